What follows belongs to an exercise in optimizing a design on an open flow for small area, a short achievable clock period and few clock cycles; a production flow would make more cautious choices. In this exercise RTL edits were held to simulation tests only and were not proved equivalent to the original. Order is by start time. A run may have started before the one above it ended, and the first run may already hold edits. Some runs may be left out. An edit can pass the tests and still lose a function that they never use. No activity file was given, so power comes from the tool's default toggle rates.

==> flow/run.sh <==
#!/bin/bash
# synth_recipe.tcl (not shown) runs the flow's synth.tcl, then flattens the netlist and writes it again
# the make line also repeats each setting of config.mk as NAME=value (left out here)
make -C /OpenROAD-flow-scripts/flow DESIGN_CONFIG=/design/flow/config.mk WORK_HOME=/design/flow/orfs CLKGATE_MAP_FILE= SYNTH_SCRIPT=/design/flow/synth_recipe.tcl finish
==> flow/design.v <==
module swept_box_collision_resolver (
  input  logic               clk,
  input  logic               rst_n,
  input  logic               cfg_we,
  input  logic [1:0]         cfg_index,
  input  logic [30:0]        cfg_wdata,
  input  logic               in_valid,
  output logic               in_ready,
  input  logic               in_req_type,
  input  logic [5:0]         in_entry_index,
  input  logic signed [31:0] in_box_x,
  input  logic signed [31:0] in_box_y,
  input  logic [30:0]        in_box_width,
  input  logic [30:0]        in_box_height,
  input  logic               in_box_jumpthrough,
  input  logic signed [31:0] in_last_x,
  input  logic signed [31:0] in_last_y,
  input  logic signed [31:0] in_vel_x,
  input  logic signed [31:0] in_vel_y,
  output logic               out_valid,
  input  logic               out_ready,
  output logic signed [31:0] out_new_x,
  output logic signed [31:0] out_new_y,
  output logic signed [31:0] out_new_last_x,
  output logic signed [31:0] out_new_last_y,
  output logic signed [31:0] out_new_vel_x,
  output logic signed [31:0] out_new_vel_y,
  output logic [3:0]         out_contact_sides,
  output logic [5:0]         out_contact_index,
  output logic               out_any_contact,
  output logic               out_limit_reached
);
  localparam int TABLE_DEPTH = 16;
  localparam int PASS_LIMIT  = 32;
  localparam int FRAC_BITS   = 16;
  localparam int IDX_W       = $clog2(TABLE_DEPTH);
  localparam int CNT_W       = 7;
  localparam int PASS_W      = $clog2(PASS_LIMIT + 2);
  localparam int DCNT_W      = $clog2(FRAC_BITS);
  localparam int G_W  = 40;
  localparam int MB_W = FRAC_BITS + 2;
  typedef logic signed [G_W-1:0]  geo_t;
  typedef logic [MB_W-1:0]        time_t;
  typedef logic signed [MB_W-1:0] mulb_t;
  typedef logic signed [G_W+MB_W-1:0] prod_t;
  localparam time_t Q_ONE = time_t'(1) << FRAC_BITS;
  localparam geo_t  EPS   = geo_t'(1);
  localparam logic [1:0] CFG_PLATFORM_COUNT = 2'd0;
  localparam logic [1:0] CFG_PLAYER_WIDTH   = 2'd1;
  localparam logic [1:0] CFG_PLAYER_HEIGHT  = 2'd2;
  localparam logic REQ_LOAD    = 1'b0;
  localparam logic REQ_RESOLVE = 1'b1;
  localparam logic [3:0] SIDE_TOP    = 4'b0001;
  localparam logic [3:0] SIDE_BOTTOM = 4'b0010;
  localparam logic [3:0] SIDE_LEFT   = 4'b0100;
  localparam logic [3:0] SIDE_RIGHT  = 4'b1000;
  typedef struct packed {
    logic signed [31:0] left;
    logic signed [31:0] bottom;
    logic [30:0]        width;
    logic [30:0]        height;
    logic               jumpthrough;
  } entry_t;
  function automatic geo_t ext_s32(input logic signed [31:0] v);
    ext_s32 = geo_t'(v);
  endfunction
  function automatic geo_t ext_u31(input logic [30:0] v);
    ext_u31 = geo_t'({1'b0, v});
  endfunction
  function automatic geo_t sat32(input geo_t v);
    geo_t hi;
    geo_t lo;
    hi = geo_t'(32'sh7fff_ffff);
    lo = -hi - geo_t'(1);
    if (v > hi) sat32 = hi;
    else if (v < lo) sat32 = lo;
    else sat32 = v;
  endfunction
  localparam logic [4:0] ST_IDLE  = 5'd0;
  localparam logic [4:0] ST_PASS  = 5'd1;
  localparam logic [4:0] ST_RD    = 5'd2;
  localparam logic [4:0] ST_GEO   = 5'd3;
  localparam logic [4:0] ST_XCHK  = 5'd4;
  localparam logic [4:0] ST_DPREP = 5'd5;
  localparam logic [4:0] ST_DIV   = 5'd6;
  localparam logic [4:0] ST_XMUL  = 5'd7;
  localparam logic [4:0] ST_MUL   = 5'd8;
  localparam logic [4:0] ST_XPOS  = 5'd9;
  localparam logic [4:0] ST_YCHK  = 5'd10;
  localparam logic [4:0] ST_YMUL  = 5'd11;
  localparam logic [4:0] ST_YPOS  = 5'd12;
  localparam logic [4:0] ST_EVAL  = 5'd13;
  localparam logic [4:0] ST_CMP   = 5'd14;
  localparam logic [4:0] ST_NEXT  = 5'd15;
  localparam logic [4:0] ST_PEND  = 5'd16;
  localparam logic [4:0] ST_U1    = 5'd17;
  localparam logic [4:0] ST_U2    = 5'd18;
  localparam logic [4:0] ST_U3    = 5'd19;
  localparam logic [4:0] ST_U4    = 5'd20;
  localparam logic [4:0] ST_U5    = 5'd21;
  localparam logic [4:0] ST_U6    = 5'd22;
  localparam logic [4:0] ST_U7    = 5'd23;
  localparam logic [4:0] ST_DONE  = 5'd24;
  logic [CNT_W-1:0] platform_count_r;
  logic [30:0]      player_width_r;
  logic [30:0]      player_height_r;
  logic [4:0]       state_r;
  logic [4:0]       div_ret_r;
  logic [4:0]       mul_ret_r;
  logic             load_r;
  logic [CNT_W-1:0] count_r;
  logic [CNT_W-1:0] k_r;
  logic [PASS_W-1:0] passes_r;
  logic             hit_r;
  logic             hx_r;
  logic             hy_r;
  logic             any_r;
  logic             limit_r;
  logic             out_valid_r;
  geo_t  px_r, py_r, lx_r, ly_r, vx_r, vy_r;
  geo_t  mr_r, mt_r, lr_r, lt_r;
  time_t rem_r;
  logic [126:0] mem [0:TABLE_DEPTH-1];
  entry_t ent_q_r;
  geo_t   sl_r, sb_r, sr_r, st_r;
  logic   jt_r;
  logic [3:0] sides_r;
  time_t      tx_r, ty_r;
  geo_t       nx_r, ny_r;
  time_t      cur_time_r;
  geo_t       cur_area_r;
  logic       cur_axis_y_r;
  time_t      best_time_r;
  geo_t       best_area_r;
  logic       best_axis_y_r;
  logic [3:0] best_sides_r;
  logic [IDX_W-1:0] best_idx_r;
  logic [3:0]       csides_r;
  logic [IDX_W-1:0] cidx_r;
  geo_t              dnum_r, dden_r;
  logic [G_W-1:0]    drem_r, aden_r;
  time_t             dq_r;
  logic [DCNT_W-1:0] dcnt_r;
  geo_t  mul_a_r;
  mulb_t mul_b_r;
  prod_t prod_r;
  geo_t  sh;
  logic signed [31:0] o_x_r, o_y_r, o_lx_r, o_ly_r, o_vx_r, o_vy_r;
  logic [3:0]         o_sides_r;
  logic [5:0]         o_idx_r;
  logic               o_any_r, o_limit_r;
  geo_t  pw, ph;
  logic  ovl_y, ovl_x, x_right, x_left, y_bot, y_top;
  geo_t  anum, aden;
  logic  dsign_diff;
  logic [G_W:0] dtrial;
  geo_t  nyc, nxc;
  geo_t  area_y, area_x;
  time_t one_minus_t;
  logic  axis_y;
  logic  accept;
  assign pw = ext_u31(player_width_r);
  assign ph = ext_u31(player_height_r);
  assign sh = geo_t'(prod_r >>> FRAC_BITS);
  assign accept = in_valid && in_ready;
  assign in_ready = (state_r == ST_IDLE);
  assign one_minus_t = Q_ONE - best_time_r;
  always_comb begin
    ovl_y   = ((py_r < ly_r) ? py_r : ly_r) < st_r - EPS &&
              ((mt_r > lt_r) ? mt_r : lt_r) > sb_r + EPS;
    x_right = lr_r <= sl_r + EPS && mr_r > sl_r + EPS;
    x_left  = lx_r >= sr_r - EPS && px_r < sr_r - EPS;
    ovl_x   = ((px_r < lx_r) ? px_r : lx_r) < sr_r - EPS &&
              ((mr_r > lr_r) ? mr_r : lr_r) > sl_r + EPS;
    y_bot   = lt_r <= sb_r + EPS && mt_r > sb_r + EPS;
    y_top   = ly_r >= st_r - EPS && py_r < st_r - EPS;
  end
  always_comb begin
    anum = dnum_r[G_W-1] ? -dnum_r : dnum_r;
    aden = dden_r[G_W-1] ? -dden_r : dden_r;
    dsign_diff = dnum_r[G_W-1] ^ dden_r[G_W-1];
    dtrial = {drem_r, 1'b0};
  end
  always_comb begin
    nyc = ly_r + sh;
    nxc = lx_r + sh;
    area_y = (((sr_r < nx_r + pw) ? sr_r : nx_r + pw) - ((sl_r > nx_r) ? sl_r : nx_r));
    area_x = (((st_r < ny_r + ph) ? st_r : ny_r + ph) - ((sb_r > ny_r) ? sb_r : ny_r));
    axis_y = !hx_r || (hy_r && ty_r < tx_r);
  end
  always_ff @(posedge clk) begin
    if (!rst_n) begin
      platform_count_r <= '0;
      player_width_r   <= '0;
      player_height_r  <= '0;
    end else if (cfg_we) begin
      unique case (cfg_index)
        CFG_PLATFORM_COUNT: platform_count_r <= cfg_wdata[CNT_W-1:0];
        CFG_PLAYER_WIDTH:   player_width_r   <= cfg_wdata;
        CFG_PLAYER_HEIGHT:  player_height_r  <= cfg_wdata;
        default: ;
      endcase
    end
  end
  always_ff @(posedge clk) begin
    if (accept && in_req_type == REQ_LOAD) begin
      mem[in_entry_index[IDX_W-1:0]] <= {in_box_x, in_box_y, in_box_width, in_box_height,
                                          in_box_jumpthrough};
    end
    ent_q_r <= mem[k_r[IDX_W-1:0]];
  end
  always_ff @(posedge clk) begin
    prod_r <= mul_a_r * mul_b_r;
  end
  always_ff @(posedge clk) begin
    if (!rst_n) begin
      state_r     <= ST_IDLE;
      out_valid_r <= 1'b0;
      div_ret_r   <= ST_IDLE;
      mul_ret_r   <= ST_IDLE;
      k_r         <= '0;
      passes_r    <= '0;
      hit_r       <= 1'b0;
      hx_r        <= 1'b0;
      hy_r        <= 1'b0;
      any_r       <= 1'b0;
      limit_r     <= 1'b0;
      load_r      <= 1'b0;
      dcnt_r      <= '0;
    end else begin
      if (out_valid_r && out_ready && state_r != ST_DONE) out_valid_r <= 1'b0;
      unique case (state_r)
        ST_IDLE: begin
          if (accept) begin
            load_r   <= (in_req_type == REQ_LOAD);
            px_r     <= ext_s32(in_box_x);
            py_r     <= ext_s32(in_box_y);
            lx_r     <= ext_s32(in_last_x);
            ly_r     <= ext_s32(in_last_y);
            vx_r     <= ext_s32(in_vel_x);
            vy_r     <= ext_s32(in_vel_y);
            count_r  <= (platform_count_r > CNT_W'(TABLE_DEPTH)) ?
                        CNT_W'(TABLE_DEPTH) : platform_count_r;
            rem_r    <= Q_ONE;
            passes_r <= '0;
            any_r    <= 1'b0;
            limit_r  <= 1'b0;
            csides_r <= '0;
            cidx_r   <= '0;
            state_r  <= (in_req_type == REQ_LOAD) ? ST_DONE : ST_PASS;
          end
        end
        ST_PASS: begin
          mr_r        <= px_r + pw;
          mt_r        <= py_r + ph;
          lr_r        <= lx_r + pw;
          lt_r        <= ly_r + ph;
          k_r         <= '0;
          hit_r       <= 1'b0;
          best_time_r <= Q_ONE + time_t'(1);
          best_area_r <= '0;
          state_r     <= (count_r == '0) ? ST_DONE : ST_RD;
        end
        ST_RD: begin
          state_r <= ST_GEO;
        end
        ST_GEO: begin
          sl_r    <= ext_s32(ent_q_r.left);
          sb_r    <= ext_s32(ent_q_r.bottom);
          sr_r    <= ext_s32(ent_q_r.left) + ext_u31(ent_q_r.width);
          st_r    <= ext_s32(ent_q_r.bottom) + ext_u31(ent_q_r.height);
          jt_r    <= ent_q_r.jumpthrough;
          hx_r    <= 1'b0;
          hy_r    <= 1'b0;
          sides_r <= '0;
          state_r <= ST_XCHK;
        end
        ST_XCHK: begin
          dden_r    <= px_r - lx_r;
          div_ret_r <= ST_XMUL;
          if (ovl_y && x_right) begin
            hx_r    <= 1'b1;
            sides_r <= sides_r | SIDE_RIGHT;
            dnum_r  <= sl_r - lr_r;
            state_r <= ST_DPREP;
          end else if (ovl_y && x_left) begin
            hx_r    <= 1'b1;
            sides_r <= sides_r | SIDE_LEFT;
            dnum_r  <= sr_r - lx_r;
            state_r <= ST_DPREP;
          end else begin
            state_r <= ST_YCHK;
          end
        end
        ST_DPREP: begin
          dq_r   <= '0;
          dcnt_r <= '0;
          if (dden_r == '0 || dnum_r == '0 || dsign_diff) begin
            state_r <= div_ret_r;
          end else if (anum >= aden) begin
            dq_r    <= Q_ONE;
            state_r <= div_ret_r;
          end else begin
            drem_r  <= anum;
            aden_r  <= aden;
            state_r <= ST_DIV;
          end
        end
        ST_DIV: begin
          if (dtrial >= {1'b0, aden_r}) begin
            drem_r <= G_W'(dtrial - {1'b0, aden_r});
            dq_r   <= {dq_r[MB_W-2:0], 1'b1};
          end else begin
            drem_r <= dtrial[G_W-1:0];
            dq_r   <= {dq_r[MB_W-2:0], 1'b0};
          end
          dcnt_r <= dcnt_r + DCNT_W'(1);
          if (dcnt_r == DCNT_W'(FRAC_BITS - 1)) state_r <= div_ret_r;
        end
        ST_XMUL: begin
          tx_r      <= dq_r;
          mul_a_r   <= py_r - ly_r;
          mul_b_r   <= mulb_t'(dq_r);
          mul_ret_r <= ST_XPOS;
          state_r   <= ST_MUL;
        end
        ST_MUL: begin
          state_r <= mul_ret_r;
        end
        ST_XPOS: begin
          ny_r <= nyc;
          if (nyc >= st_r - EPS || nyc + ph <= sb_r + EPS) begin
            hx_r    <= 1'b0;
            sides_r <= sides_r & ~(SIDE_LEFT | SIDE_RIGHT);
          end
          state_r <= ST_YCHK;
        end
        ST_YCHK: begin
          dden_r    <= py_r - ly_r;
          div_ret_r <= ST_YMUL;
          if (ovl_x && y_bot) begin
            hy_r    <= 1'b1;
            sides_r <= sides_r | SIDE_BOTTOM;
            dnum_r  <= sb_r - lt_r;
            state_r <= ST_DPREP;
          end else if (ovl_x && y_top && !jt_r) begin
            hy_r    <= 1'b1;
            sides_r <= sides_r | SIDE_TOP;
            dnum_r  <= st_r - ly_r;
            state_r <= ST_DPREP;
          end else begin
            state_r <= ST_EVAL;
          end
        end
        ST_YMUL: begin
          ty_r      <= dq_r;
          mul_a_r   <= px_r - lx_r;
          mul_b_r   <= mulb_t'(dq_r);
          mul_ret_r <= ST_YPOS;
          state_r   <= ST_MUL;
        end
        ST_YPOS: begin
          nx_r <= nxc;
          if (nxc >= sr_r - EPS || nxc + pw <= sl_r + EPS) begin
            hy_r    <= 1'b0;
            sides_r <= sides_r & ~(SIDE_TOP | SIDE_BOTTOM);
          end
          state_r <= ST_EVAL;
        end
        ST_EVAL: begin
          cur_axis_y_r <= axis_y;
          cur_time_r   <= axis_y ? ty_r : tx_r;
          cur_area_r   <= axis_y ? area_y : area_x;
          state_r      <= (!hx_r && !hy_r) ? ST_NEXT : ST_CMP;
        end
        ST_CMP: begin
          if (cur_time_r < best_time_r ||
              (cur_time_r < best_time_r + time_t'(1) && cur_area_r > best_area_r)) begin
            best_time_r   <= cur_time_r;
            best_area_r   <= cur_area_r;
            best_axis_y_r <= cur_axis_y_r;
            best_sides_r  <= sides_r;
            best_idx_r    <= k_r[IDX_W-1:0];
            hit_r         <= 1'b1;
          end
          state_r <= ST_NEXT;
        end
        ST_NEXT: begin
          if (k_r + CNT_W'(1) == count_r) begin
            state_r <= ST_PEND;
          end else begin
            k_r     <= k_r + CNT_W'(1);
            state_r <= ST_RD;
          end
        end
        ST_PEND: begin
          if (!hit_r) begin
            state_r <= ST_DONE;
          end else begin
            any_r     <= 1'b1;
            csides_r  <= best_sides_r;
            cidx_r    <= best_idx_r;
            mul_a_r   <= px_r - lx_r;
            mul_b_r   <= mulb_t'(best_time_r);
            mul_ret_r <= ST_U1;
            state_r   <= ST_MUL;
          end
        end
        ST_U1: begin
          px_r      <= sat32(lx_r + sh);
          mul_a_r   <= py_r - ly_r;
          mul_b_r   <= mulb_t'(best_time_r);
          mul_ret_r <= ST_U2;
          state_r   <= ST_MUL;
        end
        ST_U2: begin
          py_r      <= sat32(ly_r + sh);
          ly_r      <= sat32(ly_r + sh);
          lx_r      <= px_r;
          if (best_axis_y_r) vy_r <= '0;
          else vx_r <= '0;
          mul_a_r   <= best_axis_y_r ? vx_r : '0;
          mul_b_r   <= mulb_t'(one_minus_t);
          mul_ret_r <= ST_U3;
          state_r   <= ST_MUL;
        end
        ST_U3: begin
          mul_a_r   <= sh;
          mul_b_r   <= mulb_t'(rem_r);
          mul_ret_r <= ST_U4;
          state_r   <= ST_MUL;
        end
        ST_U4: begin
          px_r      <= sat32(px_r + sh);
          mul_a_r   <= vy_r;
          mul_b_r   <= mulb_t'(one_minus_t);
          mul_ret_r <= ST_U5;
          state_r   <= ST_MUL;
        end
        ST_U5: begin
          mul_a_r   <= sh;
          mul_b_r   <= mulb_t'(rem_r);
          mul_ret_r <= ST_U6;
          state_r   <= ST_MUL;
        end
        ST_U6: begin
          py_r      <= sat32(py_r + sh);
          mul_a_r   <= geo_t'({1'b0, one_minus_t});
          mul_b_r   <= mulb_t'(rem_r);
          mul_ret_r <= ST_U7;
          state_r   <= ST_MUL;
        end
        ST_U7: begin
          rem_r    <= time_t'(sh);
          passes_r <= passes_r + PASS_W'(1);
          if (passes_r + PASS_W'(1) > PASS_W'(PASS_LIMIT)) begin
            limit_r <= 1'b1;
            state_r <= ST_DONE;
          end else if (sh > EPS) begin
            state_r <= ST_PASS;
          end else begin
            state_r <= ST_DONE;
          end
        end
        ST_DONE: begin
          if (!out_valid_r || out_ready) begin
            out_valid_r <= 1'b1;
            state_r     <= ST_IDLE;
          end
        end
        default: state_r <= ST_IDLE;
      endcase
    end
  end
  always_ff @(posedge clk) begin
    if (state_r == ST_DONE && (!out_valid_r || out_ready)) begin
      o_x_r     <= load_r ? '0 : px_r[31:0];
      o_y_r     <= load_r ? '0 : py_r[31:0];
      o_lx_r    <= load_r ? '0 : lx_r[31:0];
      o_ly_r    <= load_r ? '0 : ly_r[31:0];
      o_vx_r    <= load_r ? '0 : vx_r[31:0];
      o_vy_r    <= load_r ? '0 : vy_r[31:0];
      o_sides_r <= csides_r;
      o_idx_r   <= 6'(cidx_r);
      o_any_r   <= any_r;
      o_limit_r <= limit_r;
    end
  end
  assign out_valid         = out_valid_r;
  assign out_new_x         = o_x_r;
  assign out_new_y         = o_y_r;
  assign out_new_last_x    = o_lx_r;
  assign out_new_last_y    = o_ly_r;
  assign out_new_vel_x     = o_vx_r;
  assign out_new_vel_y     = o_vy_r;
  assign out_contact_sides = o_sides_r;
  assign out_contact_index = o_idx_r;
  assign out_any_contact   = o_any_r;
  assign out_limit_reached = o_limit_r;
endmodule
==> flow/config.mk <==
export PLATFORM = sky130hd
export DESIGN_NAME = swept_box_collision_resolver
export DESIGN_NICKNAME = swept_box_collision_resolver
export VERILOG_FILES = /design/flow/design.v
export SDC_FILE = /design/flow/constraint.sdc
export NUM_CORES = 4
export LEC_CHECK = 0
export CAP_MARGIN = 30
export CORE_MARGIN = 2
export CORE_UTILIZATION = 35
export SLEW_MARGIN = 20
export SYNTH_MEMORY_MAX_BITS = 16384
==> flow/constraint.sdc <==
create_clock -name core_clock -period 12.0 [get_ports {clk}]
set_input_delay 2.4000 -clock core_clock [delete_from_list [all_inputs] [get_ports {clk}]]
set_output_delay 2.4000 -clock core_clock [all_outputs]
set_load 0.01 [all_outputs]
==> results.json, run 1 <==
{
  "yosysWarnings": 1,
  "peakVddDrop_mv": 0.387,
  "post_drt_via_cell_ratio": 5.74,
  "cts-resized-gates": 0,
  "place.gp.congestion": 1.04,
  "yosysTopAreaCell": "edfxtp_1",
  "hold_end": "o_idx_r[1]$_DFFE_PP_",
  "synth_area_leaders": "edfxtp_1, ha_1, mux4_2",
  "netlist_instances": 19054,
  "crit_required_ps": 12720,
  "io_buffers": 501,
  "clk_latency_ps": 1030,
  "synth_top_area_share_pct": 43.7,
  "core_area_um2": 640000,
  "skew_ps": 54.4,
  "whs_ps": 420,
  "use_met1_pct": 34.9,
  "critPathKind": "reg2reg",
  "seq_area_um2": 104000,
  "reg2reg_from": "prod_r[16]$_DFF_P_",
  "cp.arrival_ps": 11360,
  "dp_worst_setup_slack_ps": 1570,
  "syn_avg_cell_area_um2": 11.8,
  "fp.dieArea_um2": 648000,
  "fin_setup_tns_ps": 0,
  "largest_reg_flops": 2032,
  "cts_buffers": 388,
  "grt_pass1_vias": 158716,
  "drive_gt1_share_pct": 10.1,
  "min_from": "cidx_r[1]$_SDFFCE_PN0P_",
  "vias": 166058,
  "hp-class": "reg2reg",
  "p_leak_nw": 98.4,
  "r2r-end": "sides_r[0]$_DFFE_PP_",
  "cts_tree": "built",
  "track_usage_pct": 26.3,
  "netlist_area_um2": 225000,
  "synth_edf_count": 3272,
  "grt_max_degree": 127,
  "finalHoldViolCount": 0,
  "tightestPinTransition_ps": 1170,
  "fin_cells": 28915,
  "timing.fmax_ghz": 0.0940,
  "place_area_um2": 243000,
  "slew_viol_final": 0,
  "pin_count": 506,
  "path_clk_slew_ps": 60,
  "fin_crit_ps": 10640,
  "grtUsageMet3_pct": 7.05,
  "slowest_stage": "xor2_1",
  "synth-async-reset-ratio_pct": 0,
  "final_core_util_pct": 40.0,
  "nets": 22855,
  "maxCapViolCount": 0,
  "post_cts_buffers": 0,
  "dpl.hpwl_mm": 668,
  "min_period_over_period_pct": 88.6,
  "clockBufferDepth": 4,
  "area_growth_pct": 14.1,
  "worstSetupStartpointType": "register",
  "rr_worst_depth": 36,
  "rows": 294,
  "route.detailed.drc": 0,
  "setup_viol": 0,
  "p_sw_share_pct": 44.6,
  "busiest_layer": "met2",
  "ctsHoldBuffers": 0,
  "status": "no timing/DRC/antenna violations",
  "wire_per_inst_um": 30.4,
  "synth-seq-area-share_pct": 46.2,
  "synth_ff_type": "edfxtp_1",
  "num-fill-cells": 60707,
  "seq_power_share_pct": 27.0,
  "cts-root-buf": "clkbuf_16",
  "route.antenna.remaining_nets": 0,
  "crit_path_end_kind": "register",
  "rsz0062_at_grt": "no",
  "dr.pass1.iters": 7,
  "die_h_um": 805,
  "power_density_nw_per_um2": 228,
  "grt_pass1_wl_mm": 1210,
  "p_sw_mw": 26.1,
  "fin_total_pwr_mw": 58.6,
  "ctsHtreeMaxLevel": 5,
  "final.setup.worst_slack_ps": 1360,
  "dpl.cell_count": 28066,
  "comb_power_share_pct": 52.3,
  "cts_sinks": 3545,
  "gr-usage-met2_pct": 39.2,
  "whs_path_depth": 0,
  "multiInputGateArea_um2": 114000,
  "rrSetupSlack_ps": 1360,
  "clockPowerShare_pct": 20.6,
  "wirelength_mm": 879,
  "grt-ovfl-total": 0,
  "start_util_pct": 35.1,
  "internal_power_mw": 32.5,
  "netlist-cell-type-count": 97,
  "antenna_found_initial": 210,
  "die_w_um": 805,
  "fin_area_um2": 256000,
  "relSlewSlack_pct": 21.5,
  "crit_fanout": 5,
  "cp_slowest_stage_delay_ps": 800,
  "first_iter_violations": 19975,
  "synth-seq-cells": 3545
}
## power by group through the flow
stage               sequential, mW  clock (mW)  combinational, mW
floorplan                     15.6           0               17.5
global placement              16.1           0               29.2
detailed placement            16.0           0               29.5
CTS                           15.8        12.2               29.9
global route                  15.8        12.7               32.8
finish                        15.8        12.1               30.7
## cell type report
class                           count  area share [%]
Inverter                         1360            1.99
Antenna cell                      107           0.104
Tap cell                         8584            4.19
Clock inverter                    207           0.857
Sequential cell                  3545            40.4
Multi-Input combinational cell  13535            44.5
Clock buffer                      512            4.09
Timing Repair Buffer             1065            3.81
## worst max-delay path: cells and delay by family (launching register included)
| family | cells | cell delay (ps) |
|---|---|---|
| buffers and inverters | 6 | 1340 |
| DFF | 1 | 790 |
| adders and majority gates | 4 | 1440 |
| and+or+nand+nor | 9 | 1770 |
| AOI/OAI and AO/OA | 14 | 3590 |
| xor gates and xnor gates | 3 | 1410 |
## worst max path at each step
stage	startpoint	depth (start not counted)	to	slack [ps]
after global placement	nx_r[0]$_DFFE_PP_	38	cur_area_r[39]$_DFFE_PP_	1450
after CTS	nx_r[0]$_DFFE_PP_	38	cur_area_r[39]$_DFFE_PP_	1560
after floorplan	rst_n	3	best_area_r[0]$_SDFFCE_PN0P_	950
after global routing	nx_r[0]$_DFFE_PP_	38	cur_area_r[39]$_DFFE_PP_	780
after detailed placement	nx_r[0]$_DFFE_PP_	38	cur_area_r[39]$_DFFE_PP_	1570
final	prod_r[16]$_DFF_P_	36	sides_r[0]$_DFFE_PP_	1360
## logic make-up (layout without fill, tap and decap cells)
kind of cell	count (synthesis)	count (layout)	synth area share, %
compound gates	4008	4008	11.3
xor+xnor	1049	1049	4.09
fa+ha+maj	2660	2660	17.1
buf+inv	1977	3144	3.31
flops	3545	3545	46.2
mux	894	894	7.46
other cells	1	111	0.00167
simple gates	4920	4920	10.6
## synth_stat cells, drive strengths merged (261+ instances only)
master / n
edfxtp: 3272
ha: 1971
nand2: 1702
inv: 1357
a21oi: 1215
nor2: 999
o21ai: 911
xnor2: 717
fa: 689
a21o: 640
mux4: 613
clkbuf: 506
and2: 365
nor2b: 357
xor2: 332
nand3: 299
dfxtp: 273
nand4: 261
## cells in the final DEF, fill, tap and decap left out, types with 99 or more instances in the layout
master	netlist	layout
buf_4	2	504
nand3_1	299	298
mux2_2	109	109
or3_1	102	102
xor2_1	332	326
mux2i_1	172	172
ha_1	1971	1971
a211oi_1	131	131
nand4_1	261	261
o21bai_1	128	128
a21o_1	640	640
xnor2_1	717	702
mux4_2	613	613
dfxtp_1	273	268
nor2_1	998	971
and3_1	111	110
nor2b_1	356	354
o21a_1	200	199
nand2b_1	225	225
clkdlybuf4s50_1	0	501
diode_2	0	107
inv_1	1357	1356
o21ai_0	908	907
nor3_1	240	230
clkbuf_1	506	99
fa_1	689	689
edfxtp_1	3272	3272
clkbuf_16	0	393
a21oi_1	1215	1207
and2_1	364	363
nand2_1	1702	1701
## layer usage
| layer | wire length (µm) | vias to the layer above |
|---|---|---|
| met2 | 378000 | 8087 |
| met5 | 838 | - |
| met4 | 53600 | 124 |
| met1 | 353000 | 83822 |
| met3 | 93300 | 1758 |
| li1 | - | 72267 |
Testbench counts, summed over its fixed seeds: cycles 143,378.
==> inputs of run 2 (changes only) <==
==> flow/design.v (replaced) <==
module swept_box_collision_resolver (
  input  logic               clk,
  input  logic               rst_n,
  input  logic               cfg_we,
  input  logic [1:0]         cfg_index,
  input  logic [30:0]        cfg_wdata,
  input  logic               in_valid,
  output logic               in_ready,
  input  logic               in_req_type,
  input  logic [5:0]         in_entry_index,
  input  logic signed [31:0] in_box_x,
  input  logic signed [31:0] in_box_y,
  input  logic [30:0]        in_box_width,
  input  logic [30:0]        in_box_height,
  input  logic               in_box_jumpthrough,
  input  logic signed [31:0] in_last_x,
  input  logic signed [31:0] in_last_y,
  input  logic signed [31:0] in_vel_x,
  input  logic signed [31:0] in_vel_y,
  output logic               out_valid,
  input  logic               out_ready,
  output logic signed [31:0] out_new_x,
  output logic signed [31:0] out_new_y,
  output logic signed [31:0] out_new_last_x,
  output logic signed [31:0] out_new_last_y,
  output logic signed [31:0] out_new_vel_x,
  output logic signed [31:0] out_new_vel_y,
  output logic [3:0]         out_contact_sides,
  output logic [5:0]         out_contact_index,
  output logic               out_any_contact,
  output logic               out_limit_reached
);
  localparam int N = 16;
  localparam logic [16:0] Q_ONE = 17'h10000;
  localparam logic [3:0] SIDE_TOP    = 4'b0001;
  localparam logic [3:0] SIDE_BOTTOM = 4'b0010;
  localparam logic [3:0] SIDE_LEFT   = 4'b0100;
  localparam logic [3:0] SIDE_RIGHT  = 4'b1000;
  localparam logic [3:0] S_IDLE  = 4'd0;
  localparam logic [3:0] S_SEL   = 4'd1;
  localparam logic [3:0] S_DPREP = 4'd2;
  localparam logic [3:0] S_DIV   = 4'd3;
  localparam logic [3:0] S_MUL1  = 4'd4;
  localparam logic [3:0] S_MUL2  = 4'd5;
  localparam logic [3:0] S_P2    = 4'd6;
  localparam logic [3:0] S_U0    = 4'd7;
  localparam logic [3:0] S_U1    = 4'd8;
  localparam logic [3:0] S_U2    = 4'd9;
  localparam logic [3:0] S_U3    = 4'd10;
  localparam logic [3:0] S_U4    = 4'd11;
  localparam logic [3:0] S_U5    = 4'd12;
  localparam logic [3:0] S_LOAD  = 4'd13;
  localparam logic [3:0] S_DONE  = 4'd14;
  localparam logic [3:0] S_U6    = 4'd15;
  localparam int M_Q = 0;    
  localparam int M_V = 1;    
  localparam int M_S = 2;    
  localparam int M_T = 3;    
  localparam int M_R = 4;    
  localparam int M_C = 5;    
  logic [6:0]   platform_count_r;
  logic [30:0]  player_width_r;
  logic [30:0]  player_height_r;
  logic [N-1:0] vmask_r;            
  logic signed [31:0] pwm1_r, phm1_r;   
  logic signed [31:0] t_l [N];
  logic signed [31:0] t_b [N];
  logic signed [32:0] t_r [N];
  logic signed [32:0] t_t [N];
  logic               t_j [N];
  logic               f_valid_r;
  logic               f_type_r;
  logic [3:0]         f_idx_r;
  logic signed [31:0] f_px_r, f_py_r, f_lx_r, f_ly_r, f_vx_r, f_vy_r;
  logic signed [33:0] f_kla_r, f_klb_r, f_kba_r, f_kbb_r;   
  logic [3:0]  state_r;
  logic [5:0]  mul_sel_r;
  logic [5:0]  passes_r;
  logic        any_r, limit_r;
  logic [3:0]  csides_r, cidx_r;
  logic        out_valid_r;
  logic        cmp_pend_r;
  logic        chk_w_r;             
  logic signed [31:0] px_r, py_r, lx_r, ly_r, vx_r, vy_r;
  logic signed [33:0] w_kla_r, w_klb_r, w_kba_r, w_kbb_r;   
  logic [16:0]        rem_r;
  logic [N-1:0] xm_r, ym_r, xr_r, yb_r, pick_r;
  logic [3:0]         ck_r;
  logic               cy_r, cxr_r, cyb_r;
  logic signed [31:0] c_l_r, c_b_r;
  logic signed [32:0] c_r_r, c_t_r;
  logic               ax_r;         
  logic               hx_r;         
  logic [16:0]        tx_r;
  logic signed [35:0] area_x_r;
  logic signed [31:0] ny_r;
  logic               cv_r, cay_r;
  logic [16:0]        ctm_r, comt_r;
  logic signed [35:0] car_r;
  logic signed [31:0] cpo_r;
  logic [3:0]         csd_r;
  logic signed [34:0] drem_r;
  logic [32:0]        d_r;
  logic [34:0]        d3_r;
  logic [16:0]        q_r;
  logic               dfirst_r;
  logic [1:0]         dcnt_r;
  logic signed [32:0] ddo_r;
  logic signed [36:0] pp0_r, pp1_r, pp2_r;
  logic signed [37:0] pp3_r;
  logic signed [49:0] prod_r;
  logic signed [31:0] n_r;
  logic signed [32:0] nhim1_r;
  logic               hit_r;
  logic [16:0]        bt_r;
  logic signed [35:0] ba_r;
  logic               baxis_r;
  logic [3:0]         bsides_r, bidx_r;
  logic [16:0]        bomt_r;
  logic signed [31:0] bpo_r;
  logic               rfull_r;      
  logic signed [31:0] pa_r, po_r;
  logic signed [33:0] kpa_r, kbo_r;
  logic signed [31:0] o_x_r, o_y_r, o_lx_r, o_ly_r, o_vx_r, o_vy_r;
  logic [3:0]         o_sides_r, o_idx_r;
  logic               o_any_r, o_limit_r;
  function automatic logic [N-1:0] lowest(input logic [N-1:0] m);
    lowest = m & (~m + 16'd1);
  endfunction
  logic signed [31:0] c_px, c_py, c_lx, c_ly;
  logic signed [33:0] k_la, k_lb, k_ba, k_bb;
  logic               la_hi, la_lo, lb_hi, lb_lo, ba_hi, ba_lo, bb_hi, bb_lo;
  always_comb begin
    c_px = chk_w_r ? px_r : f_px_r;
    c_py = chk_w_r ? py_r : f_py_r;
    c_lx = chk_w_r ? lx_r : f_lx_r;
    c_ly = chk_w_r ? ly_r : f_ly_r;
    k_la = chk_w_r ? w_kla_r : f_kla_r;
    k_lb = chk_w_r ? w_klb_r : f_klb_r;
    k_ba = chk_w_r ? w_kba_r : f_kba_r;
    k_bb = chk_w_r ? w_kbb_r : f_kbb_r;
    la_hi = k_la > 34'sh0_7fff_ffff;  la_lo = k_la < -34'sh0_8000_0000;
    lb_hi = k_lb > 34'sh0_7fff_ffff;  lb_lo = k_lb < -34'sh0_8000_0000;
    ba_hi = k_ba > 34'sh0_7fff_ffff;  ba_lo = k_ba < -34'sh0_8000_0000;
    bb_hi = k_bb > 34'sh0_7fff_ffff;  bb_lo = k_bb < -34'sh0_8000_0000;
  end
  logic signed [31:0] k_la_s, k_lb_s, k_ba_s, k_bb_s;
  assign k_la_s = k_la[31:0];
  assign k_lb_s = k_lb[31:0];
  assign k_ba_s = k_ba[31:0];
  assign k_bb_s = k_bb[31:0];
  logic [N-1:0] f_xc, f_yc, f_xr, f_yb;
  always_comb begin
    for (int k = 0; k < N; k++) begin
      logic a1, a2, b1, b2, c1, c2, d1, d2, xr, xl, yb, yt, ovx, ovy;
      a1 = la_hi || (!la_lo && (t_l[k] < k_la_s));
      a2 = lb_hi || (!lb_lo && (t_l[k] < k_lb_s));
      b1 = 33'(c_lx) < t_r[k];
      b2 = 33'(c_px) < t_r[k];
      c1 = ba_hi || (!ba_lo && (t_b[k] < k_ba_s));
      c2 = bb_hi || (!bb_lo && (t_b[k] < k_bb_s));
      d1 = 33'(c_ly) < t_t[k];
      d2 = 33'(c_py) < t_t[k];
      xr  = !a1 && a2;
      xl  = !b1 && b2;
      yb  = !c1 && c2;
      yt  = !d1 && d2;
      ovx = (b1 || b2) && (a1 || a2);
      ovy = (d1 || d2) && (c1 || c2);
      f_xc[k] = vmask_r[k] && ovy && (xr || xl);
      f_yc[k] = vmask_r[k] && ovx && (yb || (yt && !t_j[k]));
      f_xr[k] = xr;
      f_yb[k] = yb;
    end
  end
  logic [N-1:0]       pend;
  logic [3:0]         pick_idx;
  logic signed [31:0] e_l, e_b;
  logic signed [32:0] e_r, e_t;
  logic               e_x, e_y, e_xr, e_yb;
  assign pend = xm_r | ym_r;
  always_comb begin
    pick_idx = '0;
    e_l = '0; e_b = '0; e_r = '0; e_t = '0;
    for (int k = 0; k < N; k++) begin
      if (pick_r[k]) begin
        pick_idx = pick_idx | 4'(k);
        e_l = e_l | t_l[k];
        e_b = e_b | t_b[k];
        e_r = e_r | t_r[k];
        e_t = e_t | t_t[k];
      end
    end
    e_x  = |(xm_r & pick_r);
    e_y  = |(ym_r & pick_r);
    e_xr = |(xr_r & pick_r);
    e_yb = |(yb_r & pick_r);
  end
  logic               s_ax, s_xr, s_yb;
  logic signed [31:0] s_l, s_b;
  logic signed [32:0] s_r, s_t;
  logic signed [34:0] anum;
  logic signed [32:0] dx_s, dy_s;
  logic [32:0]        dxa, dya, dsel;
  always_comb begin
    if (state_r == S_DPREP) begin
      s_ax = 1'b1; s_xr = cxr_r; s_yb = cyb_r;
      s_l = c_l_r; s_b = c_b_r; s_r = c_r_r; s_t = c_t_r;
    end else begin
      s_ax = !e_x; s_xr = e_xr; s_yb = e_yb;
      s_l = e_l; s_b = e_b; s_r = e_r; s_t = e_t;
    end
    if (!s_ax) anum = s_xr ? 35'(s_l) + ~(35'(w_kla_r)) : 35'(lx_r) + ~(35'(s_r));
    else       anum = s_yb ? 35'(s_b) + ~(35'(w_kba_r)) : 35'(ly_r) + ~(35'(s_t));
    dx_s = 33'(px_r) - 33'(lx_r);
    dy_s = 33'(py_r) - 33'(ly_r);
    dxa  = dx_s[32] ? 33'(-dx_s) : 33'(dx_s);
    dya  = dy_s[32] ? 33'(-dy_s) : 33'(dy_s);
    dsel = s_ax ? dya : dxa;
  end
  function automatic logic [36:0] r4step(input logic [34:0] r, input logic [32:0] d,
                                         input logic [34:0] d3);
    logic [36:0] r4, t1, t2, t3;
    logic [1:0]  g;
    logic [34:0] rn;
    r4 = {r, 2'b00};
    t1 = r4 - 37'(d);
    t2 = r4 - {3'b0, d, 1'b0};
    t3 = r4 - 37'(d3);
    if (!t3[36])      begin g = 2'd3; rn = t3[34:0]; end
    else if (!t2[36]) begin g = 2'd2; rn = t2[34:0]; end
    else if (!t1[36]) begin g = 2'd1; rn = t1[34:0]; end
    else              begin g = 2'd0; rn = r4[34:0]; end
    r4step = {g, rn};
  endfunction
  logic [34:0] r1, r2;
  logic [1:0]  g1, g2;
  logic        qzero, qone;
  logic [35:0] rbig;
  always_comb begin
    {g1, r1} = r4step(drem_r, d_r, d3_r);
    {g2, r2} = r4step(r1, d_r, d3_r);
    rbig  = {1'b0, drem_r} - 36'(d_r);
    qzero = drem_r[34] || (drem_r == '0);
    qone  = !rbig[35];
  end
  logic signed [32:0] mul_a;
  logic               vsel_y;
  logic signed [4:0]  mb0, mb1, mb2;
  logic signed [5:0]  mb3;
  assign mb0 = {1'b0, mul_b[3:0]};
  assign mb1 = {1'b0, mul_b[7:4]};
  assign mb2 = {1'b0, mul_b[11:8]};
  assign mb3 = {1'b0, mul_b[16:12]};
  logic [16:0]        mul_b;
  logic signed [32:0] sh;
  logic signed [49:0] psum;
  assign sh   = prod_r[48:16];
  assign psum = 50'(pp0_r) + (50'(pp1_r) <<< 4) + (50'(pp2_r) <<< 8) + (50'(pp3_r) <<< 12);
  always_comb begin
    vsel_y = mul_sel_r[M_C] ? cay_r : baxis_r;
    mul_a = ({33{mul_sel_r[M_Q] | mul_sel_r[M_T]}} & ddo_r) |
            ({33{(mul_sel_r[M_V] | mul_sel_r[M_C]) &  vsel_y}} & 33'(vx_r)) |
            ({33{(mul_sel_r[M_V] | mul_sel_r[M_C]) & !vsel_y}} & 33'(vy_r)) |
            ({33{mul_sel_r[M_S]}} & sh) |
            ({33{mul_sel_r[M_R]}} & 33'(bomt_r));
    mul_b = ({17{mul_sel_r[M_Q]}} & q_r) |
            ({17{mul_sel_r[M_V]}} & bomt_r) |
            ({17{mul_sel_r[M_C]}} & comt_r) |
            ({17{mul_sel_r[M_S] | mul_sel_r[M_R]}} & rem_r) |
            ({17{mul_sel_r[M_T]}} & bt_r);
  end
  always_ff @(posedge clk) begin
    pp0_r  <= mul_a * mb0;
    pp1_r  <= mul_a * mb1;
    pp2_r  <= mul_a * mb2;
    pp3_r  <= mul_a * mb3;
    prod_r <= psum;
  end
  logic signed [51:0] n_sum, nhim1_sum;
  always_comb begin
    n_sum     = 52'(pp0_r) + (52'(pp1_r) <<< 4) + (52'(pp2_r) <<< 8) + (52'(pp3_r) <<< 12) +
                ((ax_r ? 52'(lx_r) : 52'(ly_r)) <<< 16);
    nhim1_sum = 52'(pp0_r) + (52'(pp1_r) <<< 4) + (52'(pp2_r) <<< 8) + (52'(pp3_r) <<< 12) +
                ((ax_r ? 52'(w_kla_r) : 52'(w_kba_r)) <<< 16);
  end
  logic signed [32:0] lo_s, hi_s;
  logic               kill;
  logic signed [35:0] area, mn, mx;
  always_comb begin
    lo_s = ax_r ? 33'(c_l_r) : 33'(c_b_r);
    hi_s = ax_r ? c_r_r : c_t_r;
    kill = (36'(n_r) >= 36'(hi_s)) || (36'(nhim1_r) <= 36'(lo_s));
    mn   = (36'(hi_s) < 36'(nhim1_r)) ? 36'(hi_s) : 36'(nhim1_r);
    mx   = (36'(lo_s) > 36'(n_r)) ? 36'(lo_s) : 36'(n_r);
    area = mn - mx + 36'sd1;
  end
  logic               hx_f, hy_f, ay_f;
  logic [16:0]        t_f;
  always_comb begin
    hx_f = ax_r ? hx_r : !kill;
    hy_f = ax_r && !kill;
    ay_f = !hx_f || (hy_f && q_r < tx_r);
    t_f  = ay_f ? q_r : (ax_r ? tx_r : q_r);
  end
  logic better, fast_hit;
  always_comb begin
    better   = cmp_pend_r && cv_r && (ctm_r < bt_r || (ctm_r == bt_r && car_r > ba_r));
    fast_hit = state_r == S_SEL && cmp_pend_r && cv_r && !hit_r && (pend == '0);
  end
  logic signed [32:0] pa_new;
  logic signed [33:0] kpa_new;
  logic signed [33:0] po_sum;
  logic signed [31:0] po_new;
  logic [16:0]        rem_new;
  logic               u_lim, u_go;
  always_comb begin
    pa_new  = (baxis_r ? 33'(ly_r) : 33'(lx_r)) + sh;
    kpa_new = (baxis_r ? w_kba_r : w_kla_r) + 34'(sh);
    po_sum  = 34'(bpo_r) + 34'(sh);
    if (po_sum > 34'sh0_7fff_ffff)       po_new = 32'sh7fff_ffff;
    else if (po_sum < -34'sh0_8000_0000) po_new = 32'sh8000_0000;
    else                                 po_new = po_sum[31:0];
    rem_new = rfull_r ? bomt_r : prod_r[32:16];
    u_lim   = passes_r > 6'd32;
    u_go    = !u_lim && (rem_new > 17'd1);
  end
  logic sel_idle, w_end, fin, out_free, take, accept;
  assign out_free = !out_valid_r || out_ready;
  assign sel_idle = (state_r == S_SEL) && (pend == '0) && !hit_r && !cmp_pend_r;
  assign w_end    = sel_idle || state_r == S_LOAD || state_r == S_DONE ||
                    (state_r == S_U5 && !u_go);
  assign fin      = w_end && out_free;
  logic take_ok;
  assign take_ok  = state_r == S_IDLE ||
                    ((sel_idle || state_r == S_LOAD || state_r == S_DONE) && out_free);
  assign take     = f_valid_r && take_ok;
  assign in_ready = !f_valid_r || take_ok;
  assign accept   = in_valid && in_ready;
  always_ff @(posedge clk) begin
    if (!rst_n) begin
      platform_count_r <= '0;
      player_width_r   <= '0;
      player_height_r  <= '0;
      vmask_r          <= '0;
      pwm1_r           <= -32'sd1;
      phm1_r           <= -32'sd1;
    end else if (cfg_we) begin
      case (cfg_index)
        2'd0: begin
          platform_count_r <= cfg_wdata[6:0];
          for (int k = 0; k < N; k++) vmask_r[k] <= 7'(k) < cfg_wdata[6:0];
        end
        2'd1: begin
          player_width_r <= cfg_wdata;
          pwm1_r         <= 32'(cfg_wdata) - 32'sd1;
        end
        2'd2: begin
          player_height_r <= cfg_wdata;
          phm1_r          <= 32'(cfg_wdata) - 32'sd1;
        end
        default: ;
      endcase
    end
  end
  always_ff @(posedge clk) begin
    if (!rst_n) begin
      f_valid_r <= 1'b0;
    end else if (accept) begin
      f_valid_r <= 1'b1;
    end else if (take) begin
      f_valid_r <= 1'b0;
    end
    if (accept) begin
      f_type_r <= in_req_type;
      f_idx_r  <= in_entry_index[3:0];
      f_px_r   <= in_box_x;
      f_py_r   <= in_box_y;
      f_lx_r   <= in_req_type ? in_last_x : {1'b0, in_box_width};
      f_ly_r   <= in_req_type ? in_last_y : {1'b0, in_box_height};
      f_vx_r   <= in_req_type ? in_vel_x : {31'b0, in_box_jumpthrough};
      f_vy_r   <= in_vel_y;
      f_kla_r  <= 34'(in_last_x) + 34'(pwm1_r);
      f_klb_r  <= 34'(in_box_x) + 34'(pwm1_r);
      f_kba_r  <= 34'(in_last_y) + 34'(phm1_r);
      f_kbb_r  <= 34'(in_box_y) + 34'(phm1_r);
    end
  end
  logic tab_we;
  assign tab_we = f_valid_r && !f_type_r &&
                  (state_r == S_IDLE || sel_idle || state_r == S_LOAD || state_r == S_DONE ||
                   !rst_n);
  always_ff @(posedge clk) begin
    for (int k = 0; k < N; k++) begin
      if (tab_we && f_idx_r == 4'(k)) begin
        t_l[k] <= f_px_r;
        t_b[k] <= f_py_r;
        t_r[k] <= 33'(f_px_r) + 33'(f_lx_r[30:0]) - 33'sd1;
        t_t[k] <= 33'(f_py_r) + 33'(f_ly_r[30:0]) - 33'sd1;
        t_j[k] <= f_vx_r[0];
      end
    end
  end
  logic [3:0] state_n;
  logic [5:0] mul_sel_n;
  always_comb begin
    state_n = state_r;
    if (take) begin
      state_n = f_type_r ? S_SEL : S_LOAD;
    end else begin
      case (state_r)
        S_IDLE: ;
        S_SEL: begin
          if (pend != '0)           state_n = S_DIV;
          else if (fast_hit)        state_n = S_U1;
          else if (hit_r || better) state_n = S_U0;
          else if (cmp_pend_r)      state_n = S_SEL;
          else                      state_n = out_free ? S_IDLE : S_DONE;
        end
        S_DPREP: state_n = S_DIV;
        S_DIV:   if (dfirst_r ? (qzero || qone) : (dcnt_r == 2'd3)) state_n = S_MUL1;
        S_MUL1:  state_n = S_MUL2;
        S_MUL2:  state_n = S_P2;
        S_P2:    state_n = (!ax_r && cy_r) ? S_DPREP : S_SEL;
        S_U0:    state_n = S_U1;
        S_U1:    state_n = S_U2;
        S_U2:    state_n = S_U3;
        S_U3:    state_n = rfull_r ? S_U5 : S_U4;
        S_U4:    state_n = S_U6;
        S_U6:    state_n = S_U5;
        S_U5: begin
          if (u_go) state_n = S_SEL;
          else      state_n = out_free ? S_IDLE : S_DONE;
        end
        S_LOAD:  state_n = out_free ? S_IDLE : S_DONE;
        S_DONE:  if (out_free) state_n = S_IDLE;
        default: state_n = S_IDLE;
      endcase
    end
    case (state_n)
      S_U0:    mul_sel_n = 6'b000001 << M_V;
      S_U1:    mul_sel_n = 6'b000001 << M_T;
      S_U2:    mul_sel_n = 6'b000001 << M_S;
      S_U3:    mul_sel_n = 6'b000001 << M_R;
      default: mul_sel_n = 6'b000001 << M_Q;
    endcase
    if (state_r == S_P2 && !(!ax_r && cy_r) && (pend == '0) && !hit_r && (hx_f || hy_f))
      mul_sel_n = 6'b000001 << M_C;
  end
  always_ff @(posedge clk) begin
    if (!rst_n) begin
      state_r     <= S_IDLE;
      out_valid_r <= 1'b0;
      cmp_pend_r  <= 1'b0;
      mul_sel_r   <= 6'b000001 << M_Q;
      chk_w_r     <= 1'b0;
    end else begin
      state_r   <= state_n;
      mul_sel_r <= mul_sel_n;
      chk_w_r   <= (state_n == S_U5);
      if (out_valid_r && out_ready) out_valid_r <= 1'b0;
      if (fin) out_valid_r <= 1'b1;
      if (state_r == S_SEL) cmp_pend_r <= 1'b0;
      if (state_r == S_P2 && !(!ax_r && cy_r)) cmp_pend_r <= 1'b1;
    end
  end
  always_ff @(posedge clk) begin
    if (take) begin
      px_r     <= f_type_r ? f_px_r : '0;
      py_r     <= f_type_r ? f_py_r : '0;
      lx_r     <= f_type_r ? f_lx_r : '0;
      ly_r     <= f_type_r ? f_ly_r : '0;
      vx_r     <= f_type_r ? f_vx_r : '0;
      vy_r     <= f_type_r ? f_vy_r : '0;
      w_kla_r  <= f_kla_r;
      w_klb_r  <= f_klb_r;
      w_kba_r  <= f_kba_r;
      w_kbb_r  <= f_kbb_r;
      rem_r    <= Q_ONE;
      rfull_r  <= 1'b1;
      passes_r <= '0;
      any_r    <= 1'b0;
      limit_r  <= 1'b0;
      csides_r <= '0;
      cidx_r   <= '0;
    end else begin
      case (state_r)
        S_U0: begin
          any_r    <= 1'b1;
          csides_r <= bsides_r;
          cidx_r   <= bidx_r;
          if (baxis_r) vy_r <= '0;
          else         vx_r <= '0;
          kbo_r <= 34'(bpo_r) + 34'(baxis_r ? pwm1_r : phm1_r);
        end
        S_SEL: begin
          if (fast_hit) begin
            any_r    <= 1'b1;
            csides_r <= csd_r;
            cidx_r   <= ck_r;
            if (cay_r) vy_r <= '0;
            else       vx_r <= '0;
            kbo_r <= 34'(cpo_r) + 34'(cay_r ? pwm1_r : phm1_r);
          end
        end
        S_U2: begin
          po_r <= po_new;
        end
        S_U3: begin
          pa_r  <= pa_new[31:0];
          kpa_r <= kpa_new;
          if (rfull_r) begin
            if (baxis_r) begin
              py_r    <= pa_new[31:0];
              ly_r    <= pa_new[31:0];
              lx_r    <= bpo_r;
              px_r    <= po_r;
              w_kba_r <= kpa_new;
              w_kbb_r <= kpa_new;
              w_kla_r <= kbo_r;
              w_klb_r <= 34'(po_r) + 34'(pwm1_r);
            end else begin
              px_r    <= pa_new[31:0];
              lx_r    <= pa_new[31:0];
              ly_r    <= bpo_r;
              py_r    <= po_r;
              w_kla_r <= kpa_new;
              w_klb_r <= kpa_new;
              w_kba_r <= kbo_r;
              w_kbb_r <= 34'(po_r) + 34'(phm1_r);
            end
          end
          passes_r <= passes_r + 6'd1;
        end
        S_U4: begin
          po_r <= po_new;
          if (baxis_r) begin
            py_r    <= pa_r;
            ly_r    <= pa_r;
            lx_r    <= bpo_r;
            px_r    <= po_new;
            w_kba_r <= kpa_r;
            w_kbb_r <= kpa_r;
            w_kla_r <= kbo_r;
          end else begin
            px_r    <= pa_r;
            lx_r    <= pa_r;
            ly_r    <= bpo_r;
            py_r    <= po_new;
            w_kla_r <= kpa_r;
            w_klb_r <= kpa_r;
            w_kba_r <= kbo_r;
          end
        end
        S_U6: begin
          if (baxis_r) w_klb_r <= 34'(po_r) + 34'(pwm1_r);
          else         w_kbb_r <= 34'(po_r) + 34'(phm1_r);
        end
        S_U5: begin
          rem_r   <= rem_new;
          rfull_r <= 1'b0;
          if (u_lim) limit_r <= 1'b1;
        end
        default: ;
      endcase
    end
  end
  always_ff @(posedge clk) begin
    if (take || state_r == S_U5) begin
      xm_r   <= f_xc;
      ym_r   <= f_yc;
      xr_r   <= f_xr;
      yb_r   <= f_yb;
      pick_r <= lowest(f_xc | f_yc);
    end else if (state_r == S_SEL && pend != '0) begin
      xm_r   <= xm_r & ~pick_r;
      ym_r   <= ym_r & ~pick_r;
      pick_r <= lowest(pend & ~pick_r);
    end
  end
  always_ff @(posedge clk) begin
    if (state_r == S_SEL && pend != '0) begin
      ck_r  <= pick_idx;
      cy_r  <= e_y;
      cxr_r <= e_xr;
      cyb_r <= e_yb;
      ax_r  <= !e_x;
      hx_r  <= 1'b0;
      c_l_r <= e_l;
      c_b_r <= e_b;
      c_r_r <= e_r;
      c_t_r <= e_t;
    end
    if ((state_r == S_SEL && pend != '0) || state_r == S_DPREP) begin
      drem_r   <= anum;
      d_r      <= dsel;
      d3_r     <= 35'(dsel) + {1'b0, dsel, 1'b0};
      ddo_r    <= s_ax ? dx_s : dy_s;
      dfirst_r <= 1'b1;
      dcnt_r   <= '0;
      q_r      <= '0;
    end
    if (state_r == S_DIV) begin
      dfirst_r <= 1'b0;
      if (dfirst_r && qzero)     q_r <= '0;
      else if (dfirst_r && qone) q_r <= Q_ONE;
      else begin
        q_r    <= {q_r[12:0], g1, g2};
        drem_r <= r2;
        dcnt_r <= dcnt_r + 2'd1;
      end
    end
    if (state_r == S_MUL2) begin
      n_r     <= n_sum[47:16];
      nhim1_r <= nhim1_sum[48:16];
    end
    if (state_r == S_P2) begin
      if (!ax_r) begin
        hx_r     <= !kill;
        tx_r     <= q_r;
        area_x_r <= area;
        ny_r     <= n_r;
        ax_r     <= 1'b1;
      end
      cv_r   <= hx_f || hy_f;
      cay_r  <= ay_f;
      ctm_r  <= t_f;
      comt_r <= Q_ONE - t_f;
      car_r  <= (ay_f || !ax_r) ? area : area_x_r;
      cpo_r  <= (ay_f || !ax_r) ? n_r : ny_r;
      csd_r  <= (hx_f ? (cxr_r ? SIDE_RIGHT : SIDE_LEFT) : 4'b0) |
                (hy_f ? (cyb_r ? SIDE_BOTTOM : SIDE_TOP) : 4'b0);
    end
    if (state_r == S_U0) begin
      ddo_r <= baxis_r ? dy_s : dx_s;
    end
    if (fast_hit) begin
      ddo_r <= cay_r ? dy_s : dx_s;
    end
  end
  always_ff @(posedge clk) begin
    if (take || state_r == S_U5) begin
      hit_r <= 1'b0;
      bt_r  <= Q_ONE + 17'd1;
      ba_r  <= '0;
    end else if (better) begin
      hit_r    <= 1'b1;
      bt_r     <= ctm_r;
      ba_r     <= car_r;
      baxis_r  <= cay_r;
      bsides_r <= csd_r;
      bidx_r   <= ck_r;
      bomt_r   <= comt_r;
      bpo_r    <= cpo_r;
    end
  end
  always_ff @(posedge clk) begin
    if (fin) begin
      o_x_r     <= px_r;
      o_y_r     <= py_r;
      o_lx_r    <= lx_r;
      o_ly_r    <= ly_r;
      o_vx_r    <= vx_r;
      o_vy_r    <= vy_r;
      o_sides_r <= csides_r;
      o_idx_r   <= cidx_r;
      o_any_r   <= any_r;
      o_limit_r <= (state_r == S_U5) ? u_lim : limit_r;
    end
  end
  assign out_valid         = out_valid_r;
  assign out_new_x         = o_x_r;
  assign out_new_y         = o_y_r;
  assign out_new_last_x    = o_lx_r;
  assign out_new_last_y    = o_ly_r;
  assign out_new_vel_x     = o_vx_r;
  assign out_new_vel_y     = o_vy_r;
  assign out_contact_sides = o_sides_r;
  assign out_contact_index = {2'b00, o_idx_r};
  assign out_any_contact   = o_any_r;
  assign out_limit_reached = o_limit_r;
endmodule
--- a/flow/config.mk
+++ b/flow/config.mk
@@ -9,4 +9,6 @@
 export CORE_MARGIN = 2
 export CORE_UTILIZATION = 35
+export SETUP_SLACK_MARGIN = 5
 export SLEW_MARGIN = 20
 export SYNTH_MEMORY_MAX_BITS = 16384
+export TNS_END_PERCENT = 100
==> run 2 against run 1 <==
- the layout now fails its checks (max-slew violations)
- sequential share of layout area down 9.0 points
- design area is 49% higher
- critical endpoint is now car_r[33]$_DFFE_PP_
- worst hold slack got worse by 2.7 ps
- non-clock buffer count is 1034 higher
- global-route usage is 11 points higher
- critical path depth grew 2
- die area up 44%
- first-iteration DRC count up 130%
- clock skew grew 110 ps
- cell count increased by 61%
- utilization up 1.3 points
==> results.json, run 2 <==
{
  "slew_viol_final": 60,
  "netlist-cell-type-count": 110,
  "synth_ff_type": "edfxtp_1",
  "ctsHtreeMaxLevel": 6,
  "cp_slowest_stage_delay_ps": 420,
  "clk_latency_ps": 1140,
  "cts_sinks": 4134,
  "multiInputGateArea_um2": 198000,
  "grt-ovfl-total": 0,
  "reg2reg_from": "ax_r$_DFF_P_",
  "synth_top_area_share_pct": 34.6,
  "fin_setup_tns_ps": 0,
  "crit_start": "ax_r$_DFF_P_",
  "die_h_um": 967,
  "status": "failed layout checks",
  "synthMostInstantiatedCell": "ha_1",
  "syn_avg_cell_area_um2": 10.2,
  "vias": 301065,
  "io_buffers": 501,
  "seq_area_um2": 120000,
  "die_w_um": 967,
  "route.detailed.drc": 0,
  "dpl.hpwl_mm": 1430,
  "worstSetupStartpointType": "register",
  "start_util_pct": 35.1,
  "synth-async-reset-ratio_pct": 0,
  "cts_tree": "built",
  "timing.fmax_ghz": 0.132,
  "critPathKind": "reg2reg",
  "wire_per_inst_um": 39.5,
  "final_core_util_pct": 41.4,
  "crit_path_end_kind": "register",
  "track_usage_pct": 37.2,
  "skew_ps": 165,
  "cp.arrival_ps": 8360,
  "cts_buffers": 549,
  "so.violations": "max-slew violations",
  "slowest_stage": "dfxtp_4",
  "finalHoldViolCount": 0,
  "hp-class": "reg2reg",
  "crit_top_cell": "o21a_1",
  "grt_max_degree": 156,
  "crit_required_ps": 12780,
  "pin_count": 506,
  "critPathTopFamily": "compound AO/OA/AOI/OAI gates",
  "drive_gt1_share_pct": 11.7,
  "final_common_cell": "ha_1",
  "crit_fanout": 7,
  "maxCapViolCount": 0,
  "first_iter_violations": 45968,
  "clockBufferDepth": 5,
  "fp.dieArea_um2": 935000,
  "netlist_instances": 31672,
  "synthTopCellsByCount": "ha_1, edfxtp_1, inv_1",
  "wirelength_mm": 1840,
  "tightestPinTransition_ps": 1560,
  "dr.pass1.iters": 10,
  "post_drt_via_cell_ratio": 6.48,
  "yosysTopAreaCell": "edfxtp_1",
  "antenna_found_initial": 336,
  "mostFrequentLayoutCells": "ha_1, edfxtp_1, inv_1",
  "core_area_um2": 924000,
  "yosysWarnings": 6,
  "grt_pass1_wl_mm": 2390,
  "route.antenna.remaining_nets": 0,
  "cts-root-buf": "clkbuf_16",
  "place.gp.congestion": 1.11,
  "synth-seq-area-share_pct": 37.0,
  "ctsHoldBuffers": 0,
  "relSlewSlack_pct": -3.80,
  "rows": 353,
  "nets": 39810,
  "synth_edf_count": 3735,
  "setup_viol": 0,
  "grt_pass1_vias": 274908,
  "area_growth_pct": 17.8,
  "fin_crit_ps": 7580,
  "synth-seq-cells": 4134,
  "synth_area_leaders": "edfxtp_1, ha_1, a21o_1",
  "netlist_area_um2": 324000,
  "path_clk_slew_ps": 60,
  "min_period_over_period_pct": 63.2,
  "path_buf_inv": 3,
  "min_from": "csd_r[1]$_SDFFCE_PN0P_",
  "rsz0062_at_grt": "yes",
  "num-fill-cells": 88914
}
-- run 2: cell count changes after synthesis, sizes merged, moves of 317 or more --
| cell | before | now |
|---|---|---|
| mux4 | 613 | 0 |
| nor2 | 999 | 1920 |
| a22oi | 29 | 618 |
| a21o | 640 | 1440 |
| a221oi | 39 | 357 |
| ha | 1971 | 5634 |
| o21a | 200 | 517 |
| nand4 | 261 | 829 |
| edfxtp | 3272 | 3735 |
| a21oi | 1215 | 1993 |
| inv | 1357 | 2613 |
| o21ai | 911 | 1769 |
-- run 2: cell type report --
cell class	count	share of cell area, %
inverters	2613	2.59
clock buffers	676	3.83
multi-input cells	24088	51.9
flip-flops and latches	4134	31.4
clock inverters	289	0.762
diodes	338	0.221
well taps	12247	4.01
repair buffers	2099	5.28
-- run 2: cell families (layout without fill, tap and decap cells) --
logic type / Yosys count / after routing / share of synthesized area (%)
AOI/OAI and AO/OA: 9023 / 9024 / 18.6
and+or+nand+nor: 7248 / 7250 / 11.0
adders and majority gates: 6025 / 6025 / 24.1
DFF: 4134 / 4134 / 37.0
buffers and inverters: 3454 / 5677 / 4.01
xor gates and xnor gates: 1044 / 1044 / 2.82
muxes: 743 / 743 / 2.41
other: 1 / 340 / 0.00116
-- run 2: path summary, 6_finish.rpt --
kind / slack (ps) / end / cells past startpoint
setup / recovery: 4420 / car_r[33]$_DFFE_PP_ / 38
hold / removal: 420 / bsides_r[1]$_DFFE_PP_ / 0
hold reg to reg: 420 / bsides_r[1]$_DFFE_PP_ / 0
setup reg to reg: 4420 / car_r[33]$_DFFE_PP_ / 38
-- run 2: stage by stage --
stage               worst slack [ps]  area, µm²  hold WS (ps)  cells
global route                    4170     382000           441  46275
floorplan                       2720     325000           408  31673
CTS                             4490     376000           420  45867
finish                          4420     382000           418  46484
detailed placement              2300     353000           421  44673
global placement                2210     352000           415  44541
-- run 2: worst reg2reg max path, delay by kind of cell, from the launching register on --
| family | cells | cell delay, ps |
|---|---|---|
| AOI/OAI and AO/OA | 25 | 4670 |
| muxes | 3 | 820 |
| adders and majority gates | 4 | 770 |
| DFF | 1 | 420 |
| buffers and inverters | 3 | 370 |
| and+or+nand+nor | 2 | 170 |
| xor gates and xnor gates | 1 | 120 |
-- run 2: what timing repair did --
item                       CTS  global route
pin swaps                  160           303
setup endpoints to repair  242           145
hold endpoints to repair     0             0
setup buffers              209           196
gates cloned                20            15
resized for setup          578           581
-- run 2: per-layer routing --
| metal | global-route usage, % | routed length (µm) |
|---|---|---|
| met1 | 46.2 | 684000 |
| met2 | 49.7 | 700000 |
| met3 | 15.8 | 267000 |
| met4 | 30.1 | 184000 |
| met5 | 0.998 | 3190 |
Testbench counts for the RTL of run 2, summed over its fixed seeds: cycles 7,056.
Power of run 2 is not shown: the default activity estimate is doubtful for this run.
==> inputs of run 3 (changes only) <==
--- a/flow/design.v
+++ b/flow/design.v
@@ -74,4 +74,5 @@
   logic signed [31:0] f_px_r, f_py_r, f_lx_r, f_ly_r, f_vx_r, f_vy_r;
   logic signed [33:0] f_kla_r, f_klb_r, f_kba_r, f_kbb_r;   
+  logic               f_dxp_r, f_dxn_r, f_dyp_r, f_dyn_r;   
   logic [3:0]  state_r;
   logic [5:0]  mul_sel_r;
@@ -84,4 +85,5 @@
   logic signed [31:0] px_r, py_r, lx_r, ly_r, vx_r, vy_r;
   logic signed [33:0] w_kla_r, w_klb_r, w_kba_r, w_kbb_r;   
+  logic               w_dxp_r, w_dxn_r, w_dyp_r, w_dyn_r;   
   logic [16:0]        rem_r;
   logic [N-1:0] xm_r, ym_r, xr_r, yb_r, pick_r;
@@ -150,22 +152,36 @@
   assign k_ba_s = k_ba[31:0];
   assign k_bb_s = k_bb[31:0];
+  logic               c_dxp, c_dxn, c_dyp, c_dyn;
+  logic signed [32:0] b3x, b3y;
+  logic               hi3x, lo3x, hi3y, lo3y;
+  always_comb begin
+    c_dxp = chk_w_r ? w_dxp_r : f_dxp_r;
+    c_dxn = chk_w_r ? w_dxn_r : f_dxn_r;
+    c_dyp = chk_w_r ? w_dyp_r : f_dyp_r;
+    c_dyn = chk_w_r ? w_dyn_r : f_dyn_r;
+    b3x   = c_dxp ? 33'(k_lb_s) : ~(33'(c_px));
+    b3y   = c_dyp ? 33'(k_bb_s) : ~(33'(c_py));
+    hi3x  = c_dxp && lb_hi;  lo3x = c_dxp && lb_lo;
+    hi3y  = c_dyp && bb_hi;  lo3y = c_dyp && bb_lo;
+  end
   logic [N-1:0] f_xc, f_yc, f_xr, f_yb;
   always_comb begin
     for (int k = 0; k < N; k++) begin
-      logic a1, a2, b1, b2, c1, c2, d1, d2, xr, xl, yb, yt, ovx, ovy;
-      a1 = la_hi || (!la_lo && (t_l[k] < k_la_s));
-      a2 = lb_hi || (!lb_lo && (t_l[k] < k_lb_s));
-      b1 = 33'(c_lx) < t_r[k];
-      b2 = 33'(c_px) < t_r[k];
-      c1 = ba_hi || (!ba_lo && (t_b[k] < k_ba_s));
-      c2 = bb_hi || (!bb_lo && (t_b[k] < k_bb_s));
-      d1 = 33'(c_ly) < t_t[k];
-      d2 = 33'(c_py) < t_t[k];
-      xr  = !a1 && a2;
-      xl  = !b1 && b2;
-      yb  = !c1 && c2;
-      yt  = !d1 && d2;
-      ovx = (b1 || b2) && (a1 || a2);
-      ovy = (d1 || d2) && (c1 || c2);
+      logic a1, b1, c1, d1, e3x, e3y, xr, xl, yb, yt, ovx, ovy;
+      logic signed [32:0] a3x, a3y;
+      a1  = la_hi || (!la_lo && (t_l[k] < k_la_s));
+      b1  = 33'(c_lx) < t_r[k];
+      c1  = ba_hi || (!ba_lo && (t_b[k] < k_ba_s));
+      d1  = 33'(c_ly) < t_t[k];
+      a3x = c_dxp ? 33'(t_l[k]) : ~t_r[k];
+      a3y = c_dyp ? 33'(t_b[k]) : ~t_t[k];
+      e3x = hi3x || (!lo3x && (a3x < b3x));
+      e3y = hi3y || (!lo3y && (a3y < b3y));
+      xr  = c_dxp && !a1 && e3x;
+      xl  = c_dxn && !b1 && e3x;
+      yb  = c_dyp && !c1 && e3y;
+      yt  = c_dyn && !d1 && e3y;
+      ovx = c_dxp ? (b1 && e3x) : c_dxn ? (a1 && e3x) : (a1 && b1);
+      ovy = c_dyp ? (d1 && e3y) : c_dyn ? (c1 && e3y) : (c1 && d1);
       f_xc[k] = vmask_r[k] && ovy && (xr || xl);
       f_yc[k] = vmask_r[k] && ovx && (yb || (yt && !t_j[k]));
@@ -328,5 +344,5 @@
   logic sel_idle, w_end, fin, out_free, take, accept;
   assign out_free = !out_valid_r || out_ready;
-  assign sel_idle = (state_r == S_SEL) && (pend == '0) && !hit_r && !cmp_pend_r;
+  assign sel_idle = (state_r == S_SEL) && (pend == '0) && !hit_r && !(cmp_pend_r && cv_r);
   assign w_end    = sel_idle || state_r == S_LOAD || state_r == S_DONE ||
                     (state_r == S_U5 && !u_go);
@@ -385,4 +401,8 @@
       f_kba_r  <= 34'(in_last_y) + 34'(phm1_r);
       f_kbb_r  <= 34'(in_box_y) + 34'(phm1_r);
+      f_dxp_r  <= in_box_x > in_last_x;
+      f_dxn_r  <= in_box_x < in_last_x;
+      f_dyp_r  <= in_box_y > in_last_y;
+      f_dyn_r  <= in_box_y < in_last_y;
     end
   end
@@ -415,5 +435,5 @@
           else if (fast_hit)        state_n = S_U1;
           else if (hit_r || better) state_n = S_U0;
-          else if (cmp_pend_r)      state_n = S_SEL;
+          else if (cmp_pend_r && cv_r) state_n = S_SEL;
           else                      state_n = out_free ? S_IDLE : S_DONE;
         end
@@ -477,4 +497,8 @@
       w_kba_r  <= f_kba_r;
       w_kbb_r  <= f_kbb_r;
+      w_dxp_r  <= f_dxp_r;
+      w_dxn_r  <= f_dxn_r;
+      w_dyp_r  <= f_dyp_r;
+      w_dyn_r  <= f_dyn_r;
       rem_r    <= Q_ONE;
       rfull_r  <= 1'b1;
@@ -520,4 +544,8 @@
               w_kla_r <= kbo_r;
               w_klb_r <= 34'(po_r) + 34'(pwm1_r);
+              w_dyp_r <= 1'b0;
+              w_dyn_r <= 1'b0;
+              w_dxp_r <= po_r > bpo_r;
+              w_dxn_r <= po_r < bpo_r;
             end else begin
               px_r    <= pa_new[31:0];
@@ -529,4 +557,8 @@
               w_kba_r <= kbo_r;
               w_kbb_r <= 34'(po_r) + 34'(phm1_r);
+              w_dxp_r <= 1'b0;
+              w_dxn_r <= 1'b0;
+              w_dyp_r <= po_r > bpo_r;
+              w_dyn_r <= po_r < bpo_r;
             end
           end
@@ -554,6 +586,17 @@
         end
         S_U6: begin
-          if (baxis_r) w_klb_r <= 34'(po_r) + 34'(pwm1_r);
-          else         w_kbb_r <= 34'(po_r) + 34'(phm1_r);
+          if (baxis_r) begin
+            w_klb_r <= 34'(po_r) + 34'(pwm1_r);
+            w_dyp_r <= 1'b0;
+            w_dyn_r <= 1'b0;
+            w_dxp_r <= po_r > bpo_r;
+            w_dxn_r <= po_r < bpo_r;
+          end else begin
+            w_kbb_r <= 34'(po_r) + 34'(phm1_r);
+            w_dxp_r <= 1'b0;
+            w_dxn_r <= 1'b0;
+            w_dyp_r <= po_r > bpo_r;
+            w_dyn_r <= po_r < bpo_r;
+          end
         end
         S_U5: begin
--- a/flow/config.mk
+++ b/flow/config.mk
@@ -8,7 +8,7 @@
 export CAP_MARGIN = 30
 export CORE_MARGIN = 2
-export CORE_UTILIZATION = 35
-export SETUP_SLACK_MARGIN = 5
-export SLEW_MARGIN = 20
+export CORE_UTILIZATION = 30
+export PLACE_DENSITY = 0.45
+export SETUP_SLACK_MARGIN = 4.5
+export SLEW_MARGIN = 40
 export SYNTH_MEMORY_MAX_BITS = 16384
-export TNS_END_PERCENT = 100
==> run 3 against run 2 <==
- the run now finishes clean
- sequential cell count is 8 higher
- critical path depth decreased by 1
- design area fell by 0.37%
- clock-buffer cell count rose by 5
- wire length is 24% higher
==> results.json, run 3 <==
{
  "synth_ff_type": "edfxtp_1",
  "synth-async-reset-ratio_pct": 0,
  "worstSetupStartpointType": "register",
  "path_clk_slew_ps": 60,
  "dr.pass1.iters": 10,
  "netlist-cell-type-count": 101,
  "hp-class": "reg2reg",
  "cts_tree": "built",
  "finalHoldViolCount": 0,
  "synth_top_area_share_pct": 35.2,
  "dpl.hpwl_mm": 1850,
  "clockBufferDepth": 5,
  "route.detailed.drc": 0,
  "crit_path_end_kind": "register",
  "min_period_over_period_pct": 65.4,
  "synthAdderAreaFrac_pct": 21.0,
  "die_w_mm": 1.04,
  "synthTopCellsByCount": "ha_1, edfxtp_1, nand2_1",
  "clk_latency_ps": 1220,
  "rsz0062_at_grt": "yes",
  "final.setup.worst_slack_ps": 4150,
  "route.antenna.remaining_nets": 0,
  "critPathKind": "reg2reg",
  "grt_pass1_wl_mm": 2880,
  "synthMostInstantiatedCell": "ha_1",
  "yosysTopAreaCell": "edfxtp_1",
  "cp.arrival_ps": 8710,
  "wire_per_inst_um": 46.4,
  "dp_worst_setup_slack_ps": 2070,
  "crit_top_cell": "o21a_1",
  "mostFrequentLayoutCells": "ha_1, edfxtp_1, nand2_1",
  "start_util_pct": 30.1,
  "track_usage_pct": 40.7,
  "cts_sinks": 4142,
  "antenna_found_initial": 396,
  "grt-ovfl-total": 0,
  "synth_xor_area_share_pct": 2.74,
  "relSlewSlack_pct": 17.8,
  "io_buffers": 501,
  "pin_count": 506,
  "cp_slowest_stage_delay_ps": 450,
  "netlist_area_um2": 319000,
  "drive_gt1_share_pct": 12.1,
  "synth_area_leaders": "edfxtp_1, ha_1, o21ai_0",
  "synth_compound_area_share_pct": 19.7,
  "synth-simple-area-share_pct": 12.0,
  "fin_crit_ps": 7850,
  "maxCapViolCount": 0,
  "wirelength_mm": 2280,
  "ctsHtreeMaxLevel": 6,
  "crit_required_ps": 12870,
  "slowest_stage": "a311o_1",
  "place.gp.congestion": 1.06,
  "grt_max_degree": 146,
  "first_iter_violations": 47016,
  "synth_edf_count": 3743,
  "synth-seq-area-share_pct": 37.7,
  "skew_ps": 135,
  "die_h_mm": 1.04,
  "crit_fanout": 7,
  "yosysWarnings": 6,
  "rows": 378,
  "cts-root-buf": "clkbuf_16",
  "grt_pass1_vias": 278388,
  "synth_comb_area_leader": "adder cells",
  "slew_viol_final": 0,
  "post_drt_via_cell_ratio": 6.23,
  "tightestPinTransition_ps": 1230,
  "synth_mux_area_share_pct": 2.17,
  "area_growth_pct": 19.4,
  "core_area_um2": 1060000,
  "timing.fmax_ghz": 0.127,
  "vias": 305718,
  "netlist_instances": 32537,
  "nets": 39675,
  "status": "no timing/DRC/antenna violations",
  "fin_setup_tns_ps": 0,
  "syn_avg_cell_area_um2": 9.80,
  "fp.dieArea_um2": 1070000,
  "cts_buffers": 575,
  "setup_viol": 0,
  "synth-seq-cells": 4142,
  "final_common_cell": "ha_1"
}
run 3: cell types whose count changed in the layout (fill, tap and decap cells not counted), moves of 57 or more:
cell | previous run | this run
nand2_1 | 1790 | 2801
ha_1 | 5556 | 4692
o21ai_0 | 1516 | 2341
o21a_1 | 512 | 349
buf_4 | 1275 | 1422
inv_1 | 2565 | 2709
a21oi_1 | 1871 | 1742
nand4_1 | 829 | 705
nor2b_1 | 449 | 342
nor2_1 | 1856 | 1923
mux2i_2 | 128 | 64
o211ai_1 | 255 | 312
run 3: cells by family after synthesis:
| group | count (synthesis) |
|---|---|
| AO/OA/AOI/OAI | 9614 |
| AND/OR/NAND/NOR | 8133 |
| adder cells (fa/ha/maj) | 5129 |
| flip-flops | 4142 |
| buffers and inverters | 3866 |
| XOR/XNOR | 994 |
| multiplexers | 658 |
| other | 1 |
run 3: final timing paths:
path / end / cells after the start / slack (ps) / start
worst min-delay path: o_idx_r[0]$_DFFE_PP_ / 0 / 420 / cidx_r[0]$_SDFFE_PP0P_
worst max-delay path: car_r[31]$_DFFE_PP_ / 37 / 4150 / c_b_r[1]$_DFFE_PP_
worst max register to register: car_r[31]$_DFFE_PP_ / 37 / 4150 / c_b_r[1]$_DFFE_PP_
worst min register to register: o_idx_r[0]$_DFFE_PP_ / 0 / 420 / cidx_r[0]$_SDFFE_PP0P_
run 3: cell type report:
type	instances	area, µm²
Timing Repair Buffer	2248	21000
Multi-Input combinational cell	24538	192000
Tap cell	14060	17600
Clock inverter	361	3660
Antenna cell	330	826
Sequential cell	4142	120000
Inverter	2741	10300
Fill cell	106810	679000
Clock buffer	681	15200
run 3: per-layer routing:
| layer | share of wire (%) | wire length (µm) | vias up | global-route usage (%) |
|---|---|---|---|---|
| met5 | 0.047 | 1080 | - | 0 |
| met4 | 9.4 | 213000 | 156 | 31.3 |
| met3 | 11 | 257000 | 4611 | 12.8 |
| met2 | 40 | 913000 | 20141 | 57.2 |
| met1 | 39 | 896000 | 155311 | 51.6 |
| li1 | - | - | 125499 | - |
run 3: critical path: cells and delay by family, from the launching register on:
family,cells,cell delay (ps)
adders and majority gates,4,930
xor gates and xnor gates,1,90
muxes,4,920
AOI/OAI and AO/OA,20,4330
buffers and inverters,5,540
DFF,1,380
and+or+nand+nor,3,310
run 3: what timing repair did:
item / CTS / global route
pin swaps: 141 / 147
setup endpoints to repair: 251 / 131
resized for setup: 455 / 328
setup buffers: 200 / 121
hold endpoints to repair: 0 / 0
hold buffers: 0 / 0
cloned: 12 / 7
run 3: stage by stage:
step	utilization [%]	instances	instance area [µm²]	hold WS, ps
after detailed placement	33.4	47372	354000	416
after floorplan	-	32538	319000	408
after CTS	35.6	48626	377000	429
after global placement	33.1	47244	350000	417
final	35.9	49101	381000	423
after global routing	35.9	48861	380000	447
Testbench counts for the RTL of run 3, summed over its fixed seeds: cycles 7,006.
Power of run 3 is not shown: the default activity estimate is doubtful for this run.
==> inputs of run 4 (changes only) <==
--- a/flow/config.mk
+++ b/flow/config.mk
@@ -8,7 +8,7 @@
 export CAP_MARGIN = 30
 export CORE_MARGIN = 2
-export CORE_UTILIZATION = 30
-export PLACE_DENSITY = 0.45
-export SETUP_SLACK_MARGIN = 4.5
+export CORE_UTILIZATION = 35
+export PLACE_DENSITY = 0.5
+export SETUP_SLACK_MARGIN = 3.5
 export SLEW_MARGIN = 40
 export SYNTH_MEMORY_MAX_BITS = 16384
==> run 4 against run 3 <==
- still clean on timing, DRC and antenna
- setup slack worse by 780 ps
- cell count down 4.5%
- die area down 14%
- sequential share of layout area up 0.67 points
- synthesized cell count unchanged
- design area down 2.1%
- wire length down 1.3%
- synthesized area unchanged
- first-iteration DRC count up 12%
- register-to-register slack worse by 780 ps
==> results.json, run 4 <==
{
  "area_growth_pct": 16.9,
  "skew_ps": 117,
  "crit_required_ps": 12940,
  "vias": 308996,
  "ctsHtreeMaxLevel": 6,
  "die_h_um": 959,
  "cts-root-buf": "clkbuf_16",
  "grt_max_degree": 183,
  "synth_ff_type": "edfxtp_1",
  "mostFrequentLayoutCells": "ha_1, edfxtp_1, nand2_1",
  "cts_buffers": 570,
  "rows": 350,
  "grt_pass1_vias": 277799,
  "slowest_stage": "edfxtp_1",
  "synth-async-reset-ratio_pct": 0,
  "synth_area_leaders": "edfxtp_1, ha_1, o21ai_0",
  "rr_worst_depth": 20,
  "dpl.hpwl_mm": 1810,
  "synth-seq-area-share_pct": 37.7,
  "crit_path_end_kind": "register",
  "synth_edf_count": 3743,
  "rsz0062_at_grt": "yes",
  "dr.pass1.iters": 11,
  "grt_pass1_wl_mm": 2840,
  "fin_setup_tns_ps": 0,
  "synthTopCellsByCount": "ha_1, edfxtp_1, nand2_1",
  "cp.arrival_ps": 9560,
  "wire_per_inst_um": 48.0,
  "grt-ovfl-total": 0,
  "path_buf_inv": 4,
  "clockBufferDepth": 5,
  "min_period_over_period_pct": 71.9,
  "relSlewSlack_pct": 24.3,
  "timing.critical_path.cells": "mux2_8 > buf_6 > o21ai_0 > o21ai_4 > buf_4 > buf_4 > ha_1 > nand4_1 > a211oi_2 > buf_4 > nand2_1 > a21o_1 > a41oi_2 > nor3_1 > o21ai_0 > a211oi_1 > or4_1 > or3_1 > or3_1 > o32ai_1",
  "netlist-cell-type-count": 101,
  "final_core_util_pct": 41.0,
  "fin_crit_ps": 8630,
  "yosysTopAreaCell": "edfxtp_1",
  "io_buffers": 501,
  "core_area_um2": 908000,
  "final_common_cell": "ha_1",
  "track_usage_pct": 47.0,
  "synthMostInstantiatedCell": "ha_1",
  "crit_top_cell": "buf_4",
  "place.gp.congestion": 1.09,
  "worstSetupStartpointType": "register",
  "syn_avg_cell_area_um2": 9.80,
  "path_clk_slew_ps": 60,
  "die_w_um": 959,
  "drive_gt1_share_pct": 10.2,
  "wirelength_mm": 2250,
  "netlist_instances": 32537,
  "maxCapViolCount": 0,
  "tightestPinTransition_ps": 1140,
  "rrSetupSlack_ps": 3370,
  "dpl.cell_count": 45445,
  "hp-class": "reg2reg",
  "cts_tree": "built",
  "fin_cells": 46881,
  "synth_top_area_share_pct": 35.2,
  "whs_path_depth": 0,
  "netlist_area_um2": 319000,
  "route.antenna.remaining_nets": 0,
  "crit_fanout": 59,
  "critPathKind": "reg2reg",
  "fp.dieArea_um2": 919000,
  "cp_slowest_stage_delay_ps": 810,
  "clk_latency_ps": 1140,
  "slew_viol_final": 0,
  "status": "no timing/DRC/antenna violations",
  "path_depth": 20,
  "nets": 39406,
  "route.detailed.drc": 0,
  "antenna_found_initial": 396,
  "ctsHoldBuffers": 0,
  "setup_viol": 0,
  "dp_worst_setup_slack_ps": 1980,
  "cts_sinks": 4142,
  "final.setup.worst_slack_ps": 3370,
  "synth-seq-cells": 4142,
  "first_iter_violations": 52781,
  "post_drt_via_cell_ratio": 6.59,
  "yosysWarnings": 6,
  "pin_count": 506,
  "timing.fmax_ghz": 0.116,
  "critPathTopFamily": "compound AO/OA/AOI/OAI gates",
  "start_util_pct": 35.1,
  "finalHoldViolCount": 0
}
run 4: path summary, 6_finish.rpt:
path | endpoint | from
max | pick_r[13]$_DFFE_PP_ | f_dyp_r$_DFFE_PP_
min | o_vx_r[13]$_DFFE_PP_ | vx_r[13]$_SDFFCE_PN0P_
max reg2reg | pick_r[13]$_DFFE_PP_ | f_dyp_r$_DFFE_PP_
min reg2reg | o_vx_r[13]$_DFFE_PP_ | vx_r[13]$_SDFFCE_PN0P_
run 4: routing by layer:
layer | global-route usage [%] | share of wire, % | wire [µm] | vias up
met3 | 16.0 | 13 | 288000 | 5007
met5 | 0 | 0.045 | 1010 | -
li1 | - | - | - | 124799
met1 | 61.3 | 39 | 881000 | 155667
met2 | 64.0 | 39 | 871000 | 23385
met4 | 35.3 | 9.3 | 209000 | 138
run 4: area by class of cell:
class,instances,area [µm²]
tap,12144,15200
sequential,4142,120000
clock buffer,692,15000
antenna,316,791
inverter,2741,10300
fill,89307,535000
clock inverter,324,3730
multi-input combinational,24532,189000
timing repair buffer,1990,18300
run 4: worst register-to-register path: cells and delay by family, from the launching register on:
family,cells,cell delay (ps)
compound gates,8,3260
flops,1,810
fa+ha+maj,1,290
mux,1,560
buf+inv,4,1610
simple gates,6,1980
run 4: repair_timing:
item / 4_1_cts / 5_1_grt
gates resized for setup: 100 / 94
cloned: 2 / 2
setup endpoints to repair: 122 / 88
endpoints found under the hold margin: 0 / 0
setup buffers: 45 / 35
pin swaps: 22 / 32
run 4: kinds of logic (layout without fill, tap and decap cells):
family	count (synthesis)	count (layout)	share of synthesized area, %
compound gates	9614	9614	19.7
xor+xnor	994	994	2.74
fa+ha+maj	5129	5129	21.0
buf+inv	3866	5747	4.57
flops	4142	4142	37.7
mux	658	660	2.17
other cells	1	318	0.00118
simple gates	8133	8133	12.0
run 4: per-stage QoR:
| stage | hold slack [ps] | cell area [µm²] |
|---|---|---|
| finish | 435 | 373000 |
| global placement | 415 | 348000 |
| floorplan | 408 | 319000 |
| detailed placement | 419 | 351000 |
| global route | 451 | 372000 |
| CTS | 434 | 371000 |
Power of run 4 is not shown: the default activity estimate is doubtful for this run.

## re-timing with driven ports
How much do the figures lean on ideal ports? The routed layouts below were timed once more, with nothing changed but the port constraints. Step 1: set_driving_cell puts a clkbuf_16 on clk and a buf_2 on each other input, an assumption about the parent block. Step 2 adds t to the input delays and takes it off the output delays; t is the mean of the earliest and latest rising clock arrival at the registers after step 1. Input paths then give back, and output paths get back, about the clock's delay inside the block. Slacks: ideal ports / drivers / drivers and shift; pairs: ideal ports / drivers.
run	t (ns)	setup slack, ns	worst hold slack (ns)	cell pins on the clock port's net
run 1	1.119	1.364 / 1.364 / 1.364	0.420 / 0.420 / 0.420	1
run 2	1.222	4.420 / 4.420 / 3.773	0.418 / 0.418 / 0.418	1
run 3	1.336	4.154 / 4.154 / 3.870	0.423 / 0.423 / 0.423	1
run 4	1.262	3.371 / 3.371 / 3.371	0.435 / 0.435 / 0.435	1
The setup slack of run 2, which loses most, moves by 0.000 ns with the drivers and by -0.647 ns with both steps.
